What follows belongs to an exercise in optimizing a design on an open flow for small area, a short achievable clock period and few clock cycles per item; a production flow would make more cautious choices. RTL that was checked went through simulation tests only; none was proved equivalent to the original. Runs are listed by start time; runs that overlapped did not see each other's results, and the first one shown may already differ from the original design. The series may have gaps, and a smaller design here may also do less where the tests do not look. The RTL of run 1 was laid out without a check of its function. No activity file was given, so power comes from the tool's default toggle rates.

$ cat design/flow/run.sh
#!/bin/bash
# synth_recipe.tcl (not shown) runs the flow's synth.tcl, then flattens the netlist and writes it again
# the make line also repeats each setting of config.mk as NAME=value (left out here)
make -C /OpenROAD-flow-scripts/flow DESIGN_CONFIG=/design/flow/config.mk WORK_HOME=/design/flow/orfs CLKGATE_MAP_FILE= SYNTH_SCRIPT=/design/flow/synth_recipe.tcl finish
$ cat design/flow/constraint.sdc
create_clock -name core_clock -period 6.0 [get_ports {clk}]
set_input_delay 1.2000 -clock core_clock [delete_from_list [all_inputs] [get_ports {clk}]]
set_output_delay 1.2000 -clock core_clock [all_outputs]
set_load 0.01 [all_outputs]
$ cat design/flow/config.mk
export PLATFORM = sky130hd
export DESIGN_NAME = indexed_list_store
export DESIGN_NICKNAME = indexed_list_store
export VERILOG_FILES = /design/flow/design.v
export SDC_FILE = /design/flow/constraint.sdc
export NUM_CORES = 4
export LEC_CHECK = 0
export CAP_MARGIN = 20
export CORE_MARGIN = 2
export CORE_UTILIZATION = 18
export PLACE_DENSITY = 0.25
export SLEW_MARGIN = 20
$ cat design/flow/design.v
package ils_pkg;
  localparam int CAPACITY  = 16;
  localparam int WORD_BITS = 64;
  localparam int IDX_W     = $clog2(CAPACITY);
  localparam int CNT_W     = $clog2(CAPACITY + 1);
  typedef enum logic [2:0] {
    FN_INSERT = 3'd0,
    FN_DELETE = 3'd1,
    FN_FIND   = 3'd2,
    FN_GET    = 3'd3,
    FN_UPDATE = 3'd4
  } func_t;
  typedef enum logic [1:0] {
    ST_OK      = 2'd0,
    ST_RANGE   = 2'd1,
    ST_FULL    = 2'd2,
    ST_MISSING = 2'd3
  } status_t;
  typedef struct packed {
    logic [2:0]  func;
    logic [6:0]  position;
    logic [63:0] word_in;
  } req_t;
  typedef struct packed {
    logic [1:0]  status;
    logic [5:0]  found_at;
    logic [63:0] word_out;
    logic [6:0]  count;
  } rsp_t;
  typedef struct packed {
    logic                 load;
    logic                 ins_ok;
    logic                 del_ok;
    logic                 upd_ok;
    logic                 find;
    logic                 get;
    logic [6:0]           pos;
    logic [CNT_W-1:0]     fill;
    logic [WORD_BITS-1:0] word;
  } cmd_t;
endpackage
module ils_cell (
  input  logic                         clk,
  input  ils_pkg::cmd_t                cmd,
  input  logic [ils_pkg::IDX_W-1:0]    idx,
  input  logic [ils_pkg::WORD_BITS-1:0] left_word,
  input  logic [ils_pkg::WORD_BITS-1:0] right_word,
  output logic [ils_pkg::WORD_BITS-1:0] word,
  output logic                         hit
);
  logic [6:0] my_pos;
  logic       above, at, live;
  logic       hit_next;
  assign my_pos = 7'(idx);
  assign above  = my_pos > cmd.pos;
  assign at     = my_pos == cmd.pos;
  assign live   = ils_pkg::CNT_W'(idx) < cmd.fill;
  assign hit_next = (cmd.find && live && (word == cmd.word)) ||
                    (cmd.get && at && live);
  always_ff @(posedge clk) begin
    if (cmd.load) begin
      hit <= hit_next;
      if (cmd.ins_ok && above) begin
        word <= left_word;
      end else if (cmd.del_ok && (above || at)) begin
        word <= right_word;
      end else if ((cmd.ins_ok || cmd.upd_ok) && at) begin
        word <= cmd.word;
      end
    end
  end
endmodule
module ils_reduce (
  input  logic [ils_pkg::CAPACITY-1:0]                       hits,
  input  logic [ils_pkg::CAPACITY-1:0][ils_pkg::WORD_BITS-1:0] words,
  output logic                                               any,
  output logic [ils_pkg::IDX_W-1:0]                          first,
  output logic [ils_pkg::WORD_BITS-1:0]                      sel_word
);
  always_comb begin
    first = '0;
    for (int i = ils_pkg::CAPACITY - 1; i >= 0; i--) begin
      if (hits[i]) begin
        first = ils_pkg::IDX_W'(i);
      end
    end
  end
  always_comb begin
    sel_word = '0;
    for (int i = 0; i < ils_pkg::CAPACITY; i++) begin
      sel_word = sel_word | (words[i] & {ils_pkg::WORD_BITS{hits[i]}});
    end
  end
  assign any = |hits;
endmodule
module indexed_list_store (
  input  logic        clk,
  input  logic        rst,
  input  logic        req_valid,
  output logic        req_stall,
  input  logic [2:0]  req_func,
  input  logic [6:0]  req_position,
  input  logic [63:0] req_word,
  output logic        rsp_valid,
  input  logic        rsp_stall,
  output logic [1:0]  rsp_status,
  output logic [5:0]  rsp_found_at,
  output logic [63:0] rsp_word,
  output logic [6:0]  rsp_count
);
  ils_pkg::req_t req;
  ils_pkg::rsp_t rsp;
  assign req.func     = req_func;
  assign req.position = req_position;
  assign req.word_in  = req_word;
  assign rsp_status   = rsp.status;
  assign rsp_found_at = rsp.found_at;
  assign rsp_word     = rsp.word_out;
  assign rsp_count    = rsp.count;
  logic [ils_pkg::CNT_W-1:0] fill, fill_next;
  logic    accept;
  ils_pkg::cmd_t    cmd;
  ils_pkg::status_t status_now;
  logic    in_range, pos_ok_ins;
  logic [ils_pkg::CAPACITY-1:0][ils_pkg::WORD_BITS-1:0] words;
  logic [ils_pkg::CAPACITY-1:0]  hits;
  logic             red_v;
  logic             red_find;
  logic             red_get;
  ils_pkg::status_t          red_status;
  logic [ils_pkg::CNT_W-1:0] red_count;
  logic             red_go;
  logic                 any;
  logic [ils_pkg::IDX_W-1:0]     first;
  logic [ils_pkg::WORD_BITS-1:0] sel_word;
  assign red_go    = red_v && (!rsp_valid || !rsp_stall);
  assign req_stall = red_v && !red_go;
  assign accept    = req_valid && !req_stall;
  assign in_range   = 7'(fill) > req.position;
  assign pos_ok_ins = req.position <= 7'(fill);
  always_comb begin
    cmd        = '0;
    cmd.load   = accept;
    cmd.pos    = req.position;
    cmd.fill   = fill;
    cmd.word   = req.word_in[ils_pkg::WORD_BITS-1:0];
    status_now = ils_pkg::ST_OK;
    fill_next  = fill;
    unique case (req.func)
      ils_pkg::FN_INSERT: begin
        if (!pos_ok_ins) begin
          status_now = ils_pkg::ST_RANGE;
        end else if (fill >= ils_pkg::CNT_W'(ils_pkg::CAPACITY)) begin
          status_now = ils_pkg::ST_FULL;
        end else begin
          cmd.ins_ok = 1'b1;
          fill_next  = fill + ils_pkg::CNT_W'(1);
        end
      end
      ils_pkg::FN_DELETE: begin
        if (!in_range) begin
          status_now = ils_pkg::ST_RANGE;
        end else begin
          cmd.del_ok = 1'b1;
          fill_next  = fill - ils_pkg::CNT_W'(1);
        end
      end
      ils_pkg::FN_FIND: begin
        cmd.find   = 1'b1;
        status_now = ils_pkg::ST_MISSING;
      end
      ils_pkg::FN_GET: begin
        cmd.get = 1'b1;
        if (!in_range) status_now = ils_pkg::ST_RANGE;
      end
      ils_pkg::FN_UPDATE: begin
        if (!in_range) begin
          status_now = ils_pkg::ST_RANGE;
        end else begin
          cmd.upd_ok = 1'b1;
        end
      end
      default: begin
        status_now = ils_pkg::ST_RANGE;
      end
    endcase
  end
  for (genvar i = 0; i < ils_pkg::CAPACITY; i++) begin : g_cell
    logic [ils_pkg::WORD_BITS-1:0] lw, rw;
    if (i == 0) begin : g_first
      assign lw = cmd.word;
    end else begin : g_mid_l
      assign lw = words[i-1];
    end
    if (i == ils_pkg::CAPACITY - 1) begin : g_last
      assign rw = words[i];
    end else begin : g_mid_r
      assign rw = words[i+1];
    end
    ils_cell u_cell (
      .clk        (clk),
      .cmd        (cmd),
      .idx        (ils_pkg::IDX_W'(i)),
      .left_word  (lw),
      .right_word (rw),
      .word       (words[i]),
      .hit        (hits[i])
    );
  end
  ils_reduce u_reduce (
    .hits     (hits),
    .words    (words),
    .any      (any),
    .first    (first),
    .sel_word (sel_word)
  );
  always_ff @(posedge clk) begin
    if (rst) begin
      fill      <= '0;
      red_v     <= 1'b0;
      rsp_valid <= 1'b0;
    end else begin
      if (accept) begin
        fill  <= fill_next;
        red_v <= 1'b1;
      end else if (red_go) begin
        red_v <= 1'b0;
      end
      if (red_go) begin
        rsp_valid <= 1'b1;
      end else if (rsp_valid && !rsp_stall) begin
        rsp_valid <= 1'b0;
      end
    end
  end
  always_ff @(posedge clk) begin
    if (accept) begin
      red_find   <= cmd.find;
      red_get    <= cmd.get && (status_now == ils_pkg::ST_OK);
      red_status <= status_now;
      red_count  <= fill_next;
    end
  end
  always_ff @(posedge clk) begin
    if (red_go) begin
      rsp.count    <= 7'(red_count);
      rsp.word_out <= red_get ? 64'(sel_word) : '0;
      if (red_find) begin
        rsp.status   <= any ? ils_pkg::ST_OK : ils_pkg::ST_MISSING;
        rsp.found_at <= any ? 6'(first) : '0;
      end else begin
        rsp.status   <= red_status;
        rsp.found_at <= '0;
      end
    end
  end
endmodule
==> results of run 1 <==
## cell type report
| cell class | count | area share |
|---|---|---|
| Multi-Input combinational cell | 5152 | 0.419 |
| Sequential cell | 1131 | 0.383 |
| Tap cell | 5405 | 0.0764 |
| Timing Repair Buffer | 529 | 0.0592 |
| Clock buffer | 227 | 0.0526 |
| Clock inverter | 78 | 0.00783 |
| Antenna cell | 40 | 0.00113 |
| Inverter | 16 | 0.000678 |
## routing by layer
layer | part of all wire | global-route usage | vias up
li1 | - | - | 25952
met1 | 0.43 | 0.390 | 34925
met2 | 0.44 | 0.450 | 3800
met3 | 0.074 | 0.0561 | 893
met4 | 0.062 | 0.150 | 52
met5 | 0.00059 | 0 | -
## power groups by stage
| stage | Combinational, mW | Clock [mW] | Sequential (mW) |
|---|---|---|---|
| after floorplan | 1.06 | 0 | 8.92 |
| after global placement | 2.59 | 0 | 8.93 |
| after detailed placement | 2.60 | 0 | 8.93 |
| after CTS | 2.61 | 10.6 | 8.76 |
| after global routing | 2.67 | 10.9 | 8.76 |
| final | 2.69 | 10.4 | 8.76 |
## worst paths after layout
| path | start | cells past startpoint | slack [ns] | to |
|---|---|---|---|---|
| worst max-delay path | fill[1] | 9 | 1.17 | g_cell[9].u_cell.word[32] |
| worst min-delay path | red_count[3] | 0 | 0.42 | rsp[3] |
| worst max register to register | fill[1] | 9 | 1.17 | g_cell[9].u_cell.word[32] |
| worst min register to register | red_count[3] | 0 | 0.42 | rsp[3] |
## cells by family (layout without fill, tap and decap cells)
logic type | Yosys count | count (layout)
AO/OA/AOI/OAI | 1564 | 1564
XOR/XNOR | 1028 | 1028
adder cells (fa/ha/maj) | 8 | 8
buffers and inverters | 728 | 850
flip-flops | 1131 | 1131
multiplexers | 1026 | 1026
other | 1 | 44
AND/OR/NAND/NOR | 1522 | 1522
## worst register-to-register path: stages, from the launching register on
cell and delay [ns]:
dfxtp_1 0.77, inv_1 0.35, ha_1 0.38, and3b_1 0.19, or3b_1 0.41, a21oi_2 0.75, and2_4 0.34, a311oi_1 0.08
nor2_4 0.84, buf_4 0.43
## synth_stat cells (88+ instances only)
master	instances	area, um^2
nand3_1	111	556
nor2_1	361	1360
mux2_2	88	991
a21oi_1	344	1720
xnor2_1	605	5300
o21ai_0	531	2660
nand2_1	599	2250
clkbuf_1	506	1900
nand4_1	229	1430
mux2i_1	898	8990
edfxtp_1	1124	33800
buf_2	103	515
nor4_1	137	857
a22oi_1	349	2620
xor2_1	423	3700
## metrics by stage
stage / power [mW] / utilization / worst slack (ns) / hold slack [ns]
after floorplan: 9.99 / - / 0.327 / 0.400
final: 21.9 / 0.219 / 1.17 / 0.423
after detailed placement: 11.5 / 0.206 / 0.335 / 0.412
after global routing: 22.3 / 0.219 / 1.26 / 0.432
after CTS: 22.0 / 0.219 / 1.25 / 0.418
after global placement: 11.5 / 0.205 / 0.346 / 0.413
## flip-flops by register name (all words and copies together) (netlist names)
signal              flops
red_count               5
g_cell.u_cell.word   1024
red_find                1
red_status              2
red_get                 1
g_cell.u_cell.hit      16
fill                    5
rsp_valid               1
red_v                   1
rsp                    75
==> results.ini, run 1 <==
[yosys]
synth_comb_area_leader = multiplexers
async_flop_share = 0
synth_compound_area_frac = 0.132
yosysSeqAreaShare = 0.464
synthMuxAreaShare = 0.143
synthFlopType = edfxtp_1
synth-simple-area-share = 0.0956
ys_types = 65
synth_area_per_cell_um2 = 10.4
synth_fa_ha_area_frac = 0.00137
synth_edf_count = 1124
yosys.area_share.xor_xnor = 0.123
ys_ff_latch = 1131
yosysWarnings = 3
syn_inst = 7008
syn_area_um2 = 73100

[cts]
clk_pin_slew_ns = 0.05
cts_buffer_depth = 4
cts_tree = done
clockRootBuffer = clkbuf_16
cts_setup_buffers = 0
postCtsHoldBufs = 0
cts.sinks = 1131
htree_num_levels = 4
cts_buffers = 176
cts_resized = 0
worstSkewPairLatency_ns = 0.97

[power]
switching_share = 0.303
p_leak_nw = 25.3
max-vdd-ir-drop_v = 0.000215
intPower_mw = 15.3
seq_power_share = 0.400
power_density_nw_per_um2 = 247
pwr-share-clk = 0.477
comb_power_share = 0.123
p_switching_mw = 6.63

[detailed_routing]
first_iter_violations = 9898
post_drt_wl_per_cell_um = 49.4
dr.pass1.iters = 7
vias_per_cell = 5.22
num_vias = 65622
ant_nets = 0
finalWirelength_mm = 622
drc = 0

[placement]
gp_congestion = 1.07
numPortBuffers = 154
dp.final_hpwl_mm = 451
dpl-instance-area_um2 = 83100
dp.cells = 12233

[floorplanning]
die_h_um = 641
core_area_um2 = 403000
rows = 233
pin_count = 159
dieArea_um2 = 411000
die_x_um = 641
start_util = 0.181

[grt]
antenna_found_initial = 91
grt_use_total = 0.293
grt_start_max_net_pins = 129
grt_overflow_total = 0
grt_pass1_vias = 59851
grt_pass1_wl_mm = 769

[sta]
rsz0062_at_grt = no
maxSlewViolCount = 0
fmax_mhz = 207
max_slew_margin = 0.0810
finalCritPeriodShare = 0.806
setup_violations = 0
fin_skew_ns = 0.0928
setup_tns_ns = 0
post-route-min-period_ns = 4.83
tightest_slew_ns = 1.37
report.final.hold_viol_count = 0

[finish]
multiInputGateArea_um2 = 37100
regArea_um2 = 33900
final_cell_mix = 1,124 x edfxtp_1, 898 x mux2i_1, 597 x nand2_1
area_delta_synth_final_pct = 21.2
fin_cells = 12578
fin_nets = 7092
final_area_um2 = 88500
fillers = 43714
drive_above_1_share = 0.123
layout_commonest_cell = edfxtp_1

[critical_path]
cpLargestDelayFamily = simple AND/OR/NAND/NOR gates
worstPathMaxFanout = 12
critical_path_class = reg2reg
cp_cell_sequence = inv_1 -> ha_1 -> and3b_1 -> or3b_1 -> a21oi_2 -> and2_4 -> a311oi_1 -> nor2_4 -> buf_4
crit_buf_inv = 2
critPathLaunchType = register
required_ns = 6.62
crit_path_top_delay_cell = nor2_4
worstSetupEndpointType = register
critical-path-max-stage-delay_ns = 0.84
critPathArrivalTime_ns = 5.46

[worst_hold_path]
worstHoldPathType = reg2reg

[outcome]
outcome = finished clean

[run]
drv_cap = 0

==> run 2, diff against run 1 <==
==> design/flow/design.v (replaced) <==
package ils_pkg;
  localparam int CAPACITY  = 16;
  localparam int WORD_BITS = 64;
  localparam int IDX_W     = $clog2(CAPACITY);
  localparam int CNT_W     = $clog2(CAPACITY + 1);
  localparam logic [2:0] FN_INSERT = 3'd0;
  localparam logic [2:0] FN_DELETE = 3'd1;
  localparam logic [2:0] FN_FIND   = 3'd2;
  localparam logic [2:0] FN_GET    = 3'd3;
  localparam logic [2:0] FN_UPDATE = 3'd4;
  localparam logic [1:0] ST_OK      = 2'd0;
  localparam logic [1:0] ST_RANGE   = 2'd1;
  localparam logic [1:0] ST_FULL    = 2'd2;
  localparam logic [1:0] ST_MISSING = 2'd3;
endpackage
module ils_cell (
  input  logic                          clk,
  input  logic                          rst,
  input  logic                          alloc,     
  input  logic                          ins_ok,
  input  logic                          del_ok,
  input  logic                          upd_ok,
  input  logic                          find,
  input  logic                          get_ok,
  input  logic [ils_pkg::IDX_W-1:0]     pos_in,
  input  logic [ils_pkg::WORD_BITS-1:0] word_in,
  output logic [ils_pkg::WORD_BITS-1:0] word,
  output logic [ils_pkg::IDX_W-1:0]     pos,
  output logic                          live,
  output logic                          hit_next
);
  logic at, above_or_at;
  assign at          = live && (pos == pos_in);
  assign above_or_at = pos >= pos_in;
  assign hit_next = (find && live && (word == word_in)) || (get_ok && at);
  always_ff @(posedge clk) begin
    if ((ins_ok && alloc) || (upd_ok && at)) word <= word_in;
  end
  always_ff @(posedge clk) begin
    if (ins_ok) begin
      if (alloc) pos <= pos_in;
      else if (above_or_at) pos <= pos + 1'b1;
    end else if (del_ok && above_or_at) begin
      pos <= pos - 1'b1;
    end
  end
  always_ff @(posedge clk) begin
    if (rst) live <= 1'b0;
    else if (ins_ok && alloc) live <= 1'b1;
    else if (del_ok && at) live <= 1'b0;
  end
endmodule
module ils_reduce (
  input  logic [ils_pkg::CAPACITY-1:0]                         hits,
  input  logic                                                 get,
  input  logic [ils_pkg::CAPACITY-1:0][ils_pkg::IDX_W-1:0]     pos,
  input  logic [ils_pkg::CAPACITY-1:0][ils_pkg::WORD_BITS-1:0] words,
  output logic                                                 any,
  output logic [ils_pkg::IDX_W-1:0]                            first,
  output logic [ils_pkg::WORD_BITS-1:0]                        sel_word
);
  logic [ils_pkg::CAPACITY-1:0] at_pos;
  always_comb begin
    at_pos = '0;
    for (int s = 0; s < ils_pkg::CAPACITY; s++) begin
      at_pos = at_pos | ({ils_pkg::CAPACITY{hits[s]}} & (ils_pkg::CAPACITY'(1) << pos[s]));
    end
  end
  always_comb begin
    first = '0;
    for (int q = ils_pkg::CAPACITY - 1; q >= 0; q--) begin
      if (at_pos[q]) first = ils_pkg::IDX_W'(q);
    end
  end
  always_comb begin
    sel_word = '0;
    for (int s = 0; s < ils_pkg::CAPACITY; s++) begin
      sel_word = sel_word | (words[s] & {ils_pkg::WORD_BITS{hits[s] && get}});
    end
  end
  assign any = |hits;
endmodule
module indexed_list_store (
  input  logic        clk,
  input  logic        rst,
  input  logic        req_valid,
  output logic        req_stall,
  input  logic [2:0]  req_func,
  input  logic [6:0]  req_position,
  input  logic [63:0] req_word,
  output logic        rsp_valid,
  input  logic        rsp_stall,
  output logic [1:0]  rsp_status,
  output logic [5:0]  rsp_found_at,
  output logic [63:0] rsp_word,
  output logic [6:0]  rsp_count
);
  localparam int N  = ils_pkg::CAPACITY;
  localparam int IW = ils_pkg::IDX_W;
  localparam int CW = ils_pkg::CNT_W;
  localparam int WB = ils_pkg::WORD_BITS;
  logic [CW-1:0] fill, fill_next;
  logic          accept;
  logic       in_range, pos_ok_ins;
  logic       ins_ok, del_ok, upd_ok, find, get_ok;
  logic [1:0] status_now;
  assign accept     = req_valid && !req_stall;
  assign in_range   = 7'(fill) > req_position;
  assign pos_ok_ins = req_position <= 7'(fill);
  always_comb begin
    ins_ok     = 1'b0;
    del_ok     = 1'b0;
    upd_ok     = 1'b0;
    find       = 1'b0;
    get_ok     = 1'b0;
    status_now = ils_pkg::ST_OK;
    fill_next  = fill;
    case (req_func)
      ils_pkg::FN_INSERT: begin
        if (!pos_ok_ins) status_now = ils_pkg::ST_RANGE;
        else if (fill[CW-1]) status_now = ils_pkg::ST_FULL;
        else begin
          ins_ok    = 1'b1;
          fill_next = fill + CW'(1);
        end
      end
      ils_pkg::FN_DELETE: begin
        if (!in_range) status_now = ils_pkg::ST_RANGE;
        else begin
          del_ok    = 1'b1;
          fill_next = fill - CW'(1);
        end
      end
      ils_pkg::FN_FIND: begin
        find       = 1'b1;
        status_now = ils_pkg::ST_MISSING;
      end
      ils_pkg::FN_GET: begin
        if (!in_range) status_now = ils_pkg::ST_RANGE;
        else get_ok = 1'b1;
      end
      ils_pkg::FN_UPDATE: begin
        if (!in_range) status_now = ils_pkg::ST_RANGE;
        else upd_ok = 1'b1;
      end
      default: status_now = ils_pkg::ST_RANGE;
    endcase
  end
  logic [N-1:0][WB-1:0] words;
  logic [N-1:0][IW-1:0] pos;
  logic [N-1:0]         live;
  logic [N-1:0]         hit_next;
  logic [N-1:0]         alloc;
  always_comb begin
    alloc = '0;
    for (int s = N - 1; s >= 0; s--) begin
      if (!live[s]) alloc = N'(1) << s;
    end
  end
  for (genvar s = 0; s < N; s++) begin : g_slot
    ils_cell u_cell (
      .clk      (clk),
      .rst      (rst),
      .alloc    (alloc[s]),
      .ins_ok   (accept && ins_ok),
      .del_ok   (accept && del_ok),
      .upd_ok   (accept && upd_ok),
      .find     (find),
      .get_ok   (get_ok),
      .pos_in   (req_position[IW-1:0]),
      .word_in  (req_word),
      .word     (words[s]),
      .pos      (pos[s]),
      .live     (live[s]),
      .hit_next (hit_next[s])
    );
  end
  logic          r_v, r_find, r_get;
  logic [1:0]    r_status;
  logic [CW-1:0] r_count;
  logic [N-1:0]  r_hits;
  logic          any;
  logic [IW-1:0] first;
  logic [WB-1:0] sel_word;
  ils_reduce u_reduce (
    .hits     (r_hits),
    .get      (r_get),
    .pos      (pos),
    .words    (words),
    .any      (any),
    .first    (first),
    .sel_word (sel_word)
  );
  logic [1:0]    red_status;
  logic [IW-1:0] red_found;
  assign red_status = r_find ? (any ? ils_pkg::ST_OK : ils_pkg::ST_MISSING) : r_status;
  assign red_found  = (r_find && any) ? first : '0;
  logic          o_v;
  logic [1:0]    o_status;
  logic [IW-1:0] o_found;
  logic [WB-1:0] o_word;
  logic [CW-1:0] o_count;
  logic          s_v;
  logic [1:0]    s_status;
  logic [IW-1:0] s_found;
  logic [WB-1:0] s_word;
  logic [CW-1:0] s_count;
  logic o_free, o_load, s_load, r_done;
  logic r_v_next, o_v_next, s_v_next;
  assign o_free = !o_v || !rsp_stall;
  assign o_load = o_free && (s_v || r_v);
  assign s_load = r_v && (o_free ? s_v : !s_v);
  assign r_done = r_v && (o_free || !s_v);
  assign r_v_next = accept || (r_v && !r_done);
  assign o_v_next = o_load || !o_free;
  assign s_v_next = s_load || (s_v && !o_free);
  always_ff @(posedge clk) begin
    if (rst) begin
      fill      <= '0;
      r_v       <= 1'b0;
      o_v       <= 1'b0;
      s_v       <= 1'b0;
      req_stall <= 1'b0;
    end else begin
      if (accept) fill <= fill_next;
      r_v       <= r_v_next;
      o_v       <= o_v_next;
      s_v       <= s_v_next;
      req_stall <= r_v_next && o_v_next && s_v_next;
    end
  end
  always_ff @(posedge clk) begin
    if (accept) begin
      r_find   <= find;
      r_get    <= get_ok;
      r_status <= status_now;
      r_count  <= fill_next;
      r_hits   <= hit_next;
    end
  end
  always_ff @(posedge clk) begin
    if (s_load) begin
      s_status <= red_status;
      s_found  <= red_found;
      s_word   <= sel_word;
      s_count  <= r_count;
    end
  end
  always_ff @(posedge clk) begin
    if (o_load) begin
      if (s_v) begin
        o_status <= s_status;
        o_found  <= s_found;
        o_word   <= s_word;
        o_count  <= s_count;
      end else begin
        o_status <= red_status;
        o_found  <= red_found;
        o_word   <= sel_word;
        o_count  <= r_count;
      end
    end
  end
  assign rsp_valid    = o_v;
  assign rsp_status   = o_status;
  assign rsp_found_at = 6'(o_found);
  assign rsp_word     = o_word;
  assign rsp_count    = 7'(o_count);
endmodule
--- a/design/flow/config.mk
+++ b/design/flow/config.mk
@@ -5,8 +5,10 @@
 export SDC_FILE = /design/flow/constraint.sdc
 export NUM_CORES = 4
 export LEC_CHECK = 0
+export ABC_CLOCK_PERIOD_IN_PS = 2700
 export CAP_MARGIN = 20
 export CORE_MARGIN = 2
-export CORE_UTILIZATION = 18
-export PLACE_DENSITY = 0.25
+export CORE_UTILIZATION = 45
+export PLACE_DENSITY = 0.6
+export SETUP_SLACK_MARGIN = 3.3
 export SLEW_MARGIN = 20
==> run 2 against run 1 <==
  * The flow now stops in global routing (5_1_grt)
  * Area after synthesis is 10% lower
  * Synthesized cell count decreased by 28%
==> results.ini, run 2 <==
[yosys]
synth_area_per_cell_um2 = 13.0  ; +25%
ys_ff_latch = 1288  ; +14%
synth_top_cells_by_area = edfxtp_1 58%, xnor2_1 5.8%, xor2_1 4.7%, a221oi_1 4.2%, a22o_1 3.7%
yosys.area.top_type = edfxtp_1
ys_top_cells_by_count = 1,263 x edfxtp_1, 436 x xnor2_1, 356 x xor2_1
syn_area_um2 = 65700  ; -10%
yosysWarnings = 3  ; unchanged
synth_top_area_share = 0.578  ; +0.116
async_flop_share = 0  ; unchanged
ys_types = 90  ; +38%
synthFlopType = edfxtp_1
synth_most_common_cell = edfxtp_1
yosysSeqAreaShare = 0.585  ; +0.121
syn_inst = 5035  ; -28%
synth_edf_count = 1263  ; +12%

[cts]
cts_buffers = 142  ; -19%
clockRootBuffer = clkbuf_16
cts_buffer_depth = 3  ; -1
cts.sinks = 1288  ; +14%
htree_num_levels = 4  ; unchanged

[placement]
dp_slack_ns = 0.746  ; +0.410 ns
dp.cells = 7084  ; -42%
dpl-instance-area_um2 = 71200  ; -14%
dp.final_hpwl_mm = 312  ; -31%
numPortBuffers = 154  ; unchanged
gp_congestion = 1.17  ; +10%

[grt]
grt_pass1_wl_mm = 663
grt_start_max_net_pins = 45
grt_overflow_total = 64
grt_use_total = 0.674
grt_pass1_vias = 63411

[outcome]
outcome = did not finish
error = [ERROR GRT-0116] Global routing finished with congestion. Check the congestion regions in the DRC Viewer.
haltStage = global routing (5_1_grt)

[floorplanning]
pin_count = 159  ; unchanged
start_util = 0.452  ; +0.271
die_h_um = 386  ; -40%
rows = 140  ; -40%
die_x_um = 386  ; -40%

-- run 2: timing repair --
| item | in CTS |
|---|---|
| endpoints found under the setup margin | 1449 |
| setup buffers | 445 |
| gates cloned | 140 |
| resized for setup | 1280 |
| hold buffers | 0 |
| pin swaps | 197 |
-- run 2: how the worst max path moves through the flow --
stage	startpoint	endpoint	slack, ns	depth (start not counted)
after floorplan	rsp_stall	o_count[0]	1.04	3
after global placement	req_position[3]	g_slot[7].u_cell.word[26]	0.70	11
after detailed placement	req_position[3]	g_slot[7].u_cell.word[10]	0.75	11
after CTS	req_position[0]	g_slot[1].u_cell.word[63]	2.98	17
-- run 2: power by group through the flow --
stage / logic (mW) / clock network [mW] / registers [mW]
detailed placement: 1.86 / 0 / 10.2
floorplan: 0.751 / 0 / 10.2
global placement: 1.87 / 0 / 10.2
CTS: 2.23 / 9.03 / 9.95
-- run 2: cells by family after synthesis --
kind of cell,Yosys count,share of synthesized area
flops,1288,0.585
fa+ha+maj,184,0.0351
compound gates,1145,0.136
simple gates,1020,0.0930
mux,80,0.0136
xor+xnor,792,0.106
buf+inv,525,0.0310
other cells,1,0.0000571
-- run 2: routing by layer --
metal	track usage	GRT overflow
met5	0.190	0
met4	0.618	26
met3	0.504	2
met2	0.832	35
met1	0.714	1
Testbench counts for the RTL of run 2, summed over its fixed seeds: cycles 32,016, items 32,000.
==> run 3, diff against run 2 <==
--- a/design/flow/design.v
+++ b/design/flow/design.v
@@ -17,11 +17,14 @@
   input  logic                          clk,
   input  logic                          rst,
   input  logic                          alloc,     
-  input  logic                          ins_ok,
-  input  logic                          del_ok,
-  input  logic                          upd_ok,
+  input  logic                          ins_ok,    
+  input  logic                          del_ok,    
+  input  logic                          wr_ins,    
+  input  logic                          wr_upd,    
+  input  logic                          is_del,
   input  logic                          find,
-  input  logic                          get_ok,
+  input  logic                          get,
+  input  logic                          pos_lo,    
   input  logic [ils_pkg::IDX_W-1:0]     pos_in,
   input  logic [ils_pkg::WORD_BITS-1:0] word_in,
   output logic [ils_pkg::WORD_BITS-1:0] word,
@@ -29,25 +32,30 @@
   output logic                          live,
   output logic                          hit_next
 );
-  logic at, above_or_at;
-  assign at          = live && (pos == pos_in);
-  assign above_or_at = pos >= pos_in;
-  assign hit_next = (find && live && (word == word_in)) || (get_ok && at);
-  always_ff @(posedge clk) begin
-    if ((ins_ok && alloc) || (upd_ok && at)) word <= word_in;
-  end
-  always_ff @(posedge clk) begin
-    if (ins_ok) begin
-      if (alloc) pos <= pos_in;
-      else if (above_or_at) pos <= pos + 1'b1;
-    end else if (del_ok && above_or_at) begin
-      pos <= pos - 1'b1;
-    end
+  logic at, ge, we, kill;
+  logic [ils_pkg::IDX_W-1:0] step;
+  assign at = live && pos_lo && (pos == pos_in);
+  assign ge = pos >= pos_in;
+  assign we   = (wr_ins && alloc) || (wr_upd && !is_del && at);
+  assign kill = wr_upd && is_del && at;
+  assign hit_next = find ? (live && (word == word_in)) : (get && at);
+  always_ff @(posedge clk) begin
+    if (we) word <= word_in;
+  end
+  always_comb begin
+    step[0] = 1'b1;
+    for (int k = 1; k < ils_pkg::IDX_W; k++) begin
+      step[k] = step[k-1] && (pos[k-1] ^ del_ok);
+    end
+  end
+  always_ff @(posedge clk) begin
+    if (wr_ins && alloc) pos <= pos_in;
+    else if ((ins_ok || del_ok) && ge) pos <= pos ^ step;
   end
   always_ff @(posedge clk) begin
     if (rst) live <= 1'b0;
-    else if (ins_ok && alloc) live <= 1'b1;
-    else if (del_ok && at) live <= 1'b0;
+    else if (wr_ins && alloc) live <= 1'b1;
+    else if (kill) live <= 1'b0;
   end
 endmodule
 module ils_reduce (
@@ -59,17 +67,15 @@
   output logic [ils_pkg::IDX_W-1:0]                            first,
   output logic [ils_pkg::WORD_BITS-1:0]                        sel_word
 );
-  logic [ils_pkg::CAPACITY-1:0] at_pos;
-  always_comb begin
-    at_pos = '0;
-    for (int s = 0; s < ils_pkg::CAPACITY; s++) begin
-      at_pos = at_pos | ({ils_pkg::CAPACITY{hits[s]}} & (ils_pkg::CAPACITY'(1) << pos[s]));
-    end
-  end
-  always_comb begin
-    first = '0;
-    for (int q = ils_pkg::CAPACITY - 1; q >= 0; q--) begin
-      if (at_pos[q]) first = ils_pkg::IDX_W'(q);
+  logic [ils_pkg::CAPACITY-1:0] cand [ils_pkg::IDX_W+1];
+  always_comb begin
+    cand[ils_pkg::IDX_W] = hits;
+    for (int b = ils_pkg::IDX_W - 1; b >= 0; b--) begin
+      logic zero;
+      zero = 1'b0;
+      for (int s = 0; s < ils_pkg::CAPACITY; s++) zero = zero | (cand[b+1][s] & !pos[s][b]);
+      first[b] = !zero;
+      for (int s = 0; s < ils_pkg::CAPACITY; s++) cand[b][s] = cand[b+1][s] & !(pos[s][b] & zero);
     end
   end
   always_comb begin
@@ -102,11 +108,16 @@
   logic [CW-1:0] fill, fill_next;
   logic          accept;
   logic       in_range, pos_ok_ins;
-  logic       ins_ok, del_ok, upd_ok, find, get_ok;
+  logic       ins_ok, del_ok, upd_ok, find, get_ok, is_ins, is_del, is_upd, is_get, pos_lo;
   logic [1:0] status_now;
   assign accept     = req_valid && !req_stall;
   assign in_range   = 7'(fill) > req_position;
   assign pos_ok_ins = req_position <= 7'(fill);
+  assign pos_lo     = req_position[6:IW] == '0;
+  assign is_ins     = req_func == ils_pkg::FN_INSERT;
+  assign is_del     = req_func == ils_pkg::FN_DELETE;
+  assign is_upd     = req_func == ils_pkg::FN_UPDATE;
+  assign is_get     = req_func == ils_pkg::FN_GET;
   always_comb begin
     ins_ok     = 1'b0;
     del_ok     = 1'b0;
@@ -164,9 +175,12 @@
       .alloc    (alloc[s]),
       .ins_ok   (accept && ins_ok),
       .del_ok   (accept && del_ok),
-      .upd_ok   (accept && upd_ok),
+      .wr_ins   (accept && ins_ok),
+      .wr_upd   (accept && (is_upd || is_del)),
+      .is_del   (is_del),
       .find     (find),
-      .get_ok   (get_ok),
+      .get      (is_get),
+      .pos_lo   (pos_lo),
       .pos_in   (req_position[IW-1:0]),
       .word_in  (req_word),
       .word     (words[s]),
@@ -232,7 +246,7 @@
   always_ff @(posedge clk) begin
     if (accept) begin
       r_find   <= find;
-      r_get    <= get_ok;
+      r_get    <= is_get;
       r_status <= status_now;
       r_count  <= fill_next;
       r_hits   <= hit_next;
--- a/design/flow/config.mk
+++ b/design/flow/config.mk
@@ -5,10 +5,9 @@
 export SDC_FILE = /design/flow/constraint.sdc
 export NUM_CORES = 4
 export LEC_CHECK = 0
-export ABC_CLOCK_PERIOD_IN_PS = 2700
 export CAP_MARGIN = 20
 export CORE_MARGIN = 2
 export CORE_UTILIZATION = 45
 export PLACE_DENSITY = 0.6
-export SETUP_SLACK_MARGIN = 3.3
+export SETUP_SLACK_MARGIN = 3.4
 export SLEW_MARGIN = 20
==> run 3 against run 2 <==
  * The flow again stops in global routing (5_1_grt)
  * Synthesized cell count down 8.2%
  * Area after synthesis is 5.1% lower
==> results.ini, run 3 <==
[outcome]
outcome = did not finish
haltStage = global routing (5_1_grt)
error = [ERROR GRT-0232] Routing congestion too high. Check the congestion heatmap in the GUI.

[floorplanning]
die_x_um = 376  ; -2.6%
die_h_um = 376  ; -2.6%
start_util = 0.453  ; +0.00105
pin_count = 159  ; unchanged
rows = 136  ; -2.9%

[yosys]
synth_top_cells_by_area = edfxtp_1 61%, xnor2_1 6.9%, xor2_1 4.7%, a221oi_1 4.5%, a22o_1 3.9%
syn_inst = 4622  ; -8.2%
synth_top_area_share = 0.609  ; +0.0310
ys_types = 68  ; -24%
yosys.area.top_type = edfxtp_1
async_flop_share = 0  ; unchanged
yosysSeqAreaShare = 0.617  ; +0.0314
ys_ff_latch = 1288  ; unchanged
synth_most_common_cell = edfxtp_1
syn_area_um2 = 62300  ; -5.1%
synth_edf_count = 1263  ; unchanged
synthFlopType = edfxtp_1
yosysWarnings = 4  ; +1
ys_top_cells_by_count = 1,263 x edfxtp_1, 492 x xnor2_1, 337 x xor2_1
synth_area_per_cell_um2 = 13.5  ; +3.4%

[grt]
grt_overflow_total = 8
grt_start_max_net_pins = 43
grt_use_total = 0.686

[placement]
gp_congestion = 1.18  ; +0.63%
dp.final_hpwl_mm = 285  ; -8.5%
numPortBuffers = 154  ; unchanged

[cts]
htree_num_levels = 4  ; unchanged
clockRootBuffer = clkbuf_16
cts.sinks = 1288  ; unchanged
postCtsHoldBufs = 0  ; unchanged
cts_buffers = 144  ; +1.4%
cts_buffer_depth = 3  ; unchanged

run 3: logic make-up after synthesis:
group,after synthesis,share of synthesized area
simple gates,770,0.0715
compound gates,1089,0.136
mux,83,0.0148
buf+inv,490,0.0302
xor+xnor,829,0.117
other cells,1,0.0000602
flops,1288,0.617
fa+ha+maj,72,0.0145
run 3: power by group through the flow:
| stage | sequential [mW] | clock [mW] | combinational (mW) |
|---|---|---|---|
| floorplan | 10.2 | 0 | 0.777 |
| global placement | 10.1 | 0 | 1.95 |
| detailed placement | 10.2 | 0 | 1.94 |
| CTS | 9.95 | 9.08 | 2.59 |
run 3: timing repair:
action | 4_1_cts
endpoints found under the setup margin | 1482
gates resized for setup | 2039
setup buffers | 523
gates cloned | 172
pin swaps | 268
run 3: worst max-delay path by stage:
stage	from	slack, ns	endpoint
after floorplan	req_position[1]	1.15	g_slot[12].u_cell.word[0]
after global placement	req_position[1]	0.28	g_slot[13].u_cell.word[4]
after detailed placement	req_position[1]	0.34	g_slot[13].u_cell.word[57]
after CTS	r_hits[1]	2.22	o_found[0]
run 3: per-stage QoR:
stage	instance area (um^2)	utilization	total power, mW	setup slack, ns	instances
2_1_floorplan	62600	-	10.9	1.15	4625
3_3_place_gp	67500	0.491	12.1	0.283	6531
3_5_place_dp	67600	0.492	12.1	0.344	6532
4_1_cts	88600	0.644	21.6	2.22	7489
run 3: metal layers:
layer | GRT overflow | global-route usage
met5 | 0 | 0.313
met4 | 0 | 0.613
met2 | 5 | 0.817
met3 | 3 | 0.556
met1 | 0 | 0.721
Testbench counts for the RTL of run 3, summed over its fixed seeds: cycles 32,016, items 32,000.
==> run 4, diff against run 3 <==
--- a/design/flow/design.v
+++ b/design/flow/design.v
@@ -18,10 +18,11 @@
   input  logic                          rst,
   input  logic                          alloc,     
   input  logic                          ins_ok,    
-  input  logic                          del_ok,    
-  input  logic                          wr_ins,    
+  input  logic                          shift,     
+  input  logic                          down,      
+  input  logic                          is_ins,    
   input  logic                          wr_upd,    
-  input  logic                          is_del,
+  input  logic                          wr_del,    
   input  logic                          find,
   input  logic                          get,
   input  logic                          pos_lo,    
@@ -35,9 +36,9 @@
   logic at, ge, we, kill;
   logic [ils_pkg::IDX_W-1:0] step;
   assign at = live && pos_lo && (pos == pos_in);
-  assign ge = pos >= pos_in;
-  assign we   = (wr_ins && alloc) || (wr_upd && !is_del && at);
-  assign kill = wr_upd && is_del && at;
+  assign ge = pos_lo && (pos >= pos_in);
+  assign we   = (is_ins && alloc) || (wr_upd && at);
+  assign kill = wr_del && at;
   assign hit_next = find ? (live && (word == word_in)) : (get && at);
   always_ff @(posedge clk) begin
     if (we) word <= word_in;
@@ -45,16 +46,16 @@
   always_comb begin
     step[0] = 1'b1;
     for (int k = 1; k < ils_pkg::IDX_W; k++) begin
-      step[k] = step[k-1] && (pos[k-1] ^ del_ok);
-    end
-  end
-  always_ff @(posedge clk) begin
-    if (wr_ins && alloc) pos <= pos_in;
-    else if ((ins_ok || del_ok) && ge) pos <= pos ^ step;
+      step[k] = step[k-1] && (pos[k-1] ^ down);
+    end
+  end
+  always_ff @(posedge clk) begin
+    if (is_ins && alloc) pos <= pos_in;
+    else if (shift && ge) pos <= pos ^ step;
   end
   always_ff @(posedge clk) begin
     if (rst) live <= 1'b0;
-    else if (wr_ins && alloc) live <= 1'b1;
+    else if (ins_ok && alloc) live <= 1'b1;
     else if (kill) live <= 1'b0;
   end
 endmodule
@@ -174,10 +175,11 @@
       .rst      (rst),
       .alloc    (alloc[s]),
       .ins_ok   (accept && ins_ok),
-      .del_ok   (accept && del_ok),
-      .wr_ins   (accept && ins_ok),
-      .wr_upd   (accept && (is_upd || is_del)),
-      .is_del   (is_del),
+      .shift    (accept && ((is_ins && !fill[CW-1]) || is_del)),
+      .down     (is_del),
+      .is_ins   (is_ins),
+      .wr_upd   (accept && is_upd),
+      .wr_del   (accept && is_del),
       .find     (find),
       .get      (is_get),
       .pos_lo   (pos_lo),
--- a/design/flow/config.mk
+++ b/design/flow/config.mk
@@ -7,7 +7,8 @@
 export LEC_CHECK = 0
 export CAP_MARGIN = 20
 export CORE_MARGIN = 2
-export CORE_UTILIZATION = 45
-export PLACE_DENSITY = 0.6
-export SETUP_SLACK_MARGIN = 3.4
+export CORE_UTILIZATION = 35
+export PLACE_DENSITY = 0.5
+export SETUP_SLACK_MARGIN = 2.9
 export SLEW_MARGIN = 20
+export TNS_END_PERCENT = 5
==> run 4 against run 3 <==
  * Now clean on timing, DRC and antenna
  * Area after synthesis barely moved
  * Synthesized cell count rose by 0.26%
==> results.ini, run 4 <==
[outcome]
outcome = finished clean

[placement]
dp.final_hpwl_mm = 316  ; +11%
dp_slack_ns = 0.430  ; +0.0860 ns
numPortBuffers = 154  ; unchanged
gp_congestion = 1.14  ; -3.5%

[sta]
report.final.hold_viol_count = 0
maxSlewViolCount = 0
post-route-min-period_ns = 3.65
setup_violations = 0
max_slew_margin = 0.144
fmax_mhz = 274
setup_ws_ns = 2.35
rsz0062_at_grt = yes
finalCritPeriodShare = 0.608
fin_skew_ns = 0.0359
setup_tns_ns = 0
tightest_slew_ns = 1.28

[cts]
cts_buffers = 152  ; +5.6%
cts.sinks = 1288  ; unchanged
clockRootBuffer = clkbuf_16
worstSkewPairLatency_ns = 0.87
clk_pin_slew_ns = 0.06
htree_num_levels = 4  ; unchanged
cts_buffer_depth = 3  ; unchanged
cts_tree = done

[grt]
grt_use_total = 0.456
grt_pass1_vias = 46628
grt_pass1_wl_mm = 527
grt_start_max_net_pins = 65
grt_overflow_total = 0
antenna_found_initial = 74

[power]
power_density_nw_per_um2 = 285
p_leak_nw = 25.1
max-vdd-ir-drop_v = 0.000303

[critical_path]
critical_path_class = reg2reg
cp_cell_sequence = and2b_2 -> a2111oi_4 -> buf_4 -> and4_4 -> buf_6 -> o21ai_2 -> o2111a_2 -> buf_6 -> nand4_4 -> buf_6 -> a31o_2 -> and4b_2 -> a21o_1 -> a211oi_4 -> mux2_4
required_ns = 6.72
critical-path-max-stage-delay_ns = 0.50
worstPathMaxFanout = 5
crit_path_top_delay_cell = edfxtp_1
worstSetupEndpointType = register
critPathLaunchType = register
critPathArrivalTime_ns = 4.37
cp_common_cell = buf_6

[detailed_routing]
ant_nets = 0
drc = 0
first_iter_violations = 9763
dr.pass1.iters = 7
vias_per_cell = 6.91
finalWirelength_mm = 423
num_vias = 52018
post_drt_wl_per_cell_um = 56.2

[yosys]
ys_top_cells_by_count = 1,263 x edfxtp_1, 466 x xnor2_1, 343 x xor2_1
synth_top_cells_by_area = edfxtp_1 61%, xnor2_1 6.6%, xor2_1 4.8%, a221oi_1 4.6%, a22o_1 3.8%
yosys.area.top_type = edfxtp_1
ys_ff_latch = 1288  ; unchanged
synth_area_per_cell_um2 = 13.4  ; -0.27%
yosysSeqAreaShare = 0.617  ; about the same
async_flop_share = 0  ; unchanged
synth_top_area_share = 0.609  ; about the same
synth_edf_count = 1263  ; unchanged
synthFlopType = edfxtp_1
syn_area_um2 = 62300  ; about the same
yosysWarnings = 4  ; unchanged
ys_types = 78  ; +15%
synth_most_common_cell = edfxtp_1
syn_inst = 4634  ; +0.26%

[floorplanning]
pin_count = 159  ; unchanged
die_h_um = 426  ; +13%
die_x_um = 426  ; +13%
start_util = 0.353  ; -0.100
core_area_um2 = 176000
rows = 154  ; +13%
dieArea_um2 = 181000

[finish]
layout_commonest_cell = edfxtp_1
area_delta_synth_final_pct = 22.6
largest_reg_flops = 1024
drive_above_1_share = 0.197
regMostFlops = g_slot.u_cell.word
final_cell_mix = 1,263 x edfxtp_1, 429 x xnor2_1, 335 x xor2_1
fin_nets = 5189

[worst_hold_path]
worstHoldPathType = reg2reg

[run]
drv_cap = 0

run 4: changes by cell type after synthesis, moves of 12 or more:
cell       change
nor2b_1       -16
nand2b_1      -12
nor3_1        +13
inv_1         +34
o21ai_1       -20
xnor2_1       -26
or4_1         -15
nand3_1       +13
o2bb2ai_1     +13
nor2_1        +31
o21ai_0       +38
nand4_1       -14
run 4: path summary, 6_finish.rpt:
path                            slack [ns]               startpoint          to  cells past startpoint
worst max-delay path                  2.35  g_slot[4].u_cell.pos[3]  o_found[0]                     15
worst min-delay path                  0.45               r_count[0]  s_count[0]                      0
worst max register to register        2.35  g_slot[4].u_cell.pos[3]  o_found[0]                     15
worst min register to register        0.45               r_count[0]  s_count[0]                      0
run 4: timing repair:
action	CTS	global route
setup buffers	64	41
gates resized for setup	343	130
setup endpoints to repair	1250	1017
gates cloned	18	2
pin swaps	63	41
hold buffers	0	0
run 4: final cells by class:
cell class	instances	area, um^2
Clock inverter	83	787
Sequential cell	1288	38400
Inverter	198	840
Antenna cell	28	70.1
Tap cell	2340	2930
Multi-Input combinational cell	2853	23900
Fill cell	16340	100000
Timing Repair Buffer	546	5400
Clock buffer	192	4070
run 4: report_power, final:
group / switching, mW / total (mW) / leakage (nW) / internal (mW)
combinational: 1.75 / 2.40 / 11.1 / 0.654
sequential: 0.0543 / 10.0 / 11.6 / 9.96
clock: 4.16 / 9.38 / 2.36 / 5.22
total: 5.96 / 21.8 / 25.1 / 15.8
run 4: logic make-up (layout without fill, tap and decap cells):
kind of cell	after synthesis	in the layout	synth area share
simple gates	769	774	0.0696
flops	1288	1288	0.617
other cells	1	32	0.0000602
fa+ha+maj	72	72	0.0145
compound gates	1116	1118	0.140
buf+inv	503	1019	0.0317
mux	76	76	0.0137
xor+xnor	809	809	0.114
run 4: through the flow:
step                      hold slack, ns  area (um^2)  power [mW]  instances   util
after global placement             0.432        68100        12.3       7096  0.386
after CTS                          0.442        75300        21.6       7456  0.427
after detailed placement           0.433        68200        12.3       7099  0.386
final                              0.447        76400        21.8       7528  0.433
after floorplan                    0.422        62700        11.0       4637      -
after global routing               0.460        76300        22.1       7500  0.432
run 4: metal layers:
metal	global-route usage	part of all wire	vias up
met1	0.576	0.37	27022
met5	0	0.00089	-
met4	0.320	0.087	58
li1	-	-	19263
met2	0.633	0.40	4537
met3	0.184	0.14	1138
run 4: worst max-delay path: cells and delay by family, from the launching register on:
kind / cells / cell delay, ns
flops: 1 / 0.50
simple gates: 4 / 0.95
buf+inv: 4 / 0.65
mux: 1 / 0.19
compound gates: 6 / 1.24
Testbench counts for the RTL of run 4, summed over its fixed seeds: cycles 32,016, items 32,000.
==> run 5, diff against run 4 <==
--- a/design/flow/design.v
+++ b/design/flow/design.v
@@ -31,7 +31,8 @@
   output logic [ils_pkg::WORD_BITS-1:0] word,
   output logic [ils_pkg::IDX_W-1:0]     pos,
   output logic                          live,
-  output logic                          hit_next
+  output logic                          hit_next,  
+  output logic                          sel_next   
 );
   logic at, ge, we, kill;
   logic [ils_pkg::IDX_W-1:0] step;
@@ -39,7 +40,8 @@
   assign ge = pos_lo && (pos >= pos_in);
   assign we   = (is_ins && alloc) || (wr_upd && at);
   assign kill = wr_del && at;
-  assign hit_next = find ? (live && (word == word_in)) : (get && at);
+  assign hit_next = find && live && (word == word_in);
+  assign sel_next = get && at;
   always_ff @(posedge clk) begin
     if (we) word <= word_in;
   end
@@ -61,28 +63,32 @@
 endmodule
 module ils_reduce (
   input  logic [ils_pkg::CAPACITY-1:0]                         hits,
-  input  logic                                                 get,
+  input  logic [ils_pkg::CAPACITY-1:0]                         sels,
   input  logic [ils_pkg::CAPACITY-1:0][ils_pkg::IDX_W-1:0]     pos,
   input  logic [ils_pkg::CAPACITY-1:0][ils_pkg::WORD_BITS-1:0] words,
   output logic                                                 any,
   output logic [ils_pkg::IDX_W-1:0]                            first,
   output logic [ils_pkg::WORD_BITS-1:0]                        sel_word
 );
-  logic [ils_pkg::CAPACITY-1:0] cand [ils_pkg::IDX_W+1];
-  always_comb begin
-    cand[ils_pkg::IDX_W] = hits;
-    for (int b = ils_pkg::IDX_W - 1; b >= 0; b--) begin
-      logic zero;
-      zero = 1'b0;
-      for (int s = 0; s < ils_pkg::CAPACITY; s++) zero = zero | (cand[b+1][s] & !pos[s][b]);
-      first[b] = !zero;
-      for (int s = 0; s < ils_pkg::CAPACITY; s++) cand[b][s] = cand[b+1][s] & !(pos[s][b] & zero);
+  logic [ils_pkg::CAPACITY-1:0] at_pos;
+  always_comb begin
+    for (int q = 0; q < ils_pkg::CAPACITY; q++) begin
+      at_pos[q] = 1'b0;
+      for (int s = 0; s < ils_pkg::CAPACITY; s++) begin
+        at_pos[q] = at_pos[q] | (hits[s] && pos[s] == ils_pkg::IDX_W'(q));
+      end
+    end
+  end
+  always_comb begin
+    first = '0;
+    for (int q = ils_pkg::CAPACITY - 1; q >= 0; q--) begin
+      if (at_pos[q]) first = ils_pkg::IDX_W'(q);
     end
   end
   always_comb begin
     sel_word = '0;
     for (int s = 0; s < ils_pkg::CAPACITY; s++) begin
-      sel_word = sel_word | (words[s] & {ils_pkg::WORD_BITS{hits[s] && get}});
+      sel_word = sel_word | (words[s] & {ils_pkg::WORD_BITS{sels[s]}});
     end
   end
   assign any = |hits;
@@ -161,7 +167,7 @@
   logic [N-1:0][WB-1:0] words;
   logic [N-1:0][IW-1:0] pos;
   logic [N-1:0]         live;
-  logic [N-1:0]         hit_next;
+  logic [N-1:0]         hit_next, sel_next;
   logic [N-1:0]         alloc;
   always_comb begin
     alloc = '0;
@@ -188,19 +194,20 @@
       .word     (words[s]),
       .pos      (pos[s]),
       .live     (live[s]),
-      .hit_next (hit_next[s])
+      .hit_next (hit_next[s]),
+      .sel_next (sel_next[s])
     );
   end
-  logic          r_v, r_find, r_get;
+  logic          r_v, r_find;
   logic [1:0]    r_status;
   logic [CW-1:0] r_count;
-  logic [N-1:0]  r_hits;
+  logic [N-1:0]  r_hits, r_sels;
   logic          any;
   logic [IW-1:0] first;
   logic [WB-1:0] sel_word;
   ils_reduce u_reduce (
     .hits     (r_hits),
-    .get      (r_get),
+    .sels     (r_sels),
     .pos      (pos),
     .words    (words),
     .any      (any),
@@ -216,65 +223,35 @@
   logic [IW-1:0] o_found;
   logic [WB-1:0] o_word;
   logic [CW-1:0] o_count;
-  logic          s_v;
-  logic [1:0]    s_status;
-  logic [IW-1:0] s_found;
-  logic [WB-1:0] s_word;
-  logic [CW-1:0] s_count;
-  logic o_free, o_load, s_load, r_done;
-  logic r_v_next, o_v_next, s_v_next;
-  assign o_free = !o_v || !rsp_stall;
-  assign o_load = o_free && (s_v || r_v);
-  assign s_load = r_v && (o_free ? s_v : !s_v);
-  assign r_done = r_v && (o_free || !s_v);
-  assign r_v_next = accept || (r_v && !r_done);
-  assign o_v_next = o_load || !o_free;
-  assign s_v_next = s_load || (s_v && !o_free);
+  logic o_load;
+  assign o_load    = r_v && (!o_v || !rsp_stall);
+  assign req_stall = r_v && o_v && rsp_stall;
   always_ff @(posedge clk) begin
     if (rst) begin
-      fill      <= '0;
-      r_v       <= 1'b0;
-      o_v       <= 1'b0;
-      s_v       <= 1'b0;
-      req_stall <= 1'b0;
+      fill <= '0;
+      r_v  <= 1'b0;
+      o_v  <= 1'b0;
     end else begin
       if (accept) fill <= fill_next;
-      r_v       <= r_v_next;
-      o_v       <= o_v_next;
-      s_v       <= s_v_next;
-      req_stall <= r_v_next && o_v_next && s_v_next;
+      r_v <= accept || (r_v && !o_load);
+      o_v <= o_load || (o_v && rsp_stall);
     end
   end
   always_ff @(posedge clk) begin
     if (accept) begin
       r_find   <= find;
-      r_get    <= is_get;
       r_status <= status_now;
       r_count  <= fill_next;
       r_hits   <= hit_next;
-    end
-  end
-  always_ff @(posedge clk) begin
-    if (s_load) begin
-      s_status <= red_status;
-      s_found  <= red_found;
-      s_word   <= sel_word;
-      s_count  <= r_count;
+      r_sels   <= sel_next;
     end
   end
   always_ff @(posedge clk) begin
     if (o_load) begin
-      if (s_v) begin
-        o_status <= s_status;
-        o_found  <= s_found;
-        o_word   <= s_word;
-        o_count  <= s_count;
-      end else begin
-        o_status <= red_status;
-        o_found  <= red_found;
-        o_word   <= sel_word;
-        o_count  <= r_count;
-      end
+      o_status <= red_status;
+      o_found  <= red_found;
+      o_word   <= sel_word;
+      o_count  <= r_count;
     end
   end
   assign rsp_valid    = o_v;
--- a/design/flow/config.mk
+++ b/design/flow/config.mk
@@ -9,6 +9,6 @@
 export CORE_MARGIN = 2
 export CORE_UTILIZATION = 35
 export PLACE_DENSITY = 0.5
-export SETUP_SLACK_MARGIN = 2.9
+export SETUP_SLACK_MARGIN = 3.0
 export SLEW_MARGIN = 20
-export TNS_END_PERCENT = 5
+export TNS_END_PERCENT = 10
==> run 5 against run 4 <==
  * Global-route usage rose by 4.1 points
  * Sequential power shrank 5%
  * Worst setup slack gained 0.39 ns
  * Largest power group unchanged
==> results.ini, run 5 <==
[critical_path]
required_ns = 6.65  ; -0.07 ns
worstSetupEndpointType = register
r2r-start = r_sels[6]
critPathLaunchType = primary input
worstPathMaxFanout = 10  ; +5
rrSetupSlack_ns = 2.84  ; +0.49 ns
crit_path_top_delay_cell = nand4_1
critPathArrivalTime_ns = 3.91  ; -0.46 ns
r2r-end = o_word[14]
worstRegToRegCells = 4  ; -11
cp_cell_sequence = buf_4 -> buf_4 -> xnor2_2 -> nand4_1 -> nor4_4 -> nand4_1 -> nor4_2
critical_path_class = in2reg
critical-path-max-stage-delay_ns = 0.57  ; +0.07 ns

[power]
p_leak_nw = 25.1  ; +0.16%
power_density_nw_per_um2 = 274  ; -4.0%
comb_power_share = 0.106  ; -0.004
intPower_mw = 15.0  ; -5.4%
pwr-share-clk = 0.437  ; +0.007
max-vdd-ir-drop_v = 0.000240  ; -21%
switching_share = 0.279  ; +0.00507
p_switching_mw = 5.79  ; -3.0%
seq_power_share = 0.457  ; -0.002

[placement]
numPortBuffers = 154  ; unchanged
dpl-instance-area_um2 = 66700  ; -2.2%
dp.final_hpwl_mm = 332  ; +5.3%
gp_congestion = 1.15  ; +1.2%

[finish]
top_regs = g_slot.u_cell.word (1024), g_slot.u_cell.pos (64), o_word (64)
layout_commonest_cell = edfxtp_1
largest_reg_flops = 1024  ; unchanged
drive_above_1_share = 0.182  ; -0.0145
regMostFlops = g_slot.u_cell.word
regArea_um2 = 36600  ; -4.8%
final_area_um2 = 75800  ; -0.79%
multiInputGateArea_um2 = 23800  ; -0.46%
fin_nets = 5297  ; +2.1%
area_delta_synth_final_pct = 24.8
final_cell_mix = 1,203 x edfxtp_1, 425 x xor2_1, 324 x a221oi_1
fillers = 15823  ; -3.2%

[yosys]
ys_top_cells_by_count = 1,203 x edfxtp_1, 444 x xor2_1, 337 x xnor2_1
yosysSeqAreaShare = 0.602  ; -0.0144
async_flop_share = 0  ; unchanged
synth_edf_count = 1203  ; -4.8%
syn_inst = 4723  ; +1.9%
synth_top_area_share = 0.595  ; -0.0140
yosys.area.top_type = edfxtp_1
synth_area_per_cell_um2 = 12.9  ; -4.3%
syn_area_um2 = 60700  ; -2.5%
ys_ff_latch = 1226  ; -4.8%
yosysWarnings = 3  ; -1
synth_most_common_cell = edfxtp_1
ys_types = 75  ; -3.8%
synthFlopType = edfxtp_1
synth_top_cells_by_area = edfxtp_1 59%, xor2_1 6.4%, xnor2_1 4.9%, a221oi_1 4.8%, a22o_1 3.9%

[detailed_routing]
num_vias = 54334  ; +4.5%
finalWirelength_mm = 456  ; +7.9%
dr.pass1.iters = 8  ; +1
post_drt_wl_per_cell_um = 60.0  ; +6.8%
drc = 0  ; unchanged
first_iter_violations = 10343  ; +5.9%
vias_per_cell = 7.14  ; +3.4%
ant_nets = 0  ; unchanged

[worst_hold_path]
worstHoldPathType = reg2reg
hold_end = o_count[0]
holdPathStages = 0  ; unchanged
hold_start = r_count[0]

[floorplanning]
rows = 152  ; -1.3%
core_area_um2 = 172000  ; -2.5%
dieArea_um2 = 177000  ; -2.5%
die_x_um = 421  ; -1.3%
start_util = 0.353  ; about the same
pin_count = 159  ; unchanged
die_h_um = 421  ; -1.3%

[sta]
fmax_mhz = 306  ; +12%
tightest_slew_ns = 1.28  ; -0.00112 ns
maxSlewViolCount = 0  ; unchanged
report.final.hold_viol_count = 0  ; unchanged
finalCritPeriodShare = 0.544  ; -0.0642
post-route-min-period_ns = 3.26  ; -0.385 ns
fin_skew_ns = 0.0777  ; +0.0418 ns
setup_tns_ns = 0  ; unchanged
setup_violations = 0  ; unchanged
max_slew_margin = 0.145  ; +0.000753
rsz0062_at_grt = yes

[grt]
grt_pass1_wl_mm = 555  ; +5.5%
grt_pass1_vias = 48427  ; +3.9%
grt_overflow_total = 0  ; unchanged
grt_use_total = 0.497  ; +0.0407
grt_start_max_net_pins = 65  ; unchanged
antenna_found_initial = 53  ; -28%

[cts]
htree_num_levels = 4  ; unchanged
cts_tree = done
clockRootBuffer = clkbuf_16
clk_pin_slew_ns = 0.06  ; about the same
cts_buffers = 145  ; -4.6%
worstSkewPairLatency_ns = 0.87  ; about the same
cts_buffer_depth = 3  ; unchanged
cts.sinks = 1226  ; -4.8%

[outcome]
outcome = finished clean

[run]
drv_cap = 0  ; unchanged

run 5: worst max-delay path: cells and delay by family:
kind	cells	cell delay (ns)
xor gates and xnor gates	1	0.43
and+or+nand+nor	4	1.84
buffers and inverters	2	0.40
run 5: layout make-up:
class,instances,area share
multi-input cells,2970,0.313
well taps,2310,0.0381
diodes,34,0.00112
clock inverters,85,0.0125
clock buffers,178,0.0496
inverters,211,0.0115
repair buffers,594,0.0909
flip-flops and latches,1226,0.483
run 5: what timing repair did:
item	4_1_cts	5_1_grt
pin swaps	41	44
endpoints found under the setup margin	1187	1011
cloned	25	34
gates resized for setup	258	176
hold buffers	0	0
setup buffers	67	32
run 5: routing by layer:
layer | wire length [um] | GRT usage | share of wire | vias to the layer above
met5 | 202 | 0.00111 | 0.00044 | -
met4 | 48200 | 0.401 | 0.11 | 32
met3 | 65100 | 0.212 | 0.14 | 1380
met2 | 178000 | 0.676 | 0.39 | 5158
met1 | 165000 | 0.609 | 0.36 | 28068
li1 | - | - | - | 19696
run 5: power groups by stage:
stage / sequential [mW] / combinational (mW) / clock (mW)
4_1_cts: 9.48 / 2.00 / 9.03
5_1_grt: 9.48 / 2.13 / 9.34
3_3_place_gp: 9.68 / 1.92 / 0
2_1_floorplan: 9.64 / 0.735 / 0
6_report: 9.49 / 2.21 / 9.07
3_5_place_dp: 9.68 / 1.91 / 0
run 5: worst max path at each step:
stage                     slack, ns                        end       startpoint
final                          2.74                 r_hits[11]     req_word[47]
after global routing           2.91  g_slot[8].u_cell.word[46]  req_position[1]
after CTS                      2.88                  r_hits[1]     req_word[53]
after detailed placement       0.73                  r_hits[7]     req_word[47]
after global placement         0.80                  r_hits[7]     req_word[47]
after floorplan                1.97   g_slot[5].u_cell.word[0]      req_func[0]
run 5: logic make-up (layout without fill, tap and decap cells):
logic type,Yosys count,after routing,synth area share
flip-flops,1226,1226,0.602
adder cells (fa/ha/maj),71,71,0.0146
XOR/XNOR,781,781,0.113
AO/OA/AOI/OAI,1145,1145,0.146
AND/OR/NAND/NOR,963,963,0.0888
multiplexers,6,6,0.00101
buffers and inverters,530,1068,0.0350
other,1,38,0.0000617
run 5: metrics by stage:
step	total power, mW	instances	util	setup WS, ns	hold WS, ns
2_1_floorplan	10.4	4726	-	1.97	0.400
3_3_place_gp	11.6	7146	0.387	0.799	0.401
3_5_place_dp	11.6	7150	0.387	0.725	0.405
4_1_cts	20.5	7505	0.429	2.88	0.420
5_1_grt	21.0	7575	0.440	2.91	0.430
6_report	20.8	7608	0.440	2.74	0.420
Testbench counts for the RTL of run 5, summed over its fixed seeds: cycles 32,016, items 32,000.
==> run 6, diff against run 5 <==
--- a/design/flow/config.mk
+++ b/design/flow/config.mk
@@ -7,8 +7,8 @@
 export LEC_CHECK = 0
 export CAP_MARGIN = 20
 export CORE_MARGIN = 2
-export CORE_UTILIZATION = 35
-export PLACE_DENSITY = 0.5
+export CORE_UTILIZATION = 40
+export PLACE_DENSITY = 0.55
 export SETUP_SLACK_MARGIN = 3.0
 export SLEW_MARGIN = 20
 export TNS_END_PERCENT = 10
==> run 6 against run 5 <==
  * Still clean on timing, DRC and antenna
  * Power down 0.38%
  * Critical path depth decreased by 1
  * Design area decreased by 0.51%
  * Combinational power grew 2%
  * Synthesized cell count unchanged
  * Non-clock buffer count increased by 3
  * Clock power is 1% lower
  * Maximum frequency shrank 9.6%
  * Via count grew 5.1%
  * Clock skew is 0.0052 ns lower
  * Hold slack improved by 0.0027 ns
  * Critical path type is now reg2reg
==> results.ini, run 6 <==
[outcome]
outcome = finished clean

[yosys]
ys_top_cells_by_count = 1,203 x edfxtp_1, 444 x xor2_1, 337 x xnor2_1
ys_types = 75  ; unchanged
synth_area_per_cell_um2 = 12.9  ; unchanged
synthFlopType = edfxtp_1
synth_most_common_cell = edfxtp_1
yosysWarnings = 3  ; unchanged
synth_top_cells_by_area = edfxtp_1 59%, xor2_1 6.4%, xnor2_1 4.9%, a221oi_1 4.8%, a22o_1 3.9%
synth_edf_count = 1203  ; unchanged
syn_inst = 4723  ; unchanged
syn_area_um2 = 60700  ; unchanged
ys_ff_latch = 1226  ; unchanged
synth_top_area_share = 0.595  ; unchanged
yosysSeqAreaShare = 0.602  ; unchanged
yosys.area.top_type = edfxtp_1
async_flop_share = 0  ; unchanged

[sta]
setup_tns_ns = 0  ; unchanged
max_slew_margin = 0.0501  ; -0.0949
fin_skew_ns = 0.0724  ; -0.00525 ns
fmax_mhz = 277  ; -9.6%
post-route-min-period_ns = 3.61  ; +0.345 ns
finalCritPeriodShare = 0.601  ; +0.0575
report.final.hold_viol_count = 0  ; unchanged
tightest_slew_ns = 1.42  ; +0.147 ns
rsz0062_at_grt = yes
maxSlewViolCount = 0  ; unchanged
setup_violations = 0  ; unchanged

[detailed_routing]
dr.pass1.iters = 10  ; +2
vias_per_cell = 7.78  ; +8.9%
post_drt_wl_per_cell_um = 61.1  ; +1.9%
ant_nets = 0  ; unchanged
num_vias = 57086  ; +5.1%
drc = 0  ; unchanged
first_iter_violations = 12649  ; +22%
finalWirelength_mm = 449  ; -1.7%

[critical_path]
rrSetupSlack_ns = 2.39  ; -0.45 ns
critPathArrivalTime_ns = 4.26  ; +0.35 ns
critPathLaunchType = register
required_ns = 6.65  ; about the same
worstSetupEndpointType = register
worstPathMaxFanout = 2  ; -8
critical_path_class = reg2reg

[floorplanning]
die_h_um = 394  ; -6.4%
dieArea_um2 = 155000  ; -12%
core_area_um2 = 151000  ; -12%
rows = 143  ; -5.9%
die_x_um = 394  ; -6.4%
start_util = 0.401  ; +0.0484
pin_count = 159  ; unchanged

[grt]
grt_start_max_net_pins = 65  ; unchanged
grt_pass1_vias = 49289  ; +1.8%
grt_use_total = 0.557  ; +0.0598
grt_pass1_wl_mm = 553  ; -0.39%
grt_overflow_total = 0  ; unchanged
antenna_found_initial = 80  ; +51%

[power]
max-vdd-ir-drop_v = 0.000237  ; -1.4%
p_switching_mw = 5.79  ; about the same
pwr-share-clk = 0.433  ; -0.004
power_density_nw_per_um2 = 274  ; +0.13%
p_total_mw = 20.7  ; -0.38%
switching_share = 0.280  ; +0.00130
seq_power_share = 0.459  ; +0.002
comb_power_share = 0.109  ; +0.003
p_leak_nw = 25.1  ; -0.16%
intPower_mw = 14.9  ; -0.56%

[placement]
numPortBuffers = 154  ; unchanged
dp.final_hpwl_mm = 315  ; -5.1%
gp_congestion = 1.15  ; +0.17%

[finish]
layout_commonest_cell = edfxtp_1
area_delta_synth_final_pct = 24.1
fin_nets = 5296  ; -0.019%
regMostFlops = g_slot.u_cell.word
top_regs = g_slot.u_cell.word (1024), g_slot.u_cell.pos (64), o_word (64)
drive_above_1_share = 0.178  ; -0.00417
largest_reg_flops = 1024  ; unchanged
final_cell_mix = 1,203 x edfxtp_1, 428 x xor2_1, 318 x a221oi_1

[cts]
htree_num_levels = 4  ; unchanged
cts.sinks = 1226  ; unchanged
clockRootBuffer = clkbuf_16
cts_buffers = 140  ; -3.4%
clk_pin_slew_ns = 0.07  ; about the same
cts_buffer_depth = 3  ; unchanged
worstSkewPairLatency_ns = 0.88  ; about the same
cts_tree = done

[run]
drv_cap = 0  ; unchanged

[worst_hold_path]
worstHoldPathType = reg2reg

[run 6: cell counts after synthesis]
Identical to the previous run, type by type.
[run 6: cells by family after synthesis]
logic type / Yosys count / share of synthesized area
flops: 1226 / 0.602
compound gates: 1145 / 0.146
simple gates: 963 / 0.0888
xor+xnor: 781 / 0.113
buf+inv: 530 / 0.0350
fa+ha+maj: 71 / 0.0146
mux: 6 / 0.00101
other cells: 1 / 0.0000617
[run 6: layer usage]
layer	vias up	track usage	wire, um
met2	6876	0.734	171000
met3	2057	0.317	76700
met5	-	0.0397	1520
li1	19691	-	-
met1	28408	0.629	145000
met4	54	0.502	54000
[run 6: final cells by class]
type	count	area [um^2]
multi-input combinational	2970	23600
sequential	1226	36600
clock inverter	84	1030
timing repair inverter	1	7.51
clock buffer	169	3640
timing repair buffer	597	6960
tap	2030	2540
antenna	53	133
inverter	211	885
fill	13261	76000
[run 6: repair_timing]
item | in CTS | in global routing
gates cloned | 33 | 11
setup endpoints to repair | 1160 | 1039
setup buffers | 71 | 50
hold buffers | 0 | 0
pin swaps | 45 | 42
endpoints found under the hold margin | 0 | 0
resized for setup | 220 | 229
[run 6: through the flow]
step           setup slack [ns]  cells  cell area [um^2]   util  hold WS (ns)
2_1_floorplan              1.97   4726             61100      -         0.400
3_3_place_gp              0.777   6858             66200  0.437         0.402
3_5_place_dp               1.30   6863             66300  0.438         0.408
4_1_cts                    2.85   7220             73500  0.485         0.418
5_1_grt                    2.70   7300             75300  0.497         0.419
6_report                   2.39   7341             75400  0.498         0.423
[run 6: critical path: stages (launching register included)]
cell      delay [ns]
edfxtp_1        0.36
inv_1           0.25
a222oi_1        1.27
nand2_1         0.23
nor4_4          0.64
nand4_1         0.32
nor4_2          0.31
[run 6: path summary, 6_finish.rpt]
| path | startpoint | endpoint | cells after the start |
|---|---|---|---|
| max | g_slot[2].u_cell.word[2] | r_hits[2] | 6 |
| min | r_count[2] | o_count[2] | 0 |
| max reg2reg | g_slot[2].u_cell.word[2] | r_hits[2] | 6 |
| min reg2reg | r_count[2] | o_count[2] | 0 |
[run 6: power groups by stage]
| stage | logic (mW) | registers (mW) | clock network, mW |
|---|---|---|---|
| after floorplan | 0.735 | 9.64 | 0 |
| after global placement | 1.86 | 9.67 | 0 |
| after detailed placement | 1.85 | 9.67 | 0 |
| after CTS | 1.93 | 9.48 | 8.84 |
| after global routing | 2.14 | 9.48 | 9.18 |
| final | 2.25 | 9.49 | 8.95 |
==> run 7, diff against run 6 <==
--- a/design/flow/design.v
+++ b/design/flow/design.v
@@ -200,7 +200,6 @@
   end
   logic          r_v, r_find;
   logic [1:0]    r_status;
-  logic [CW-1:0] r_count;
   logic [N-1:0]  r_hits, r_sels;
   logic          any;
   logic [IW-1:0] first;
@@ -241,7 +240,6 @@
     if (accept) begin
       r_find   <= find;
       r_status <= status_now;
-      r_count  <= fill_next;
       r_hits   <= hit_next;
       r_sels   <= sel_next;
     end
@@ -251,7 +249,7 @@
       o_status <= red_status;
       o_found  <= red_found;
       o_word   <= sel_word;
-      o_count  <= r_count;
+      o_count  <= fill;
     end
   end
   assign rsp_valid    = o_v;
--- a/design/flow/config.mk
+++ b/design/flow/config.mk
@@ -8,6 +8,8 @@
 export CAP_MARGIN = 20
 export CORE_MARGIN = 2
 export CORE_UTILIZATION = 40
+export CTS_CLUSTER_DIAMETER = 100
+export CTS_CLUSTER_SIZE = 18
 export PLACE_DENSITY = 0.55
 export SETUP_SLACK_MARGIN = 3.0
 export SLEW_MARGIN = 20
==> run 7 against run 6 <==
  * Still clean
  * Clock power shrank 33%
  * Via count shrank 2.5%
  * Clock-buffer cell count shrank 74
  * Power shrank 15%
  * Design area shrank 2.3%
  * Register-to-register slack gained 0.45 ns
  * Die area shrank 0.33%
  * Combinational power grew 2%
  * First-iteration DRC count shrank 11%
  * Area after synthesis shrank 0.33%
  * Critical endpoint is now r_hits[0]
  * Highest routed layer unchanged
==> results.ini, run 7 <==
[power]
comb_power_share = 0.129  ; +0.020
p_leak_nw = 24.1  ; -4.1%
max-vdd-ir-drop_v = 0.000307  ; +30%
intPower_mw = 12.6  ; -15%
seq_power_share = 0.534  ; +0.075
pwr-share-clk = 0.337  ; -0.096
p_switching_mw = 5.06  ; -13%
power_density_nw_per_um2 = 240  ; -13%
p_total_mw = 17.7  ; -15%
switching_share = 0.286  ; +0.00618

[grt]
grt_pass1_vias = 48463  ; -1.7%
grt_start_max_net_pins = 65  ; unchanged
grt_use_total = 0.558  ; +0.000867
grt_overflow_total = 0  ; unchanged
grt_pass1_wl_mm = 546  ; -1.4%
antenna_found_initial = 71  ; -11%

[yosys]
syn_area_um2 = 60500  ; -0.33%
yosysWarnings = 3  ; unchanged
async_flop_share = 0  ; unchanged
synth_edf_count = 1198  ; -0.42%
syn_inst = 4676  ; -1.0%
ys_top_cells_by_count = 1,198 x edfxtp_1, 442 x xnor2_1, 323 x xor2_1
synth_area_per_cell_um2 = 12.9  ; +0.67%
yosys.area.top_type = edfxtp_1
synthFlopType = edfxtp_1
ys_ff_latch = 1221  ; -0.41%
ys_types = 78  ; +4.0%
yosysSeqAreaShare = 0.602  ; about the same
synth_top_area_share = 0.594  ; about the same
synth_most_common_cell = edfxtp_1
synth_top_cells_by_area = edfxtp_1 59%, xnor2_1 6.4%, xor2_1 4.7%, a221oi_1 4.6%, a22o_1 4.1%

[detailed_routing]
post_drt_wl_per_cell_um = 61.6  ; +0.72%
ant_nets = 0  ; unchanged
finalWirelength_mm = 440  ; -1.8%
dr.pass1.iters = 10  ; unchanged
first_iter_violations = 11287  ; -11%
vias_per_cell = 7.78  ; about the same
drc = 0  ; unchanged
num_vias = 55672  ; -2.5%

[critical_path]
critPathLaunchType = primary input
r2r-start = g_slot[1].u_cell.word[42]
cp-endpoint = r_hits[0]
r2r-end = r_hits[1]
critPathArrivalTime_ns = 4.03  ; -0.23 ns
critical-path-max-stage-delay_ns = 0.51  ; -0.76 ns
worstPathMaxFanout = 22  ; +20
rrSetupSlack_ns = 2.84  ; +0.45 ns
cp_common_cell = buf_4
worstSetupEndpointType = register
crit_path_top_delay_cell = and4b_1
critical_path_class = in2reg
cp-startpoint = req_word[1]
required_ns = 6.59  ; -0.06 ns
cp_cell_sequence = buf_4 -> buf_4 -> xor2_1 -> nor4_2 -> nand2_1 -> nor4_1 -> nand4_1 -> and4b_1
worstRegToRegCells = 8  ; +2

[run]
drv_cap = 0  ; unchanged

[placement]
dp_slack_ns = 0.901  ; -0.398 ns
gp_congestion = 1.15  ; -0.14%
numPortBuffers = 154  ; unchanged
dp.cells = 6798  ; -0.95%
dp.final_hpwl_mm = 309  ; -1.9%

[sta]
fin_skew_ns = 0.0708  ; -0.00161 ns
setup_violations = 0  ; unchanged
fmax_mhz = 291  ; +5.1%
max_slew_margin = 0.107  ; +0.0571
post-route-min-period_ns = 3.43  ; -0.174 ns
maxSlewViolCount = 0  ; unchanged
finalCritPeriodShare = 0.572  ; -0.0291
rsz0062_at_grt = yes
setup_ws_ns = 2.57  ; +0.174 ns
tightest_slew_ns = 1.34  ; -0.0857 ns
setup_tns_ns = 0  ; unchanged
report.final.hold_viol_count = 0  ; unchanged

[finish]
top_regs = g_slot.u_cell.word (1024), g_slot.u_cell.pos (64), o_word (64)
regMostFlops = g_slot.u_cell.word
largest_reg_flops = 1024  ; unchanged
fillers = 13167  ; -0.71%
layout_commonest_cell = edfxtp_1
fin_cells = 7155  ; -2.5%
fin_nets = 5219  ; -1.5%
final_cell_mix = 1,198 x edfxtp_1, 387 x xnor2_1, 312 x a221oi_1
area_delta_synth_final_pct = 21.7
drive_above_1_share = 0.176  ; -0.00249
final_util = 0.491  ; -0.00729

[outcome]
outcome = finished clean

[cts]
clockRootBuffer = clkbuf_16
cts_buffer_depth = 3  ; unchanged
clk_pin_slew_ns = 0.09  ; +0.02 ns
cts_buffers = 82  ; -41%
cts.sinks = 1221  ; -0.41%
worstSkewPairLatency_ns = 0.82  ; -0.06 ns
htree_num_levels = 3  ; -1
cts_tree = done

[floorplanning]
pin_count = 159  ; unchanged
core_area_um2 = 150000  ; -0.82%
start_util = 0.403  ; +0.00195
die_h_um = 393  ; -0.17%
die_x_um = 393  ; -0.17%
dieArea_um2 = 154000  ; -0.33%
rows = 142  ; -0.70%

[worst_hold_path]
holdPathStages = 0  ; unchanged
worstHoldPathType = reg2reg

-- run 7: cell count changes in the layout (fill, tap and decap cells not counted), moves of 19 or more --
cell,before,now
xor2_1,428,307
xnor2_1,304,387
clkbuf_16,149,91
nor3_1,98,47
nor4_1,129,79
o22ai_1,192,218
clkinv_1,30,5
clkinv_2,26,3
nand4_1,205,226
a31oi_1,20,1
-- run 7: cell type report --
type	count	area, um^2	share of cell area
Sequential cell	1221	36400	0.494
Multi-Input combinational cell	2958	24000	0.326
Timing Repair Buffer	617	7370	0.100
Tap cell	2016	2520	0.0342
Clock buffer	95	2120	0.0288
Inverter	190	820	0.0111
Clock inverter	18	295	0.00401
Antenna cell	40	100	0.00136
-- run 7: cell families (layout without fill, tap and decap cells) --
group	after synthesis	after routing	share of synthesized area
flops	1221	1221	0.602
buf+inv	500	920	0.0331
fa+ha+maj	71	71	0.0147
other cells	1	44	0.0000619
mux	1	1	0.000165
compound gates	1193	1193	0.152
simple gates	924	924	0.0874
xor+xnor	765	765	0.111
-- run 7: timing repair --
item / CTS / global route
endpoints found under the setup margin: 1168 / 553
hold buffers: 0 / 0
gates cloned: 42 / 8
setup buffers: 70 / 78
pin swaps: 70 / 39
resized for setup: 401 / 161
-- run 7: worst min-delay path by stage --
stage | from | end
after floorplan | fill[3] | o_count[3]
after global placement | fill[1] | o_count[1]
after detailed placement | fill[1] | o_count[1]
after CTS | fill[1] | o_count[1]
after global routing | fill[1] | o_count[1]
final | fill[1] | o_count[1]
-- run 7: per-layer routing --
layer,share of wire,global-route usage,wire (um)
met1,0.32,0.624,143000
met2,0.40,0.768,174000
met3,0.16,0.289,70100
met4,0.12,0.496,51800
met5,0.0023,0.0287,999
-- run 7: power groups by stage --
stage	registers [mW]	logic, mW	clock network (mW)
floorplan	9.60	0.739	0
global placement	9.63	1.86	0
detailed placement	9.64	1.85	0
CTS	9.44	2.00	5.88
global route	9.44	2.20	6.13
finish	9.44	2.29	5.96
-- run 7: critical path, delay by kind of cell --
family,cells,cell delay (ns)
and+or+nand+nor,5,1.81
xor gates and xnor gates,1,0.28
buffers and inverters,2,0.70
-- run 7: through the flow --
stage	cell area [um^2]	hold slack (ns)
3_3_place_gp	65800	0.511
3_5_place_dp	65900	0.515
2_1_floorplan	60900	0.458
5_1_grt	73600	0.543
4_1_cts	71900	0.529
6_report	73700	0.531
Testbench counts for the RTL of run 7, summed over its fixed seeds: cycles 32,016, items 32,000.
==> run 8, diff against run 7 <==
--- a/design/flow/config.mk
+++ b/design/flow/config.mk
@@ -7,10 +7,10 @@
 export LEC_CHECK = 0
 export CAP_MARGIN = 20
 export CORE_MARGIN = 2
-export CORE_UTILIZATION = 40
+export CORE_UTILIZATION = 35
 export CTS_CLUSTER_DIAMETER = 100
 export CTS_CLUSTER_SIZE = 18
-export PLACE_DENSITY = 0.55
+export PLACE_DENSITY = 0.5
 export SETUP_SLACK_MARGIN = 3.0
 export SLEW_MARGIN = 20
 export TNS_END_PERCENT = 10
==> run 8 against run 7 <==
  * Register-to-register slack worse by 0.11 ns
  * Maximum frequency grew 1.3%
  * Routed wire length is 0.31% higher
  * Core utilization is 6.8 points lower
  * Sequential share of layout area grew 0.77 points
  * Still clean on timing, DRC and antenna
  * Non-clock buffer count decreased by 42
  * Sequential power about the same
  * Combinational power shrank 7%
  * Die area is 14% higher
  * Design area is 1.5% lower
==> results.ini, run 8 <==
[critical_path]
critical-path-max-stage-delay_ns = 0.74  ; +0.23 ns
critical_path_class = in2reg
required_ns = 6.68  ; +0.09 ns
critPathLaunchType = primary input
worstRegToRegCells = 6  ; -2
rrSetupSlack_ns = 2.73  ; -0.11 ns
r2r-end = o_found[2]
r2r-start = r_hits[10]
crit_path_top_delay_cell = nor3_1
worstSetupEndpointType = register
worstPathMaxFanout = 20  ; -9.1%
critPathArrivalTime_ns = 4.07  ; +0.04 ns
cp_cell_sequence = buf_2 -> buf_4 -> xnor2_1 -> buf_4 -> nand4_1 -> nor3_1 -> buf_4 -> nand4_1 -> nor2_1 -> buf_4
cp_common_cell = buf_4

[finish]
fin_nets = 5180  ; -0.75%
drive_above_1_share = 0.161  ; -0.0143
top_regs = g_slot.u_cell.word (1024), g_slot.u_cell.pos (64), o_word (64)
layout_commonest_cell = edfxtp_1
area_delta_synth_final_pct = 19.9
fin_cells = 7396  ; +3.4%
final_util = 0.423  ; -0.0682
final_cell_mix = 1,198 x edfxtp_1, 406 x xnor2_1, 315 x xor2_1
largest_reg_flops = 1024  ; unchanged
regMostFlops = g_slot.u_cell.word

[floorplanning]
dieArea_um2 = 176000  ; +14%
rows = 152  ; +7.0%
die_h_um = 420  ; +6.8%
die_x_um = 420  ; +6.8%
start_util = 0.353  ; -0.0507
pin_count = 159  ; unchanged
core_area_um2 = 172000  ; +14%

[detailed_routing]
dr_wl_met2_mm = 184  ; +5.7%
ant_nets = 0  ; unchanged
post_drt_wl_per_cell_um = 59.7  ; -3.0%
first_iter_violations = 9705  ; -14%
dr.pass1.iters = 6  ; -4
finalWirelength_mm = 442  ; +0.31%
wl_met1_mm = 152  ; +6.0%
dr_wl_met3_mm = 52.0  ; -26%
drc = 0  ; unchanged
top_layer_used = met5
vias_per_cell = 7.13  ; -8.4%
num_vias = 52722  ; -5.3%

[yosys]
yosysWarnings = 3  ; unchanged
syn_inst = 4676  ; unchanged
ys_types = 78  ; unchanged
synth_area_per_cell_um2 = 12.9  ; unchanged
async_flop_share = 0  ; unchanged
synth_top_cells_by_area = edfxtp_1 59%, xnor2_1 6.4%, xor2_1 4.7%, a221oi_1 4.6%, a22o_1 4.1%
yosysSeqAreaShare = 0.602  ; unchanged
syn_area_um2 = 60500  ; unchanged
synthFlopType = edfxtp_1
synth_top_area_share = 0.594  ; unchanged
synth_most_common_cell = edfxtp_1
ys_top_cells_by_count = 1,198 x edfxtp_1, 442 x xnor2_1, 323 x xor2_1
synth_edf_count = 1198  ; unchanged
ys_ff_latch = 1221  ; unchanged
yosys.area.top_type = edfxtp_1

[cts]
cts_buffers = 84  ; +2.4%
cts_tree = done
postCtsHoldBufs = 0  ; unchanged
cts_buffer_depth = 3  ; unchanged
cts.sinks = 1221  ; unchanged
htree_num_levels = 3  ; unchanged
worstSkewPairLatency_ns = 0.81  ; about the same
clk_pin_slew_ns = 0.08  ; about the same
clockRootBuffer = clkbuf_16

[grt]
grt_pass1_wl_mm = 547  ; +0.31%
grt_pass1_vias = 47662  ; -1.7%
grt_overflow_total = 0  ; unchanged
grt_start_max_net_pins = 65  ; unchanged
grt_use_total = 0.492  ; -0.0664
antenna_found_initial = 66  ; -7.0%

[power]
power_density_nw_per_um2 = 242  ; +0.84%
p_total_mw = 17.6  ; -0.67%
max-vdd-ir-drop_v = 0.000232  ; -24%
p_leak_nw = 23.4  ; -2.7%

[placement]
dp.cells = 7106  ; +4.5%
dp.final_hpwl_mm = 326  ; +5.3%
gp_congestion = 1.16  ; +0.50%
numPortBuffers = 154  ; unchanged
dp_slack_ns = 0.510  ; -0.391 ns

[outcome]
outcome = finished clean

[sta]
setup_violations = 0  ; unchanged
max_slew_margin = 0.0984  ; -0.00878
rsz0062_at_grt = yes
fin_skew_ns = 0.0613  ; -0.00952 ns
report.final.hold_viol_count = 0  ; unchanged
finalCritPeriodShare = 0.565  ; -0.00752
tightest_slew_ns = 1.35  ; +0.00859 ns
post-route-min-period_ns = 3.39  ; -0.0451 ns
setup_ws_ns = 2.61  ; +0.0451 ns
fmax_mhz = 295  ; +1.3%
setup_tns_ns = 0  ; unchanged
maxSlewViolCount = 0  ; unchanged

[run]
drv_cap = 0  ; unchanged

[worst_hold_path]
worstHoldPathType = reg2reg
hold_end = o_count[3]
holdPathStages = 0  ; unchanged
hold_start = fill[3]

==> run 8: cell count changes in the layout (fill, tap and decap cells not counted), sizes merged <==
cell / change
clkdlybuf4s18: +2
buf: -32
clkinvlp: +13
dlygate4sd2: -5
clkinv: -4
clkdlybuf4s50: -1
dlymetal6s2s: +4
diode: -9
clkbuf: -5
bufbuf: -7
inv: -9
==> run 8: routing by layer <==
| layer | up-vias | global-route usage |
|---|---|---|
| met5 | - | 0.00861 |
| met4 | 28 | 0.450 |
| met3 | 1380 | 0.167 |
| met2 | 4715 | 0.717 |
| met1 | 27245 | 0.567 |
| li1 | 19354 | - |
==> run 8: what timing repair did <==
action                      CTS  global route
pin swaps                    38            32
gates resized for setup     262           152
setup endpoints to repair  1167           763
cloned                       23             6
setup buffers                79            37
==> run 8: logic make-up (layout without fill, tap and decap cells) <==
| logic type | Yosys count | count (layout) | synth area share |
|---|---|---|---|
| AOI/OAI and AO/OA | 1193 | 1193 | 0.152 |
| xor gates and xnor gates | 765 | 765 | 0.111 |
| adders and majority gates | 71 | 71 | 0.0147 |
| buffers and inverters | 500 | 876 | 0.0331 |
| DFF | 1221 | 1221 | 0.602 |
| muxes | 1 | 1 | 0.000165 |
| other | 1 | 35 | 0.0000619 |
| and+or+nand+nor | 924 | 924 | 0.0874 |
==> run 8: layout make-up <==
cell class | instances | area [um^2]
Multi-Input combinational cell | 2958 | 23500
Timing Repair Buffer | 575 | 6360
Timing Repair inverter | 1 | 16.3
Sequential cell | 1221 | 36500
Inverter | 190 | 846
Antenna cell | 31 | 77.6
Fill cell | 16035 | 99100
Tap cell | 2310 | 2890
Clock buffer | 93 | 2170
Clock inverter | 17 | 236
==> run 8: worst max-delay path by stage <==
stage | start | endpoint | slack (ns)
after global routing | req_word[10] | r_hits[11] | 2.75
after floorplan | req_func[0] | g_slot[12].u_cell.word[0] | 1.95
after CTS | req_word[19] | r_hits[5] | 2.74
final | req_word[10] | r_hits[11] | 2.61
after global placement | req_word[61] | r_hits[5] | 0.53
after detailed placement | req_word[61] | r_hits[5] | 0.51
==> run 8: power by group <==
group | leakage [nW] | total, mW | switching [mW] | internal [mW]
logic | 11.3 | 2.12 | 1.58 | 0.542
registers | 10.9 | 9.43 | 0.0547 | 9.38
clock network | 1.17 | 6.01 | 3.35 | 2.66
==> run 8: critical path: cells and delay by family <==
| kind | cells | cell delay [ns] |
|---|---|---|
| AND/OR/NAND/NOR | 4 | 1.39 |
| buffers and inverters | 5 | 1.31 |
| XOR/XNOR | 1 | 0.15 |
==> run 8: per-stage QoR <==
| stage | cell area (um^2) | hold slack [ns] |
|---|---|---|
| after floorplan | 60900 | 0.458 |
| after global placement | 66400 | 0.505 |
| after detailed placement | 66400 | 0.493 |
| after CTS | 71300 | 0.514 |
| after global routing | 72500 | 0.550 |
| final | 72600 | 0.519 |
==> run 9, diff against run 8 <==
--- a/design/flow/config.mk
+++ b/design/flow/config.mk
@@ -7,10 +7,10 @@
 export LEC_CHECK = 0
 export CAP_MARGIN = 20
 export CORE_MARGIN = 2
-export CORE_UTILIZATION = 35
+export CORE_UTILIZATION = 30
 export CTS_CLUSTER_DIAMETER = 100
 export CTS_CLUSTER_SIZE = 18
-export PLACE_DENSITY = 0.5
+export PLACE_DENSITY = 0.45
 export SETUP_SLACK_MARGIN = 3.0
 export SLEW_MARGIN = 20
 export TNS_END_PERCENT = 10
==> run 9 against run 8 <==
  * Still clean on timing, DRC and antenna
  * Die area rose by 16%
  * Flip-flop and latch count did not move
  * Non-clock buffer count fell by 8
  * Power rose by 2.1%
  * Area after synthesis did not move
  * Combinational power rose by 3%
  * Sequential share of layout area fell by 0.35 points
  * Hold slack improved by 0.019 ns
  * Clock skew rose by 0.0041 ns
  * Clock power rose by 5.3%
  * First-iteration DRC count fell by 9.6%
==> results.ini, run 9 <==
[power]
power_density_nw_per_um2 = 245  ; +1.4%
p_total_mw = 17.9  ; +2.1%
p_leak_nw = 23.4  ; +0.16%
max-vdd-ir-drop_v = 0.000229  ; -1.4%

[sta]
setup_ws_ns = 2.70  ; +0.0890 ns
whs_ns = 0.538  ; +0.0189 ns
fmax_mhz = 303  ; +2.7%
post-route-min-period_ns = 3.30  ; -0.0890 ns
fin_skew_ns = 0.0654  ; +0.00412 ns
report.final.hold_viol_count = 0  ; unchanged
maxSlewViolCount = 0  ; unchanged
setup_tns_ns = 0  ; unchanged
tightest_slew_ns = 1.40  ; +0.0506 ns
rsz0062_at_grt = yes
max_slew_margin = 0.0611  ; -0.0374
finalCritPeriodShare = 0.550  ; -0.0148
setup_violations = 0  ; unchanged

[yosys]
synth_top_area_share = 0.594  ; unchanged
synthFlopType = edfxtp_1
yosysSeqAreaShare = 0.602  ; unchanged
synth_edf_count = 1198  ; unchanged
syn_area_um2 = 60500  ; unchanged
synth_top_cells_by_area = edfxtp_1 59%, xnor2_1 6.4%, xor2_1 4.7%, a221oi_1 4.6%, a22o_1 4.1%
ys_ff_latch = 1221  ; unchanged
async_flop_share = 0  ; unchanged
yosysWarnings = 3  ; unchanged
yosys.area.top_type = edfxtp_1
synth_most_common_cell = edfxtp_1
ys_top_cells_by_count = 1,198 x edfxtp_1, 442 x xnor2_1, 323 x xor2_1
syn_inst = 4676  ; unchanged
synth_area_per_cell_um2 = 12.9  ; unchanged
ys_types = 78  ; unchanged

[grt]
grt_overflow_total = 0  ; unchanged
antenna_found_initial = 60  ; -9.1%
grt_use_met2 = 0.661  ; -0.0560
grt_pass1_vias = 47786  ; +0.26%
gr-usage-met3 = 0.129  ; -0.0376
grt_pass1_wl_mm = 571  ; +4.4%
grt_start_max_net_pins = 65  ; unchanged
grt_use_total = 0.440  ; -0.0511
top_usage_layer = met2
gr-usage-met1 = 0.506  ; -0.0611

[critical_path]
required_ns = 6.63  ; -0.05 ns
critPathArrivalTime_ns = 3.93  ; -0.14 ns
worstPathMaxFanout = 11  ; -45%
worstRegToRegCells = 5  ; -1
critPathLaunchType = primary input
critical-path-max-stage-delay_ns = 0.74  ; about the same
r2r-end = o_word[29]
r2r-start = r_sels[8]
crit_path_top_delay_cell = xnor2_1
cp_common_cell = nand4_1
worstSetupEndpointType = register
critical_path_class = in2reg
cp_cell_sequence = buf_4 -> xnor2_1 -> nand4_1 -> nor3_1 -> nand4_1 -> nor2_4
rrSetupSlack_ns = 2.74  ; about the same

[finish]
fillers = 19426  ; +21%
multiInputGateArea_um2 = 23700  ; +0.80%
top_regs = g_slot.u_cell.word (1024), g_slot.u_cell.pos (64), o_word (64)
fin_nets = 5178  ; -0.039%
largest_reg_flops = 1024  ; unchanged
drive_above_1_share = 0.166  ; +0.00495
area_delta_synth_final_pct = 20.7
layout_commonest_cell = edfxtp_1
regMostFlops = g_slot.u_cell.word
regArea_um2 = 36400  ; about the same
final_cell_mix = 1,198 x edfxtp_1, 398 x xnor2_1, 311 x a221oi_1

[detailed_routing]
drc = 0  ; unchanged
num_vias = 52286  ; -0.83%
vias_per_cell = 6.75  ; -5.3%
ant_nets = 0  ; unchanged
first_iter_violations = 8774  ; -9.6%
post_drt_wl_per_cell_um = 59.7  ; about the same
finalWirelength_mm = 463  ; +4.7%
dr.pass1.iters = 8  ; +2

[worst_hold_path]
hold_end = o_count[3]
hold_start = fill[3]
worstHoldPathType = reg2reg
holdPathStages = 0  ; unchanged

[placement]
numPortBuffers = 154  ; unchanged
dp.final_hpwl_mm = 345  ; +6.0%
gp_congestion = 1.12  ; -3.2%
dp_slack_ns = 0.689  ; +0.179 ns

[floorplanning]
core_area_um2 = 200000  ; +16%
die_x_um = 453  ; +7.9%
pin_count = 159  ; unchanged
start_util = 0.303  ; -0.0499
rows = 164  ; +7.9%
dieArea_um2 = 205000  ; +16%
die_h_um = 453  ; +7.9%

[cts]
cts.sinks = 1221  ; unchanged
clockRootBuffer = clkbuf_16
postCtsHoldBufs = 0  ; unchanged
worstSkewPairLatency_ns = 0.86  ; +0.05 ns
cts_buffers = 87  ; +3.6%
clk_pin_slew_ns = 0.08  ; about the same
cts_tree = done
cts_buffer_depth = 3  ; unchanged
htree_num_levels = 3  ; unchanged

[run]
drv_cap = 0  ; unchanged

[outcome]
outcome = finished clean

run 9: cell counts after synthesis:
No cell type changed its count.
run 9: cell families (layout without fill, tap and decap cells):
| family | after synthesis | after routing | share of synthesized area |
|---|---|---|---|
| and+or+nand+nor | 924 | 925 | 0.0874 |
| xor gates and xnor gates | 765 | 765 | 0.111 |
| muxes | 1 | 1 | 0.000165 |
| DFF | 1221 | 1221 | 0.602 |
| adders and majority gates | 71 | 71 | 0.0147 |
| buffers and inverters | 500 | 875 | 0.0331 |
| AOI/OAI and AO/OA | 1193 | 1193 | 0.152 |
| other | 1 | 39 | 0.0000619 |
run 9: worst max path at each step:
stage | from | end
2_1_floorplan | req_func[0] | g_slot[12].u_cell.word[0]
3_3_place_gp | req_word[37] | r_hits[8]
3_5_place_dp | req_word[9] | r_hits[5]
4_1_cts | req_word[23] | r_hits[11]
5_1_grt | req_position[1] | g_slot[7].u_cell.live
6_report | req_word[21] | r_hits[11]
run 9: per-stage QoR:
step	instances	utilization	instance area [um^2]
2_1_floorplan	4679	-	60900
3_3_place_gp	7467	0.335	67000
3_5_place_dp	7470	0.335	67100
4_1_cts	7674	0.359	71800
5_1_grt	7714	0.365	73000
6_report	7746	0.365	73100
run 9: final cells by class:
type,count,share of cell area
clock buffer,90,0.0302
multi-input combinational,2959,0.325
clock inverter,25,0.00486
antenna,35,0.00120
sequential,1221,0.499
timing repair inverter,3,0.000240
timing repair buffer,567,0.0837
tap,2656,0.0455
inverter,190,0.0108
run 9: worst max-delay path: cells and delay by family:
family        cells  cell delay, ns
simple gates      4            1.72
xor+xnor          1            0.74
buf+inv           1            0.21
run 9: repair_timing:
action,4_1_cts,5_1_grt
cloned,24,8
resized for setup,241,161
pin swaps,40,37
setup buffers,65,26
endpoints found under the setup margin,1174,715
run 9: power breakdown:
group / total (mW) / internal [mW] / switching, mW / leakage (nW)
logic: 2.18 / 0.543 / 1.63 / 11.3
registers: 9.43 / 9.38 / 0.0479 / 10.9
clock network: 6.33 / 2.80 / 3.53 / 1.24
total: 17.9 / 12.7 / 5.21 / 23.4
run 9: metal layers:
| layer | wire length, um | share of wire |
|---|---|---|
| met1 | 161000 | 0.35 |
| met2 | 200000 | 0.43 |
| met3 | 47800 | 0.10 |
| met4 | 53800 | 0.12 |
| met5 | 215 | 0.00046 |
==> run 10, diff against run 9 <==
--- a/design/flow/config.mk
+++ b/design/flow/config.mk
@@ -11,6 +11,6 @@
 export CTS_CLUSTER_DIAMETER = 100
 export CTS_CLUSTER_SIZE = 18
 export PLACE_DENSITY = 0.45
-export SETUP_SLACK_MARGIN = 3.0
+export SETUP_SLACK_MARGIN = 3.2
 export SLEW_MARGIN = 20
 export TNS_END_PERCENT = 10
==> run 10 against run 9 <==
  * Area after synthesis did not move
  * Largest cell class unchanged
  * Sequential power barely moved
  * Largest power group unchanged
  * Combinational power rose by 5%
  * Highest routed layer unchanged
  * Maximum frequency rose by 3.8%
  * Non-clock buffer count rose by 96
  * Flip-flop and latch count did not move
  * Clock skew fell by 0.0017 ns
  * Routed wire length rose by 1.3%
  * Hold slack got worse by 0.0012 ns
==> results.ini, run 10 <==
[outcome]
outcome = finished clean

[finish]
layout_commonest_cell = edfxtp_1
drive_above_1_share = 0.199  ; +0.0328
top_regs = g_slot.u_cell.word (1024), g_slot.u_cell.pos (64), o_word (64)
final_area_um2 = 75300  ; +3.1%
area_delta_synth_final_pct = 24.4
largest_reg_flops = 1024  ; unchanged
regMostFlops = g_slot.u_cell.word
final_cell_mix = 1,198 x edfxtp_1, 372 x xnor2_1, 334 x buf_4
fillers = 19240  ; -0.96%
fin_nets = 5274  ; +1.9%

[run]
drv_cap = 0  ; unchanged

[grt]
grt_overflow_total = 0  ; unchanged
grt_use_total = 0.443  ; +0.00274
grt_start_max_net_pins = 65  ; unchanged
antenna_found_initial = 58  ; -3.3%
grt_pass1_vias = 48123  ; +0.71%
grt_pass1_wl_mm = 575  ; +0.61%

[placement]
gp_congestion = 1.12  ; unchanged
dp.final_hpwl_mm = 345  ; unchanged
numPortBuffers = 154  ; unchanged
dpl-instance-area_um2 = 67100  ; unchanged

[sta]
setup_tns_ns = 0  ; unchanged
rsz0062_at_grt = yes
fin_skew_ns = 0.0637  ; -0.00174 ns
tightest_slew_ns = 1.37  ; -0.0239 ns
setup_violations = 0  ; unchanged
finalCritPeriodShare = 0.530  ; -0.0202
max_slew_margin = 0.0806  ; +0.0196
post-route-min-period_ns = 3.18  ; -0.121 ns
maxSlewViolCount = 0  ; unchanged
report.final.hold_viol_count = 0  ; unchanged
fmax_mhz = 315  ; +3.8%

[critical_path]
cp-startpoint = req_word[6]
worstPathMaxFanout = 21  ; +10
critical_path_class = in2reg
r2r-start = r_sels[8]
critical-path-max-stage-delay_ns = 0.83  ; +0.09 ns
cp_cell_sequence = buf_4 -> xnor2_1 -> nand4_1 -> nor4_1 -> nand4_1 -> nor4_1
worstSetupEndpointType = register
critPathLaunchType = primary input
required_ns = 6.66  ; +0.03 ns
critPathArrivalTime_ns = 3.84  ; -0.09 ns
crit_path_top_delay_cell = xnor2_1

[cts]
htree_num_levels = 3  ; unchanged
postCtsHoldBufs = 0  ; unchanged
clockRootBuffer = clkbuf_16
cts_buffers = 87  ; unchanged
cts.sinks = 1221  ; unchanged
cts_tree = done
worstSkewPairLatency_ns = 0.84  ; -0.02 ns
clk_pin_slew_ns = 0.09  ; about the same
cts_buffer_depth = 3  ; unchanged

[floorplanning]
dieArea_um2 = 205000  ; unchanged
core_area_um2 = 200000  ; unchanged
pin_count = 159  ; unchanged
rows = 164  ; unchanged
start_util = 0.303  ; unchanged
die_h_um = 453  ; unchanged
die_x_um = 453  ; unchanged

[yosys]
ys_types = 78  ; unchanged
synth_edf_count = 1198  ; unchanged
syn_inst = 4676  ; unchanged
synth_top_area_share = 0.594  ; unchanged
yosys.area.top_type = edfxtp_1
synth_area_per_cell_um2 = 12.9  ; unchanged
syn_area_um2 = 60500  ; unchanged
synth_most_common_cell = edfxtp_1
ys_top_cells_by_count = 1,198 x edfxtp_1, 442 x xnor2_1, 323 x xor2_1
synth_top_cells_by_area = edfxtp_1 59%, xnor2_1 6.4%, xor2_1 4.7%, a221oi_1 4.6%, a22o_1 4.1%
synthFlopType = edfxtp_1
yosysSeqAreaShare = 0.602  ; unchanged
async_flop_share = 0  ; unchanged
ys_ff_latch = 1221  ; unchanged
yosysWarnings = 3  ; unchanged

[worst_hold_path]
hold_start = fill[3]
worstHoldPathType = reg2reg

[power]
power_density_nw_per_um2 = 239  ; -2.5%
p_leak_nw = 24.4  ; +4.1%
max-vdd-ir-drop_v = 0.000219  ; -4.5%

[detailed_routing]
finalWirelength_mm = 469  ; +1.3%
first_iter_violations = 8886  ; +1.3%
num_vias = 53126  ; +1.6%
ant_nets = 0  ; unchanged
vias_per_cell = 6.77  ; +0.30%
drc = 0  ; unchanged
post_drt_wl_per_cell_um = 59.7  ; about the same
dr.pass1.iters = 7  ; -1

run 10: cell count changes in the layout (fill, tap and decap cells not counted), sizes merged, moves of 2 or more:
cell           delta
dlymetal6s2s      -4
diode             +5
buf              +93
clkdlybuf4s50     -2
clkbuf            +4
bufbuf            +4
run 10: where the power goes:
group / switching, mW / internal (mW)
Sequential: 0.0438 / 9.38
Clock: 3.51 / 2.80
Combinational: 1.67 / 0.614
Total: 5.22 / 12.8
run 10: final cells by class:
cell class | instances | area (um^2) | area share
diodes | 40 | 100 | 0.00133
flip-flops and latches | 1221 | 36400 | 0.484
well taps | 2656 | 3320 | 0.0441
multi-input cells | 2959 | 24400 | 0.324
clock buffers | 90 | 2210 | 0.0293
inverters | 190 | 795 | 0.0105
repair inverters | 3 | 17.5 | 0.000233
repair buffers | 663 | 7660 | 0.102
clock inverters | 25 | 355 | 0.00472
run 10: layer usage:
layer  part of all wire  wire length [um]  track usage
met1               0.35            162000        0.506
met2               0.43            202000        0.662
met3               0.11             49900        0.133
met4               0.12             55000        0.415
met5            0.00033               157            0
run 10: path summary, 6_finish.rpt:
| check | endpoint | slack (ns) | depth (start not counted) |
|---|---|---|---|
| setup / recovery | r_hits[10] | 2.82 | 6 |
| hold / removal | o_count[3] | 0.54 | 0 |
| setup reg to reg | o_word[28] | 2.83 | 5 |
| hold reg to reg | o_count[3] | 0.54 | 0 |
run 10: kinds of logic after synthesis:
family,Yosys count,share of synthesized area
multiplexers,1,0.000165
AO/OA/AOI/OAI,1193,0.152
adder cells (fa/ha/maj),71,0.0147
other,1,0.0000619
buffers and inverters,500,0.0331
flip-flops,1221,0.602
XOR/XNOR,765,0.111
AND/OR/NAND/NOR,924,0.0874
run 10: what timing repair did:
item,CTS,global route
endpoints found under the setup margin,1286,1173
pin swaps,54,76
gates cloned,33,12
setup buffers,86,86
resized for setup,387,276
run 10: stage by stage:
stage	setup slack, ns	power [mW]	util	std cells	hold slack [ns]
6_report	2.82	18.0	0.376	7847	0.537
5_1_grt	2.97	18.2	0.376	7814	0.550
4_1_cts	2.96	17.8	0.364	7704	0.537
3_5_place_dp	0.689	11.5	0.335	7470	0.524
3_3_place_gp	0.0258	11.6	0.335	7467	0.520
2_1_floorplan	1.95	10.3	-	4679	0.458
run 10: worst max-delay path: cells and delay by family:
family	cells	cell delay [ns]
XOR/XNOR	1	0.83
AND/OR/NAND/NOR	4	1.55
buffers and inverters	1	0.23
==> run 11, diff against run 10 <==
--- a/design/flow/config.mk
+++ b/design/flow/config.mk
@@ -7,10 +7,10 @@
 export LEC_CHECK = 0
 export CAP_MARGIN = 20
 export CORE_MARGIN = 2
-export CORE_UTILIZATION = 30
+export CORE_UTILIZATION = 25
 export CTS_CLUSTER_DIAMETER = 100
 export CTS_CLUSTER_SIZE = 18
-export PLACE_DENSITY = 0.45
-export SETUP_SLACK_MARGIN = 3.2
+export PLACE_DENSITY = 0.4
+export SETUP_SLACK_MARGIN = 3.0
 export SLEW_MARGIN = 20
 export TNS_END_PERCENT = 10
==> run 11 against run 10 <==
  * Highest routed layer unchanged
  * Critical endpoint is now o_word[56]
  * Die area increased by 20%
  * Routed wire length increased by 5.2%
  * Flip-flop and latch count unchanged
  * Design area about the same
  * Sequential share of layout area about the same
  * Largest power group unchanged
==> results.ini, run 11 <==
[yosys]
ys_top_cells_by_count = 1,198 x edfxtp_1, 442 x xnor2_1, 323 x xor2_1
yosysWarnings = 3  ; unchanged
ys_ff_latch = 1221  ; unchanged
synth_edf_count = 1198  ; unchanged
async_flop_share = 0  ; unchanged
synth_area_per_cell_um2 = 12.9  ; unchanged
ys_types = 78  ; unchanged
syn_area_um2 = 60500  ; unchanged
synth_top_cells_by_area = edfxtp_1 59%, xnor2_1 6.4%, xor2_1 4.7%, a221oi_1 4.6%, a22o_1 4.1%
yosysSeqAreaShare = 0.602  ; unchanged
yosys.area.top_type = edfxtp_1
synth_top_area_share = 0.594  ; unchanged
synthFlopType = edfxtp_1
syn_inst = 4676  ; unchanged
synth_most_common_cell = edfxtp_1

[cts]
cts_buffers = 93  ; +6.9%
cts_buffer_depth = 3  ; unchanged
clockRootBuffer = clkbuf_16
cts.sinks = 1221  ; unchanged
cts_tree = done
htree_num_levels = 3  ; unchanged
worstSkewPairLatency_ns = 0.81  ; -0.03 ns
clk_pin_slew_ns = 0.09  ; about the same

[critical_path]
crit_buf_inv = 2  ; +1
worstPathMaxFanout = 35  ; +67%
cp_common_cell = buf_4
cp_cell_sequence = buf_4 -> buf_4 -> a221oi_1 -> nand4_1
cpLargestDelayFamily = compound AO/OA/AOI/OAI gates
crit_cells = 4  ; -2
crit_path_top_delay_cell = a221oi_1
critPathArrivalTime_ns = 3.75  ; -0.09 ns
required_ns = 6.42  ; -0.24 ns
critical_path_class = reg2reg
worstSetupEndpointType = register
critPathLaunchType = register
worstRegToRegCells = 4  ; -1
critical-path-max-stage-delay_ns = 1.16  ; +0.33 ns

[sta]
finalCritPeriodShare = 0.554  ; +0.0242
fin_skew_ns = 0.0666  ; +0.00289 ns
fmax_mhz = 301  ; -4.4%
report.final.hold_viol_count = 0  ; unchanged
setup_violations = 0  ; unchanged
tightest_slew_ns = 1.35  ; -0.0234 ns
maxSlewViolCount = 0  ; unchanged
max_slew_margin = 0.0929  ; +0.0123
setup_tns_ns = 0  ; unchanged
rsz0062_at_grt = yes
post-route-min-period_ns = 3.32  ; +0.145 ns

[finish]
regMostFlops = g_slot.u_cell.word
fin_cells = 8357  ; +6.5%
drive_above_1_share = 0.194  ; -0.00516
top_regs = g_slot.u_cell.word (1024), g_slot.u_cell.pos (64), o_word (64)
final_area_um2 = 75300  ; about the same
final_cell_mix = 1,198 x edfxtp_1, 385 x xnor2_1, 358 x buf_4
largest_reg_flops = 1024  ; unchanged
layout_commonest_cell = edfxtp_1
area_delta_synth_final_pct = 24.4  ; about the same
fillers = 24061  ; +25%
fin_nets = 5255  ; -0.36%

[floorplanning]
core_area_um2 = 241000  ; +20%
die_h_um = 496  ; +9.5%
die_x_um = 496  ; +9.5%
start_util = 0.251  ; -0.0511
pin_count = 159  ; unchanged
rows = 180  ; +9.8%
dieArea_um2 = 246000  ; +20%

[detailed_routing]
dr.pass1.iters = 6  ; -1
finalWirelength_mm = 493  ; +5.2%
first_iter_violations = 8152  ; -8.3%
num_vias = 51443  ; -3.2%
drc = 0  ; unchanged
post_drt_wl_per_cell_um = 59.0  ; -1.3%
vias_per_cell = 6.16  ; -9.1%
ant_nets = 0  ; unchanged

[power]
p_total_mw = 18.6  ; +3.2%
pwr-share-clk = 0.368  ; +0.018
comb_power_share = 0.124  ; -0.003
max-vdd-ir-drop_v = 0.000223  ; +2.1%
power_density_nw_per_um2 = 247  ; +3.2%
p_switching_mw = 5.48  ; +4.9%
intPower_mw = 13.1  ; +2.5%
seq_power_share = 0.507  ; -0.016
p_leak_nw = 24.2  ; -0.93%
switching_share = 0.295  ; +0.00487

[grt]
grt_start_max_net_pins = 76  ; +17%
grt_pass1_vias = 47673  ; -0.94%
grt_pass1_wl_mm = 599  ; +4.3%
grt_use_total = 0.388  ; -0.0554
antenna_found_initial = 52  ; -10%
grt_overflow_total = 0  ; unchanged

[worst_hold_path]
worstHoldPathType = reg2reg
holdPathStages = 2  ; +2

[placement]
gp_congestion = 1.05  ; -6.0%
dp.final_hpwl_mm = 373  ; +7.9%
dp.cells = 8025  ; +7.4%
dpl-instance-area_um2 = 68000  ; +1.3%
numPortBuffers = 154  ; unchanged

[run]
drv_cap = 0  ; unchanged

[outcome]
outcome = finished clean

run 11: cell count changes in the layout (fill, tap and decap cells not counted), moves of 8 or more:
cell      delta
buf_12      -10
xnor2_1     +13
nor4_2       +8
clkbuf_1    +10
buf_4       +24
buf_16      -11
xnor2_2     -13
diode_2     -22
buf_8       -14
nor4_1      -10
run 11: final timing paths:
check	start	end	slack [ns]
setup / recovery	r_sels[9]	o_word[56]	2.68
hold / removal	fill[3]	fill[3]	0.53
setup reg to reg	r_sels[9]	o_word[56]	2.68
hold reg to reg	fill[3]	fill[3]	0.53
run 11: metrics by stage:
| step | utilization | hold slack, ns | worst slack, ns |
|---|---|---|---|
| final | 0.313 | 0.531 | 2.68 |
| after global routing | 0.313 | 0.553 | 2.85 |
| after CTS | 0.305 | 0.531 | 2.76 |
| after detailed placement | 0.282 | 0.517 | 0.480 |
| after global placement | 0.282 | 0.524 | 0.410 |
| after floorplan | - | 0.458 | 1.95 |
run 11: cell families after synthesis:
logic type,synth area share
mux,0.000165
other cells,0.0000619
fa+ha+maj,0.0147
xor+xnor,0.111
simple gates,0.0874
compound gates,0.152
buf+inv,0.0331
flops,0.602
run 11: tightest hold or removal path, stage by stage (launching register included):
cell and delay, ns:
dfxtp_1 0.35, o31ai_1 0.08, a21oi_1 0.06
run 11: layout make-up:
| type | count | area [um^2] | area share |
|---|---|---|---|
| Sequential cell | 1221 | 36400 | 0.484 |
| Multi-Input combinational cell | 2958 | 24300 | 0.323 |
| Timing Repair Buffer | 642 | 6770 | 0.0899 |
| Tap cell | 3185 | 3990 | 0.0529 |
| Clock buffer | 106 | 2400 | 0.0318 |
| Inverter | 190 | 842 | 0.0112 |
| Clock inverter | 37 | 543 | 0.00721 |
| Antenna cell | 18 | 45.0 | 0.000598 |
run 11: layer usage:
| layer | wire length (um) | track usage | part of all wire | up-vias |
|---|---|---|---|---|
| met5 | 169 | 0 | 0.00034 | - |
| met4 | 49000 | 0.306 | 0.099 | 24 |
| met3 | 43500 | 0.0862 | 0.088 | 883 |
| met2 | 219000 | 0.608 | 0.44 | 3564 |
| met1 | 182000 | 0.460 | 0.37 | 27462 |
| li1 | - | - | - | 19510 |
run 11: what timing repair did:
item                       in CTS  in global routing
setup endpoints to repair    1179                981
resized for setup             331                279
setup buffers                  71                 76
hold buffers                    0                  0
gates cloned                   15                  9
pin swaps                      51                 61
run 11: power groups by stage:
stage / combinational [mW] / clock (mW) / sequential [mW]
floorplan: 0.739 / 0 / 9.60
global placement: 2.06 / 0 / 9.63
detailed placement: 2.04 / 0 / 9.63
CTS: 2.15 / 6.91 / 9.43
global route: 2.27 / 7.13 / 9.43
finish: 2.31 / 6.85 / 9.43

## what the ideal ports hide
The results above use ideal ports. As a check the final layouts listed here were re-extracted and re-timed, cells and wires unchanged.
Step 1 sets driving cells, clkbuf_16 on the clock port and buf_2 on the other inputs (assumed; they add their load-dependent delay and slew).
Step 2 times the ports against the registers' clock, not the clock port: input delays grow and output delays shrink by t, the midpoint of the rising clock arrivals with the driver on.
Three values: no drivers, after step 1, after step 2; two values: the first two.
run | t, ns | setup WS [ns] | worst register clock-pin slew, ns
run 1 | 1.044 | 1.165 / 1.165 / 0.280 | 0.07 / 0.07
run 4 | 0.933 | 2.351 / 2.351 / 1.622 | 0.07 / 0.07
run 5 | 0.921 | 2.736 / 2.807 / 1.886 | 0.07 / 0.07
run 6 | 0.937 | 2.391 / 2.391 / 1.594 | 0.07 / 0.07
run 7 | 0.871 | 2.566 / 2.495 / 1.624 | 0.10 / 0.10
run 8 | 0.871 | 2.611 / 2.677 / 1.806 | 0.09 / 0.09
run 9 | 0.923 | 2.700 / 2.736 / 1.843 | 0.10 / 0.10
run 10 | 0.908 | 2.821 / 2.832 / 1.988 | 0.09 / 0.09
run 11 | 0.877 | 2.676 / 2.676 / 1.987 | 0.10 / 0.10
After both steps setup and hold are still met in every run listed. For run 7, which loses most, drivers alone change the setup slack by -0.071 ns; drivers and shift together by -0.942 ns.
